This design comes from an exercise in tuning for small area, a short achievable clock period and few clock cycles per item on the open sky130 flow, not from production work. Where RTL was checked, it was by simulation tests only, not by an equivalence proof against the original. The runs stand in the order in which they began. Some may have run side by side, so a run need not build on the results above it, and the first need not be the original design. Not every run is shown, and edits may drop behaviour that the tests do not exercise. Function not checked in run 1: the RTL went through the layout flow alone. No activity file was given, so power comes from the tool's default toggle rates.

<file path="flow/config.mk">
export PLATFORM = sky130hd
export DESIGN_NAME = alu_exec_unit
export DESIGN_NICKNAME = alu_exec_unit
export VERILOG_FILES = /design/flow/design.v
export SDC_FILE = /design/flow/constraint.sdc
export NUM_CORES = 4
export LEC_CHECK = 0
export ABC_CLOCK_PERIOD_IN_PS = 3000
export CAP_MARGIN = 20
export CORE_MARGIN = 2
export CORE_UTILIZATION = 50
export SETUP_SLACK_MARGIN = 4.5
export SLEW_MARGIN = 20
</file>
<file path="flow/design.v">
`default_nettype none
package alu_exec_pkg;
    localparam logic [4:0] c_OP_ADD    = 5'd0;
    localparam logic [4:0] c_OP_SUB    = 5'd1;
    localparam logic [4:0] c_OP_XOR    = 5'd2;
    localparam logic [4:0] c_OP_OR     = 5'd3;
    localparam logic [4:0] c_OP_AND    = 5'd4;
    localparam logic [4:0] c_OP_SLL    = 5'd5;
    localparam logic [4:0] c_OP_SRL    = 5'd6;
    localparam logic [4:0] c_OP_SRA    = 5'd7;
    localparam logic [4:0] c_OP_SLT    = 5'd8;
    localparam logic [4:0] c_OP_SLTU   = 5'd9;
    localparam logic [4:0] c_OP_MUL    = 5'd16;
    localparam logic [4:0] c_OP_MULH   = 5'd17;
    localparam logic [4:0] c_OP_MULHSU = 5'd18;
    localparam logic [4:0] c_OP_MULHU  = 5'd19;
    localparam logic [4:0] c_OP_DIV    = 5'd20;
    localparam logic [4:0] c_OP_DIVU   = 5'd21;
    localparam logic [4:0] c_OP_REM    = 5'd22;
    localparam logic [4:0] c_OP_REMU   = 5'd23;
    localparam logic [1:0] c_ALU_OP_ADD    = 2'b00;
    localparam logic [1:0] c_ALU_OP_BRANCH = 2'b01;
    localparam logic [1:0] c_ALU_OP_RTYPE  = 2'b10;
    localparam logic [1:0] c_ALU_OP_ITYPE  = 2'b11;
    localparam logic [6:0] c_FUNCT7_ALT  = 7'd32;
    localparam logic [6:0] c_FUNCT7_MEXT = 7'd1;
    localparam logic [1:0] c_ST_IDLE     = 2'd0;
    localparam logic [1:0] c_ST_MUL      = 2'd1;
    localparam logic [1:0] c_ST_DIV      = 2'd2;
    localparam logic [1:0] c_ST_DONE_DIV = 2'd3;
    function automatic logic is_mul_op(input logic [4:0] op);
        is_mul_op = op[4] && !op[2];
    endfunction
    function automatic logic is_div_op(input logic [4:0] op);
        is_div_op = op[4] && op[2];
    endfunction
endpackage
`default_nettype wire
`default_nettype none
module alu_op_decode
#(
    parameter int M_EXT = 1
) (
    input  logic [1:0] alu_op,
    input  logic [2:0] funct3,
    input  logic [6:0] funct7,
    output logic [4:0] op
);
    logic       w_alt;
    logic [4:0] w_base_op;
    assign w_alt = (funct7 == alu_exec_pkg::c_FUNCT7_ALT);
    always_comb begin
        w_base_op = alu_exec_pkg::c_OP_ADD;
        case (funct3)
            3'd0:    w_base_op = alu_exec_pkg::c_OP_ADD;
            3'd1:    w_base_op = alu_exec_pkg::c_OP_SLL;
            3'd2:    w_base_op = alu_exec_pkg::c_OP_SLT;
            3'd3:    w_base_op = alu_exec_pkg::c_OP_SLTU;
            3'd4:    w_base_op = alu_exec_pkg::c_OP_XOR;
            3'd5:    w_base_op = w_alt ? alu_exec_pkg::c_OP_SRA : alu_exec_pkg::c_OP_SRL;
            3'd6:    w_base_op = alu_exec_pkg::c_OP_OR;
            default: w_base_op = alu_exec_pkg::c_OP_AND;
        endcase
    end
    always_comb begin
        op = alu_exec_pkg::c_OP_ADD;
        case (alu_op)
            alu_exec_pkg::c_ALU_OP_ADD: op = alu_exec_pkg::c_OP_ADD;
            alu_exec_pkg::c_ALU_OP_BRANCH: begin
                case (funct3)
                    3'd4, 3'd5: op = alu_exec_pkg::c_OP_SLT;
                    3'd6, 3'd7: op = alu_exec_pkg::c_OP_SLTU;
                    default:    op = alu_exec_pkg::c_OP_SUB;
                endcase
            end
            alu_exec_pkg::c_ALU_OP_RTYPE: begin
                if ((M_EXT != 0) && (funct7 == alu_exec_pkg::c_FUNCT7_MEXT))
                    op = {2'b10, funct3};
                else if ((funct3 == 3'd0) && w_alt)
                    op = alu_exec_pkg::c_OP_SUB;
                else
                    op = w_base_op;
            end
            default: begin
                op = (funct3 == 3'd0) ? alu_exec_pkg::c_OP_ADD : w_base_op;
            end
        endcase
    end
endmodule
`default_nettype wire
`default_nettype none
module alu_exec_unit
#(
    parameter int XLEN  = 32,
    parameter int M_EXT = 1
) (
    input  logic            clk,
    input  logic            rst,
    input  logic            flush,
    input  logic            in_valid,
    output logic            in_ready,
    input  logic [1:0]      alu_op,
    input  logic [2:0]      funct3,
    input  logic [6:0]      funct7,
    input  logic [XLEN-1:0] op_a,
    input  logic [XLEN-1:0] op_b,
    output logic            out_valid,
    input  logic            out_ready,
    output logic [XLEN-1:0] result,
    output logic            result_zero
);
    generate
        if (XLEN != 32) begin : g_bad_xlen
            $error("alu_exec_unit: only XLEN = 32 is supported");
        end
    endgenerate
    localparam int c_BASE  = 0;    
    localparam int c_ABSA  = 1;    
    localparam int c_ABSB  = 2;    
    localparam int c_LZC   = 3;    
    localparam int c_SHIFT = 4;    
    localparam int c_DITER = 5;    
    localparam int c_MITER = 6;    
    localparam int c_RES   = 7;    
    localparam int c_NEGHI = 8;    
    localparam int c_FIN   = 9;    
    localparam int c_NST   = 10;
    logic             r_xv;        
    logic [c_NST-1:0] r_st;
    logic             r_div;       
    logic             r_quot;      
    logic             r_mul0;      
    logic             r_negb;      
    logic             r_fneg;      
    logic             r_sub;       
    logic             r_rsum, r_rxor, r_ror, r_rand, r_rsh, r_rslt, r_rsltu;
    logic             r_sll, r_sra;
    logic [4:0]       r_cnt;
    logic             r_cy;
    logic [31:0]      r_a;
    logic [31:0]      r_b;
    logic [31:0]      r_s;
    logic [31:0]      r_c;
    logic             r_rv;        
    logic [31:0]      r_res;
    logic             r_sv;        
    logic [31:0]      r_sres;
    logic             r_rdy;
    logic [4:0] w_op;
    alu_op_decode #(.M_EXT(M_EXT)) u_decode (
        .alu_op (alu_op),
        .funct3 (funct3),
        .funct7 (funct7),
        .op     (w_op)
    );
    wire w_in_m    = w_op[4];
    wire w_in_div  = w_op[4] && w_op[2];
    wire w_in_quot = w_in_div && !w_op[1];
    wire w_a_sgn   = (w_op == alu_exec_pkg::c_OP_MULH) || (w_op == alu_exec_pkg::c_OP_MULHSU) ||
                     (w_op == alu_exec_pkg::c_OP_DIV)  || (w_op == alu_exec_pkg::c_OP_REM);
    wire w_b_sgn   = (w_op == alu_exec_pkg::c_OP_MULH) || (w_op == alu_exec_pkg::c_OP_DIV) ||
                     (w_op == alu_exec_pkg::c_OP_REM);
    wire w_in_nega = w_a_sgn && op_a[31];
    wire w_in_negb = w_b_sgn && op_b[31];
    wire w_lo_zero = (r_b == 32'd0);
    wire a_sels = r_st[c_RES];
    wire a_selc = r_st[c_RES] || (r_st[c_FIN] && r_quot);
    wire a_inva = r_st[c_ABSA] || r_st[c_NEGHI] || (r_st[c_FIN] && r_div && !r_quot && r_fneg);
    wire a_za   = r_st[c_ABSB] || (r_st[c_FIN] && !(r_div && !r_quot));
    wire a_invb = r_sub || r_st[c_ABSB] || r_st[c_DITER] || (r_st[c_FIN] && r_quot && r_fneg);
    wire a_zb   = r_st[c_ABSA] || r_st[c_NEGHI] || (r_st[c_FIN] && r_div && !r_quot);
    wire a_ci   = r_sub || r_st[c_ABSA] || r_st[c_ABSB] || r_st[c_DITER] ||
                  (r_st[c_FIN] && r_fneg) || (r_st[c_RES] && r_cy) ||
                  (r_st[c_NEGHI] && w_lo_zero);
    wire [31:0] w_xa  = ((a_sels ? r_s : r_a) ^ {32{a_inva}}) & {32{!a_za}};
    wire [31:0] w_xb  = ((a_selc ? r_c : r_b) ^ {32{a_invb}}) & {32{!a_zb}};
    wire [32:0] w_sum = {1'b0, w_xa} + {1'b0, w_xb} + {32'd0, a_ci};
    function automatic logic [31:0] rev32(input logic [31:0] x);
        rev32 = {x[0], x[1], x[2], x[3], x[4], x[5], x[6], x[7],
                 x[8], x[9], x[10], x[11], x[12], x[13], x[14], x[15],
                 x[16], x[17], x[18], x[19], x[20], x[21], x[22], x[23],
                 x[24], x[25], x[26], x[27], x[28], x[29], x[30], x[31]};
    endfunction
    wire         w_sh_align = r_st[c_SHIFT];
    wire         w_sh_left  = w_sh_align || r_sll;
    wire [31:0]  w_sh_data  = w_sh_align ? r_b : r_a;
    wire [4:0]   w_sh_amt   = w_sh_align ? r_cnt : r_b[4:0];
    wire [31:0]  w_sh_in    = w_sh_left ? rev32(w_sh_data) : w_sh_data;
    wire         w_sh_fill  = r_sra && w_sh_data[31];
    wire [32:0]  w_sh_wide  = $signed({w_sh_fill, w_sh_in}) >>> w_sh_amt;
    wire [31:0]  w_sh_out   = w_sh_left ? rev32(w_sh_wide[31:0]) : w_sh_wide[31:0];
    wire w_lt  = (r_a[31] ^ r_b[31]) ? r_a[31] : w_sum[31];
    wire w_ltu = !w_sum[32];
    wire [31:0] w_xres = ({32{r_rsum}} & w_sum[31:0]) |
                         ({32{r_rxor}} & (r_a ^ r_b)) |
                         ({32{r_ror}}  & (r_a | r_b)) |
                         ({32{r_rand}} & (r_a & r_b)) |
                         ({32{r_rsh}}  & w_sh_out) |
                         {31'd0, (r_rslt && w_lt) || (r_rsltu && w_ltu)};
    function automatic logic [71:0] csa36(input logic [35:0] x, input logic [35:0] y,
                                          input logic [35:0] z);
        logic [35:0] s, c;
        s = x ^ y ^ z;
        c = (x & y) | (x & z) | (y & z);
        csa36 = {c[34:0], 1'b0, s};
    endfunction
    wire [35:0] w_p0  = {4'd0, r_a & {32{r_b[0]}}};
    wire [35:0] w_p1  = {3'd0, r_a & {32{r_b[1]}}, 1'd0};
    wire [35:0] w_p2  = {2'd0, r_a & {32{r_b[2]}}, 2'd0};
    wire [35:0] w_p3  = {1'd0, r_a & {32{r_b[3]}}, 3'd0};
    wire [71:0] w_l1a = csa36({4'd0, r_s}, {4'd0, r_c}, w_p0);
    wire [71:0] w_l1b = csa36(w_p1, w_p2, w_p3);
    wire [71:0] w_l2  = csa36(w_l1a[35:0], w_l1a[71:36], w_l1b[35:0]);
    wire [71:0] w_l3  = csa36(w_l2[35:0], w_l2[71:36], w_l1b[71:36]);
    wire [4:0]  w_low = {1'b0, w_l3[3:0]} + {1'b0, w_l3[39:36]} + {4'd0, r_cy};
    function automatic logic [5:0] clz32(input logic [31:0] x);
        logic [15:0] v16;
        logic [7:0]  v8;
        logic [3:0]  v4;
        logic [1:0]  v2;
        logic [4:0]  r;
        r[4] = (x[31:16] == 16'd0);
        v16  = r[4] ? x[15:0] : x[31:16];
        r[3] = (v16[15:8] == 8'd0);
        v8   = r[3] ? v16[7:0] : v16[15:8];
        r[2] = (v8[7:4] == 4'd0);
        v4   = r[2] ? v8[3:0] : v8[7:4];
        r[1] = (v4[3:2] == 2'd0);
        v2   = r[1] ? v4[1:0] : v4[3:2];
        r[0] = !v2[1];
        clz32 = (x == 32'd0) ? 6'd32 : {1'b0, r};
    endfunction
    wire [5:0] w_clz_a = clz32(r_a);
    wire [5:0] w_clz_b = clz32(r_b);
    wire       w_bz    = w_lo_zero;
    wire [5:0] w_lzd   = w_clz_b - w_clz_a;
    wire w_pop    = r_rv && out_ready;
    wire w_can    = !r_sv || w_pop;
    wire w_x_fin  = r_st[c_BASE] || r_st[c_FIN] || r_st[c_NEGHI] || (r_st[c_RES] && !r_fneg);
    wire w_x_fire = r_xv && w_x_fin && w_can;
    wire w_load   = in_valid && r_rdy;
    wire w_step   = r_xv && !w_x_fin;
    logic             n_xv;
    logic [c_NST-1:0] n_st;
    logic             n_div, n_quot, n_mul0, n_negb, n_fneg, n_sub;
    logic             n_rsum, n_rxor, n_ror, n_rand, n_rsh, n_rslt, n_rsltu, n_sll, n_sra;
    logic [4:0]       n_cnt;
    logic             n_cy;
    logic [31:0]      n_a, n_b, n_s, n_c;
    logic             n_rv, n_sv;
    logic [31:0]      n_res, n_sres;
    logic             n_rdy;
    logic             n_fin;
    always_comb begin
        n_st    = r_st;
        n_div   = r_div;
        n_quot  = r_quot;
        n_mul0  = r_mul0;
        n_negb  = r_negb;
        n_fneg  = r_fneg;
        n_sub   = r_sub;
        n_rsum  = r_rsum;
        n_rxor  = r_rxor;
        n_ror   = r_ror;
        n_rand  = r_rand;
        n_rsh   = r_rsh;
        n_rslt  = r_rslt;
        n_rsltu = r_rsltu;
        n_sll   = r_sll;
        n_sra   = r_sra;
        n_cnt   = r_cnt;
        n_cy    = r_cy;
        n_a     = r_a;
        n_b     = r_b;
        n_s     = r_s;
        n_c     = r_c;
        if (w_load) begin
            n_a     = op_a;
            n_b     = op_b;
            n_s     = 32'd0;
            n_c     = 32'd0;
            n_cy    = 1'b0;
            n_cnt   = 5'd7;
            n_div   = w_in_div;
            n_quot  = w_in_quot;
            n_mul0  = (w_op == alu_exec_pkg::c_OP_MUL);
            n_negb  = w_in_negb;
            n_fneg  = (w_in_div && !w_in_quot) ? w_in_nega : (w_in_nega ^ w_in_negb);
            n_sub   = (w_op == alu_exec_pkg::c_OP_SUB) || (w_op == alu_exec_pkg::c_OP_SLT) ||
                      (w_op == alu_exec_pkg::c_OP_SLTU);
            n_rsum  = w_in_m || (w_op == alu_exec_pkg::c_OP_ADD) || (w_op == alu_exec_pkg::c_OP_SUB);
            n_rxor  = (w_op == alu_exec_pkg::c_OP_XOR);
            n_ror   = (w_op == alu_exec_pkg::c_OP_OR);
            n_rand  = (w_op == alu_exec_pkg::c_OP_AND);
            n_rsh   = (w_op == alu_exec_pkg::c_OP_SLL) || (w_op == alu_exec_pkg::c_OP_SRL) ||
                      (w_op == alu_exec_pkg::c_OP_SRA);
            n_rslt  = (w_op == alu_exec_pkg::c_OP_SLT);
            n_rsltu = (w_op == alu_exec_pkg::c_OP_SLTU);
            n_sll   = (w_op == alu_exec_pkg::c_OP_SLL);
            n_sra   = (w_op == alu_exec_pkg::c_OP_SRA);
            n_st    = '0;
            if (!w_in_m)        n_st[c_BASE]  = 1'b1;
            else if (w_in_nega) n_st[c_ABSA]  = 1'b1;
            else if (w_in_negb) n_st[c_ABSB]  = 1'b1;
            else if (w_in_div)  n_st[c_LZC]   = 1'b1;
            else                n_st[c_MITER] = 1'b1;
        end else if (w_step) begin
            n_st = '0;
            if (r_st[c_ABSA]) begin
                n_a = w_sum[31:0];
                if (r_negb)     n_st[c_ABSB]  = 1'b1;
                else if (r_div) n_st[c_LZC]   = 1'b1;
                else            n_st[c_MITER] = 1'b1;
            end
            if (r_st[c_ABSB]) begin
                n_b = w_sum[31:0];
                if (r_div) n_st[c_LZC]   = 1'b1;
                else       n_st[c_MITER] = 1'b1;
            end
            if (r_st[c_LZC]) begin
                n_c = {32{w_bz}};                  
                if (w_bz && r_quot) n_fneg = 1'b0;
                if (w_bz || (w_clz_a > w_clz_b)) begin
                    n_st[c_FIN] = 1'b1;            
                end else begin
                    n_cnt = w_lzd[4:0];
                    n_st[c_SHIFT] = 1'b1;
                end
            end
            if (r_st[c_SHIFT]) begin
                n_b = w_sh_out;
                n_st[c_DITER] = 1'b1;
            end
            if (r_st[c_DITER]) begin
                if (w_sum[32]) n_a = w_sum[31:0];
                n_c   = {r_c[30:0], w_sum[32]};
                n_b   = {1'b0, r_b[31:1]};
                n_cnt = r_cnt - 5'd1;
                if (r_cnt == 5'd0) n_st[c_FIN]   = 1'b1;
                else               n_st[c_DITER] = 1'b1;
            end
            if (r_st[c_MITER]) begin
                n_s   = w_l3[35:4];
                n_c   = w_l3[71:40];
                n_cy  = w_low[4];
                n_b   = {w_low[3:0], r_b[31:4]};
                n_cnt = r_cnt - 5'd1;
                if (r_cnt != 5'd0) n_st[c_MITER] = 1'b1;
                else if (r_mul0)   n_st[c_FIN]   = 1'b1;
                else               n_st[c_RES]   = 1'b1;
            end
            if (r_st[c_RES]) begin
                n_a = w_sum[31:0];
                n_st[c_NEGHI] = 1'b1;
            end
        end
        if (flush)         n_xv = 1'b0;
        else if (w_load)   n_xv = 1'b1;
        else if (w_x_fire) n_xv = 1'b0;
        else               n_xv = r_xv;
        n_rv   = r_rv;
        n_sv   = r_sv;
        n_res  = r_res;
        n_sres = r_sres;
        if (flush) begin
            n_rv = 1'b0;
            n_sv = 1'b0;
        end else if (!r_rv) begin
            if (w_x_fire) begin
                n_res = w_xres;
                n_rv  = 1'b1;
            end
        end else if (w_pop) begin
            if (r_sv) begin
                n_res = r_sres;
                if (w_x_fire) n_sres = w_xres;
                else          n_sv   = 1'b0;
            end else if (w_x_fire) begin
                n_res = w_xres;
            end else begin
                n_rv = 1'b0;
            end
        end else if (w_x_fire) begin
            n_sres = w_xres;
            n_sv   = 1'b1;
        end
        n_fin = n_st[c_BASE] || n_st[c_FIN] || n_st[c_NEGHI] || (n_st[c_RES] && !n_fneg);
        n_rdy = !n_xv || (n_fin && !n_sv);
    end
    always_ff @(posedge clk or posedge rst) begin
        if (rst) begin
            r_xv  <= 1'b0;
            r_rv  <= 1'b0;
            r_sv  <= 1'b0;
            r_rdy <= 1'b0;
        end else begin
            r_xv  <= n_xv;
            r_rv  <= n_rv;
            r_sv  <= n_sv;
            r_rdy <= n_rdy;
        end
    end
    always_ff @(posedge clk) begin
        r_st    <= n_st;
        r_div   <= n_div;
        r_quot  <= n_quot;
        r_mul0  <= n_mul0;
        r_negb  <= n_negb;
        r_fneg  <= n_fneg;
        r_sub   <= n_sub;
        r_rsum  <= n_rsum;
        r_rxor  <= n_rxor;
        r_ror   <= n_ror;
        r_rand  <= n_rand;
        r_rsh   <= n_rsh;
        r_rslt  <= n_rslt;
        r_rsltu <= n_rsltu;
        r_sll   <= n_sll;
        r_sra   <= n_sra;
        r_cnt   <= n_cnt;
        r_cy    <= n_cy;
        r_a     <= n_a;
        r_b     <= n_b;
        r_s     <= n_s;
        r_c     <= n_c;
        r_res   <= n_res;
        r_sres  <= n_sres;
    end
    assign in_ready    = r_rdy;
    assign out_valid   = r_rv;
    assign result      = r_res;
    assign result_zero = (r_res == 32'd0);
endmodule
`default_nettype wire
</file>
<file path="flow/run.sh">
#!/bin/bash
# synth_recipe.tcl (not shown) runs the flow's synth.tcl, then flattens the netlist and writes it again
# the make line also repeats each setting of config.mk as NAME=value (left out here)
make -C /OpenROAD-flow-scripts/flow DESIGN_CONFIG=/design/flow/config.mk WORK_HOME=/design/flow/orfs CLKGATE_MAP_FILE= SYNTH_SCRIPT=/design/flow/synth_recipe.tcl finish
</file>
<file path="flow/constraint.sdc">
create_clock -name core_clock -period 9.0 [get_ports {clk}]
set_input_delay 1.8000 -clock core_clock [delete_from_list [all_inputs] [get_ports {clk}]]
set_output_delay 1.8000 -clock core_clock [all_outputs]
set_load 0.01 [all_outputs]
</file>
==> results.yml, run 1 <==
floorplanning:
  start_util: 0.505
  die_w_um: 226
  fp-row-count: 81
  ioPinCount: 116
  core-area_um2: 48700
  die-area_um2: 51000
  die_y_um: 226
route:
  dr.pass1.iters: 9
  vias: 26700
  drc: 0
  met2WireLength_um: 52300
  wire_per_inst_um: 32.4
  wirelength_um: 126000
  dr.max_layer_used: "met5"
  drt-met1-wl_um: 45400
  drtAntennaViolNets: 0
  route.met3.wl_um: 17300
  drt-initial-drc-count: 3776
  viasPerCell: 6.90
synthesis:
  synth_nets: 3404
  netlist_area_um2: 24600
  synth_edf_count: 146
  yosysTopAreaCell: "edfxtp_1"
  syn_area_per_cell_um2: 7.99
  synth-seq-cells: 226
  synth.yosys.warnings: 2
  synth_common_cells: "nand2_1 (390), nor2_1 (358), inv_1 (269)"
  synth_cell_types: 84
  synth_ff_type: "edfxtp_1"
  yosysMostFrequentCell: "nand2_1"
  synth-seq-area-share: 0.244
  ys_async_sr_fraction: 0.0177
  synth.top_cell.area_share: 0.178
  synthCells: 3081
  synthTopCellsByArea: "edfxtp_1 (18%), fa_1 (10%), dfxtp_1 (6.2%)"
cts:
  cts_max_level: 1
  cts-root-buf: "clkbuf_16"
  clock_path_buffers: 3
  insertion_delay_ps: 630
  cts.clk_slew.worst_paths_ps: 70
  cts.sinks: 226
  cts_tree: "done"
  cts_made_buffers: 30
  cts_hold_buf: 0
sta:
  setup_viol: 0
  hold-worst-slack_ps: 511
  final.setup.tns_ps: 0
  finalCriticalPeriod_ps: 4620
  relSlewSlack: 0.268
  finalHoldViolations: 0
  finClkSkew_ps: 20.5
  tightest_slew_ps: 1090
  grt_setup_unrepaired: "yes"
  final-max-slew-violation-count: 0
  min_period_over_period: 0.513
  fmax_mhz: 217
grt:
  antenna_found_initial: 9
  track_usage: 0.481
  grt_pass1_vias: 25400
  grt_pass1_wl_um: 177000
  grt_max_degree: 78
  gr-total-overflow: 0
finish:
  area_delta_synth_final_pct: 19.8
  layout-drive-gt1-share: 0.146
  nFillCells: 4380
  nets: 3511
place:
  globalplace.congestion: 1.05
  dpl.hpwl_um: 90100
  port_buffers: 115
pwr:
  p_comb_frac: 0.526
  p_total_uw: 5410
  peakVddDrop_uv: 160
  intPower_uw: 2890
  pwr-share-seq: 0.246
  switching_share: 0.466
  power_leakage_uw: 0.0120
  power_per_cell_area_nw_per_um2: 184
  power_switching_uw: 2520
  clkPwrFrac: 0.228
flow_run:
  cap_violations: 0
worst_setup_path:
  worstSetupPathType: "flip-flop to flip-flop"
  crit_required_ps: 9370
  worstSetupEndpointType: "flip-flop"
  start_kind: "flip-flop"
  crit_fanout: 4
  crit_arrival_ps: 4990
outcome:
  status: "no timing/DRC/antenna violations"
min_path:
  worstHoldPathType: "flip-flop to flip-flop"
[layer usage]
layer | vias up | track usage
li1 | 11100 | -
met1 | 13000 | 0.614
met2 | 2158 | 0.703
met3 | 522 | 0.149
met4 | 8 | 0.314
met5 | - | 0
[final timing paths]
path / cells after the start / endpoint / startpoint / slack [ps]
min in group asynchronous: 2 / r_rdy / rst / 1390
worst max register to register: 15 / r_res[7] / r_b[17] / 4380
worst min register to register: 2 / r_s[1] / r_s[1] / 510
worst min-delay path: 2 / r_s[1] / r_s[1] / 510
max in group asynchronous: 2 / r_rv / rst / 7470
worst max-delay path: 15 / r_res[7] / r_b[17] / 4380
[critical path, stage by stage (launching register included)]
cell and delay (ps):
edfxtp_1 490, or4_1 590, nor2_4 180, nand2_2 130, nor2_4 150, a21oi_2 80
fa_2 380, nand2b_1 230, a21oi_4 310, nand2b_1 190, a21boi_0 180, xor2_2 430
o21ai_0 340, a221o_1 470, nor2_1 110, o21ai_0 90
[cell type report]
class | instances | area [um^2] | share of cell area
timing repair buffer | 286 | 2750 | 0.0933
sequential | 226 | 6010 | 0.204
multi-input combinational | 2369 | 17900 | 0.606
antenna | 1 | 2.50 | 0.0000849
clock buffer | 44 | 892 | 0.0303
tap | 664 | 831 | 0.0282
clock inverter | 12 | 86.3 | 0.00293
inverter | 275 | 1030 | 0.0351
[per-stage QoR]
stage / setup slack (ps) / cells / utilization / instance area (um^2)
floorplan: 4510 / 3081 / - / 24600
global placement: 2930 / 3707 / 0.540 / 26300
detailed placement: 3010 / 3710 / 0.541 / 26400
CTS: 4420 / 3834 / 0.585 / 28500
global route: 4320 / 3876 / 0.605 / 29500
finish: 4380 / 3877 / 0.605 / 29500
[power groups by stage]
stage / combinational, uW / sequential [uW] / clock, uW
2_1_floorplan: 1450 / 1300 / 0
3_3_place_gp: 2310 / 1380 / 0
3_5_place_dp: 2350 / 1380 / 0
4_1_cts: 2560 / 1320 / 1230
5_1_grt: 2960 / 1330 / 1260
6_report: 2850 / 1330 / 1230
[state kept, by name (all words and copies together) (netlist names), 5 cells and up]
name	count
r_sres	32
r_res	32
r_st	10
r_c	32
r_s	31
r_b	32
r_a	32
r_cnt	5
[cell usage in the layout (no fill, tap or decap), types with 29 or more instances in the layout]
| cell type | netlist | final |
|---|---|---|
| nand3_1 | 44 | 43 |
| buf_4 | 6 | 142 |
| clkbuf_16 | 0 | 36 |
| mux2i_1 | 123 | 117 |
| nand2_1 | 390 | 363 |
| dfxtp_1 | 76 | 73 |
| nor2_1 | 358 | 343 |
| fa_1 | 126 | 124 |
| o21ai_0 | 163 | 142 |
| ha_1 | 116 | 103 |
| o22ai_1 | 41 | 41 |
| a21oi_1 | 220 | 196 |
| nand2b_1 | 43 | 41 |
| mux2_2 | 40 | 39 |
| a21o_1 | 40 | 39 |
| nor3_1 | 36 | 29 |
| a211o_1 | 43 | 43 |
| clkdlybuf4s50_1 | 0 | 115 |
| inv_1 | 269 | 268 |
| o211ai_1 | 56 | 56 |
| a211oi_1 | 57 | 53 |
| edfxtp_1 | 146 | 146 |
| xor2_1 | 75 | 67 |
| a31oi_1 | 50 | 46 |
[kinds of logic (layout without fill, tap and decap cells)]
kind of cell | count (synthesis) | in the layout | synth area share
AND/OR/NAND/NOR | 995 | 995 | 0.174
AO/OA/AOI/OAI | 858 | 858 | 0.228
buffers and inverters | 486 | 617 | 0.0771
adder cells (fa/ha/maj) | 242 | 242 | 0.161
flip-flops | 226 | 226 | 0.244
multiplexers | 177 | 177 | 0.0804
XOR/XNOR | 97 | 97 | 0.0345
other | 0 | 1 | 0
[timing repair]
item                       CTS  global route
setup buffers               65            39
setup endpoints to repair  134           103
pin swaps                   36            66
cloned                       3             3
hold endpoints to repair     0             0
resized for setup          115           136
==> inputs of run 2 (changes only) <==
--- a/flow/design.v
+++ b/flow/design.v
@@ -122,7 +122,7 @@
     localparam int c_DITER = 5;    
     localparam int c_MITER = 6;    
     localparam int c_RES   = 7;    
-    localparam int c_NEGHI = 8;    
+    localparam int c_CORR  = 8;    
     localparam int c_FIN   = 9;    
     localparam int c_NST   = 10;
     logic             r_xv;        
@@ -132,20 +132,21 @@
     logic             r_mul0;      
     logic             r_negb;      
     logic             r_fneg;      
+    logic             r_ms;        
+    logic             r_corr;      
+    logic             r_pb;        
     logic             r_sub;       
+    logic             r_mfire;     
     logic             r_rsum, r_rxor, r_ror, r_rand, r_rsh, r_rslt, r_rsltu;
     logic             r_sll, r_sra;
     logic [4:0]       r_cnt;
     logic             r_cy;
     logic [31:0]      r_a;
     logic [31:0]      r_b;
-    logic [31:0]      r_s;
-    logic [31:0]      r_c;
+    logic [32:0]      r_s;
+    logic [32:0]      r_c;
     logic             r_rv;        
     logic [31:0]      r_res;
-    logic             r_sv;        
-    logic [31:0]      r_sres;
-    logic             r_rdy;
     logic [4:0] w_op;
     alu_op_decode #(.M_EXT(M_EXT)) u_decode (
         .alu_op (alu_op),
@@ -162,18 +163,31 @@
                      (w_op == alu_exec_pkg::c_OP_REM);
     wire w_in_nega = w_a_sgn && op_a[31];
     wire w_in_negb = w_b_sgn && op_b[31];
-    wire w_lo_zero = (r_b == 32'd0);
-    wire a_sels = r_st[c_RES];
-    wire a_selc = r_st[c_RES] || (r_st[c_FIN] && r_quot);
-    wire a_inva = r_st[c_ABSA] || r_st[c_NEGHI] || (r_st[c_FIN] && r_div && !r_quot && r_fneg);
-    wire a_za   = r_st[c_ABSB] || (r_st[c_FIN] && !(r_div && !r_quot));
-    wire a_invb = r_sub || r_st[c_ABSB] || r_st[c_DITER] || (r_st[c_FIN] && r_quot && r_fneg);
-    wire a_zb   = r_st[c_ABSA] || r_st[c_NEGHI] || (r_st[c_FIN] && r_div && !r_quot);
-    wire a_ci   = r_sub || r_st[c_ABSA] || r_st[c_ABSB] || r_st[c_DITER] ||
-                  (r_st[c_FIN] && r_fneg) || (r_st[c_RES] && r_cy) ||
-                  (r_st[c_NEGHI] && w_lo_zero);
-    wire [31:0] w_xa  = ((a_sels ? r_s : r_a) ^ {32{a_inva}}) & {32{!a_za}};
-    wire [31:0] w_xb  = ((a_selc ? r_c : r_b) ^ {32{a_invb}}) & {32{!a_zb}};
+    function automatic logic [6:0] adder_ctl(input logic [c_NST-1:0] st, input logic quot,
+                                             input logic div, input logic fneg,
+                                             input logic sub, input logic cy);
+        logic sels, selc, inva, za, invb, zb, ci;
+        sels = st[c_RES];
+        selc = st[c_RES] || st[c_CORR] || (st[c_FIN] && quot);
+        inva = st[c_ABSA] || (st[c_FIN] && div && !quot && fneg);
+        za   = st[c_ABSB] || (st[c_FIN] && !(div && !quot));
+        invb = (sub && st[c_BASE]) || st[c_ABSB] || st[c_LZC] || st[c_DITER] ||
+               (st[c_FIN] && quot && fneg);
+        zb   = st[c_ABSA] || (st[c_FIN] && div && !quot);
+        ci   = (sub && st[c_BASE]) || st[c_ABSA] || st[c_ABSB] || st[c_LZC] || st[c_DITER] ||
+               (st[c_FIN] && fneg) || (st[c_RES] && cy);
+        adder_ctl = {sels, selc, inva, za, invb, zb, ci};
+    endfunction
+    logic [6:0] r_actl;
+    wire a_sels = r_actl[6];
+    wire a_selc = r_actl[5];
+    wire a_inva = r_actl[4];
+    wire a_za   = r_actl[3];
+    wire a_invb = r_actl[2];
+    wire a_zb   = r_actl[1];
+    wire a_ci   = r_actl[0];
+    wire [31:0] w_xa  = ((a_sels ? r_s[31:0] : r_a) ^ {32{a_inva}}) & {32{!a_za}};
+    wire [31:0] w_xb  = ((a_selc ? r_c[31:0] : r_b) ^ {32{a_invb}}) & {32{!a_zb}};
     wire [32:0] w_sum = {1'b0, w_xa} + {1'b0, w_xb} + {32'd0, a_ci};
     function automatic logic [31:0] rev32(input logic [31:0] x);
         rev32 = {x[0], x[1], x[2], x[3], x[4], x[5], x[6], x[7],
@@ -196,61 +210,98 @@
                          ({32{r_ror}}  & (r_a | r_b)) |
                          ({32{r_rand}} & (r_a & r_b)) |
                          ({32{r_rsh}}  & w_sh_out) |
+                         ({32{r_mfire}} & {w_low[7:0], r_b[31:8]}) |
                          {31'd0, (r_rslt && w_lt) || (r_rsltu && w_ltu)};
-    function automatic logic [71:0] csa36(input logic [35:0] x, input logic [35:0] y,
-                                          input logic [35:0] z);
-        logic [35:0] s, c;
+    function automatic logic [81:0] csa41(input logic [40:0] x, input logic [40:0] y,
+                                          input logic [40:0] z);
+        logic [40:0] s, c;
         s = x ^ y ^ z;
         c = (x & y) | (x & z) | (y & z);
-        csa36 = {c[34:0], 1'b0, s};
+        csa41 = {c[39:0], 1'b0, s};
     endfunction
-    wire [35:0] w_p0  = {4'd0, r_a & {32{r_b[0]}}};
-    wire [35:0] w_p1  = {3'd0, r_a & {32{r_b[1]}}, 1'd0};
-    wire [35:0] w_p2  = {2'd0, r_a & {32{r_b[2]}}, 2'd0};
-    wire [35:0] w_p3  = {1'd0, r_a & {32{r_b[3]}}, 3'd0};
-    wire [71:0] w_l1a = csa36({4'd0, r_s}, {4'd0, r_c}, w_p0);
-    wire [71:0] w_l1b = csa36(w_p1, w_p2, w_p3);
-    wire [71:0] w_l2  = csa36(w_l1a[35:0], w_l1a[71:36], w_l1b[35:0]);
-    wire [71:0] w_l3  = csa36(w_l2[35:0], w_l2[71:36], w_l1b[71:36]);
-    wire [4:0]  w_low = {1'b0, w_l3[3:0]} + {1'b0, w_l3[39:36]} + {4'd0, r_cy};
+    wire [33:0] w_m1 = {r_ms, r_ms, r_a};
+    wire [33:0] w_m2 = {r_ms, r_a, 1'b0};
+    logic [34:0] w_pp [4];
+    always_comb begin
+        for (int j = 0; j < 4; j++) begin
+            logic        b1, b0, bm, one, two;
+            logic [33:0] y;
+            b1  = r_b[2*j+1];
+            b0  = r_b[2*j];
+            bm  = (j == 0) ? r_pb : r_b[2*j-1];
+            one = b0 ^ bm;
+            two = (b1 && !b0 && !bm) || (!b1 && b0 && bm);
+            y   = (({34{one}} & w_m1) | ({34{two}} & w_m2)) ^ {34{b1}};
+            w_pp[j] = {{1'b0, !y[33], y[32]} + 3'd1, y[31:0]};
+        end
+    end
+    wire [40:0] w_r0 = {6'd0, w_pp[0]};
+    wire [40:0] w_r1 = {4'd0, w_pp[1], 1'b0, r_cy};
+    wire [40:0] w_r2 = {2'd0, w_pp[2], 4'd0};
+    wire [40:0] w_r3 = {w_pp[3], 6'd0};
+    wire [81:0] w_l1a = csa41({8'd0, r_s}, {8'd0, r_c}, w_r0);
+    wire [81:0] w_l1b = csa41(w_r1, w_r2, w_r3);
+    wire [81:0] w_l2  = csa41(w_l1a[40:0], w_l1a[81:41], w_l1b[40:0]);
+    wire [81:0] w_l3  = csa41(w_l2[40:0], w_l2[81:41], w_l1b[81:41]);
+    wire [8:0]  w_low = {1'b0, w_l3[7:0]} + {1'b0, w_l3[48:41]};
+    logic [31:0] w_nb;
+    always_comb begin
+        for (int j = 0; j < 16; j++) begin
+            w_nb[2*j]   = op_b[2*j+1];
+            w_nb[2*j+1] = 1'b0;
+        end
+    end
     function automatic logic [5:0] clz32(input logic [31:0] x);
-        logic [15:0] v16;
-        logic [7:0]  v8;
-        logic [3:0]  v4;
-        logic [1:0]  v2;
-        logic [4:0]  r;
-        r[4] = (x[31:16] == 16'd0);
-        v16  = r[4] ? x[15:0] : x[31:16];
-        r[3] = (v16[15:8] == 8'd0);
-        v8   = r[3] ? v16[7:0] : v16[15:8];
-        r[2] = (v8[7:4] == 4'd0);
-        v4   = r[2] ? v8[3:0] : v8[7:4];
-        r[1] = (v4[3:2] == 2'd0);
-        v2   = r[1] ? v4[1:0] : v4[3:2];
-        r[0] = !v2[1];
-        clz32 = (x == 32'd0) ? 6'd32 : {1'b0, r};
+        logic [15:0] z1;
+        logic [15:0] c1;
+        logic [7:0]  z2;
+        logic [15:0] c2;
+        logic [3:0]  z3;
+        logic [11:0] c3;
+        logic [1:0]  z4;
+        logic [7:0]  c4;
+        for (int i = 0; i < 16; i++) begin
+            z1[i] = !(x[2*i+1] || x[2*i]);
+            c1[i] = !x[2*i+1];
+        end
+        for (int i = 0; i < 8; i++) begin
+            z2[i]         = z1[2*i+1] && z1[2*i];
+            c2[2*i +: 2]  = z1[2*i+1] ? {1'b1, c1[2*i]} : {1'b0, c1[2*i+1]};
+        end
+        for (int i = 0; i < 4; i++) begin
+            z3[i]         = z2[2*i+1] && z2[2*i];
+            c3[3*i +: 3]  = z2[2*i+1] ? {1'b1, c2[4*i +: 2]} : {1'b0, c2[4*i+2 +: 2]};
+        end
+        for (int i = 0; i < 2; i++) begin
+            z4[i]         = z3[2*i+1] && z3[2*i];
+            c4[4*i +: 4]  = z3[2*i+1] ? {1'b1, c3[6*i +: 3]} : {1'b0, c3[6*i+3 +: 3]};
+        end
+        if (z4[1] && z4[0]) clz32 = 6'd32;
+        else                clz32 = z4[1] ? {2'b01, c4[3:0]} : {2'b00, c4[7:4]};
     endfunction
     wire [5:0] w_clz_a = clz32(r_a);
     wire [5:0] w_clz_b = clz32(r_b);
-    wire       w_bz    = w_lo_zero;
+    wire       w_bz    = (r_b == 32'd0);
+    wire       w_altb  = !w_sum[32];       
     wire [5:0] w_lzd   = w_clz_b - w_clz_a;
     wire w_pop    = r_rv && out_ready;
-    wire w_can    = !r_sv || w_pop;
-    wire w_x_fin  = r_st[c_BASE] || r_st[c_FIN] || r_st[c_NEGHI] || (r_st[c_RES] && !r_fneg);
+    wire w_can    = !r_rv || out_ready;
+    wire w_x_fin  = r_st[c_BASE] || r_st[c_FIN] || r_st[c_CORR] || (r_st[c_RES] && !r_corr) ||
+                    r_mfire;
     wire w_x_fire = r_xv && w_x_fin && w_can;
-    wire w_load   = in_valid && r_rdy;
+    wire w_rdy    = !rst && (!r_xv || (w_x_fin && w_can));
+    wire w_load   = in_valid && w_rdy;
     wire w_step   = r_xv && !w_x_fin;
     logic             n_xv;
     logic [c_NST-1:0] n_st;
-    logic             n_div, n_quot, n_mul0, n_negb, n_fneg, n_sub;
+    logic             n_div, n_quot, n_mul0, n_negb, n_fneg, n_sub, n_ms, n_corr, n_pb;
     logic             n_rsum, n_rxor, n_ror, n_rand, n_rsh, n_rslt, n_rsltu, n_sll, n_sra;
     logic [4:0]       n_cnt;
     logic             n_cy;
-    logic [31:0]      n_a, n_b, n_s, n_c;
-    logic             n_rv, n_sv;
-    logic [31:0]      n_res, n_sres;
-    logic             n_rdy;
-    logic             n_fin;
+    logic [31:0]      n_a, n_b;
+    logic [32:0]      n_s, n_c;
+    logic             n_rv;
+    logic [31:0]      n_res;
     always_comb begin
         n_st    = r_st;
         n_div   = r_div;
@@ -259,6 +310,9 @@
         n_negb  = r_negb;
         n_fneg  = r_fneg;
         n_sub   = r_sub;
+        n_ms    = r_ms;
+        n_corr  = r_corr;
+        n_pb    = r_pb;
         n_rsum  = r_rsum;
         n_rxor  = r_rxor;
         n_ror   = r_ror;
@@ -277,18 +331,21 @@
         if (w_load) begin
             n_a     = op_a;
             n_b     = op_b;
-            n_s     = 32'd0;
-            n_c     = 32'd0;
+            n_s     = {1'b1, w_nb};
+            n_c     = 33'd0;
             n_cy    = 1'b0;
-            n_cnt   = 5'd7;
+            n_pb    = 1'b0;
+            n_cnt   = 5'd3;
+            n_ms    = w_in_nega;
+            n_corr  = w_in_m && !w_in_div && w_op[1] && op_b[31];
             n_div   = w_in_div;
             n_quot  = w_in_quot;
             n_mul0  = (w_op == alu_exec_pkg::c_OP_MUL);
             n_negb  = w_in_negb;
-            n_fneg  = (w_in_div && !w_in_quot) ? w_in_nega : (w_in_nega ^ w_in_negb);
+            n_fneg  = w_in_quot ? (w_in_nega ^ w_in_negb) : w_in_nega;
             n_sub   = (w_op == alu_exec_pkg::c_OP_SUB) || (w_op == alu_exec_pkg::c_OP_SLT) ||
                       (w_op == alu_exec_pkg::c_OP_SLTU);
-            n_rsum  = w_in_m || (w_op == alu_exec_pkg::c_OP_ADD) || (w_op == alu_exec_pkg::c_OP_SUB);
+            n_rsum  = (w_in_m && (w_op != alu_exec_pkg::c_OP_MUL)) || (w_op == alu_exec_pkg::c_OP_ADD) || (w_op == alu_exec_pkg::c_OP_SUB);
             n_rxor  = (w_op == alu_exec_pkg::c_OP_XOR);
             n_ror   = (w_op == alu_exec_pkg::c_OP_OR);
             n_rand  = (w_op == alu_exec_pkg::c_OP_AND);
@@ -300,32 +357,27 @@
             n_sra   = (w_op == alu_exec_pkg::c_OP_SRA);
             n_st    = '0;
             if (!w_in_m)        n_st[c_BASE]  = 1'b1;
+            else if (!w_in_div) n_st[c_MITER] = 1'b1;
             else if (w_in_nega) n_st[c_ABSA]  = 1'b1;
             else if (w_in_negb) n_st[c_ABSB]  = 1'b1;
-            else if (w_in_div)  n_st[c_LZC]   = 1'b1;
-            else                n_st[c_MITER] = 1'b1;
+            else                n_st[c_LZC]   = 1'b1;
         end else if (w_step) begin
             n_st = '0;
             if (r_st[c_ABSA]) begin
                 n_a = w_sum[31:0];
-                if (r_negb)     n_st[c_ABSB]  = 1'b1;
-                else if (r_div) n_st[c_LZC]   = 1'b1;
-                else            n_st[c_MITER] = 1'b1;
+                if (r_negb) n_st[c_ABSB] = 1'b1;
+                else        n_st[c_LZC]  = 1'b1;
             end
             if (r_st[c_ABSB]) begin
                 n_b = w_sum[31:0];
-                if (r_div) n_st[c_LZC]   = 1'b1;
-                else       n_st[c_MITER] = 1'b1;
+                n_st[c_LZC] = 1'b1;
             end
             if (r_st[c_LZC]) begin
-                n_c = {32{w_bz}};                  
+                n_c   = {33{w_bz}};                
+                n_cnt = w_lzd[4:0];
                 if (w_bz && r_quot) n_fneg = 1'b0;
-                if (w_bz || (w_clz_a > w_clz_b)) begin
-                    n_st[c_FIN] = 1'b1;            
-                end else begin
-                    n_cnt = w_lzd[4:0];
-                    n_st[c_SHIFT] = 1'b1;
-                end
+                if (w_bz || w_altb) n_st[c_FIN]   = 1'b1;    
+                else                n_st[c_SHIFT] = 1'b1;
             end
             if (r_st[c_SHIFT]) begin
                 n_b = w_sh_out;
@@ -333,71 +385,50 @@
             end
             if (r_st[c_DITER]) begin
                 if (w_sum[32]) n_a = w_sum[31:0];
-                n_c   = {r_c[30:0], w_sum[32]};
+                n_c   = {1'b0, r_c[30:0], w_sum[32]};
                 n_b   = {1'b0, r_b[31:1]};
                 n_cnt = r_cnt - 5'd1;
                 if (r_cnt == 5'd0) n_st[c_FIN]   = 1'b1;
                 else               n_st[c_DITER] = 1'b1;
             end
             if (r_st[c_MITER]) begin
-                n_s   = w_l3[35:4];
-                n_c   = w_l3[71:40];
-                n_cy  = w_low[4];
-                n_b   = {w_low[3:0], r_b[31:4]};
+                n_s   = w_l3[40:8];
+                n_c   = w_l3[81:49];
+                n_cy  = w_low[8];
+                n_pb  = r_b[7];
+                n_b   = {w_low[7:0], r_b[31:8]};
                 n_cnt = r_cnt - 5'd1;
                 if (r_cnt != 5'd0) n_st[c_MITER] = 1'b1;
                 else if (r_mul0)   n_st[c_FIN]   = 1'b1;
                 else               n_st[c_RES]   = 1'b1;
             end
             if (r_st[c_RES]) begin
-                n_a = w_sum[31:0];
-                n_st[c_NEGHI] = 1'b1;
+                n_c = {1'b0, w_sum[31:0]};
+                n_st[c_CORR] = 1'b1;
             end
         end
         if (flush)         n_xv = 1'b0;
         else if (w_load)   n_xv = 1'b1;
         else if (w_x_fire) n_xv = 1'b0;
         else               n_xv = r_xv;
-        n_rv   = r_rv;
-        n_sv   = r_sv;
-        n_res  = r_res;
-        n_sres = r_sres;
+        n_rv  = r_rv;
+        n_res = r_res;
         if (flush) begin
             n_rv = 1'b0;
-            n_sv = 1'b0;
-        end else if (!r_rv) begin
-            if (w_x_fire) begin
-                n_res = w_xres;
-                n_rv  = 1'b1;
-            end
-        end else if (w_pop) begin
-            if (r_sv) begin
-                n_res = r_sres;
-                if (w_x_fire) n_sres = w_xres;
-                else          n_sv   = 1'b0;
-            end else if (w_x_fire) begin
-                n_res = w_xres;
-            end else begin
-                n_rv = 1'b0;
-            end
         end else if (w_x_fire) begin
-            n_sres = w_xres;
-            n_sv   = 1'b1;
+            n_res = w_xres;
+            n_rv  = 1'b1;
+        end else if (w_pop) begin
+            n_rv = 1'b0;
         end
-        n_fin = n_st[c_BASE] || n_st[c_FIN] || n_st[c_NEGHI] || (n_st[c_RES] && !n_fneg);
-        n_rdy = !n_xv || (n_fin && !n_sv);
     end
     always_ff @(posedge clk or posedge rst) begin
         if (rst) begin
             r_xv  <= 1'b0;
             r_rv  <= 1'b0;
-            r_sv  <= 1'b0;
-            r_rdy <= 1'b0;
         end else begin
             r_xv  <= n_xv;
             r_rv  <= n_rv;
-            r_sv  <= n_sv;
-            r_rdy <= n_rdy;
         end
     end
     always_ff @(posedge clk) begin
@@ -408,7 +439,11 @@
         r_negb  <= n_negb;
         r_fneg  <= n_fneg;
         r_sub   <= n_sub;
+        r_ms    <= n_ms;
+        r_corr  <= n_corr;
+        r_pb    <= n_pb;
         r_rsum  <= n_rsum;
+        r_mfire <= n_st[c_MITER] && n_mul0 && (n_cnt == 5'd0);
         r_rxor  <= n_rxor;
         r_ror   <= n_ror;
         r_rand  <= n_rand;
@@ -418,15 +453,15 @@
         r_sll   <= n_sll;
         r_sra   <= n_sra;
         r_cnt   <= n_cnt;
+        r_actl  <= adder_ctl(n_st, n_quot, n_div, n_fneg, n_sub, n_cy);
         r_cy    <= n_cy;
         r_a     <= n_a;
         r_b     <= n_b;
         r_s     <= n_s;
         r_c     <= n_c;
         r_res   <= n_res;
-        r_sres  <= n_sres;
     end
-    assign in_ready    = r_rdy;
+    assign in_ready    = w_rdy;
     assign out_valid   = r_rv;
     assign result      = r_res;
     assign result_zero = (r_res == 32'd0);
--- a/flow/config.mk
+++ b/flow/config.mk
@@ -8,6 +8,6 @@
 export ABC_CLOCK_PERIOD_IN_PS = 3000
 export CAP_MARGIN = 20
 export CORE_MARGIN = 2
-export CORE_UTILIZATION = 50
+export CORE_UTILIZATION = 30
 export SETUP_SLACK_MARGIN = 4.5
 export SLEW_MARGIN = 20
==> results.yml, run 2 <==
sta:
  finalHoldViolations: 0
  final-max-slew-violation-count: 0
  finalCriticalPeriod_ps: 4570
  finalWorstSetupSlack_ps: 4430
  min_period_over_period: 0.508
  setup_viol: 0
  relSlewSlack: 0.223
  final.setup.tns_ps: 0
  tightest_slew_ps: 1160
  fmax_mhz: 219
  finClkSkew_ps: 22.7
  grt_setup_unrepaired: "yes"
route:
  wire_per_inst_um: 30.4
  viasPerCell: 6.35
  dr.pass1.iters: 8
  drt-initial-drc-count: 4832
  vias: 29900
  wirelength_um: 143000
  drtAntennaViolNets: 0
  drc: 0
synthesis:
  synth_nets: 3854
  synth.top_cell.area_share: 0.138
  yosysTopAreaCell: "edfxtp_1"
  synth_common_cells: "a21oi_1 (328), nand2_1 (326), o21ai_0 (326)"
  synth-seq-area-share: 0.198
  ys_async_sr_fraction: 0.00976
  netlist_area_um2: 27100
  synth_ff_type: "edfxtp_1"
  synth-seq-cells: 205
  yosysMostFrequentCell: "a21oi_1"
  synth.yosys.warnings: 3
  syn_area_per_cell_um2: 7.71
  synth_edf_count: 124
  synthTopCellsByArea: "edfxtp_1 (14%), fa_1 (9.7%), mux2i_1 (6.1%)"
  synth_cell_types: 94
  synthCells: 3513
grt:
  antenna_found_initial: 5
  grt_max_degree: 85
  gr-total-overflow: 0
  grtUsageMet2: 0.414
  grt_pass1_vias: 26800
  track_usage: 0.291
  grt_util_met1: 0.388
  grt-busiest-layer: "met2"
  grt_pass1_wl_um: 199000
  grtUsageMet3: 0.0880
cts:
  cts.clk_slew.worst_paths_ps: 60
  clock_path_buffers: 3
  cts_hold_buf: 0
  cts_max_level: 1
  cts_made_buffers: 28
  cts-root-buf: "clkbuf_16"
  insertion_delay_ps: 620
  cts_tree: "done"
  cts.sinks: 205
floorplanning:
  core-area_um2: 89700
  start_util: 0.302
  die_w_um: 304
  die-area_um2: 92700
  die_y_um: 304
  fp-row-count: 110
  ioPinCount: 116
worst_setup_path:
  worstPathCellList: "buf_12 > buf_4 > xor2_1 > and2_4 > buf_12 > a22oi_2 > o21ai_1 > fa_1 > fa_1 > fa_1 > inv_1 > ha_4 > inv_1 > o21bai_1 > a21oi_2 > nand2_1 > o21ai_1 > or3_4 > o2111ai_2"
  worstSetupEndpointType: "flip-flop"
  start_kind: "flip-flop"
  crit_required_ps: 9520
  critPathSlowestCell: "fa_1"
  rrSetupSlack_ps: 4430
  r2r-start: "r_b[1]"
  cp_common_cell: "fa_1"
  slowest_delay_ps: 550
  worstSetupPathType: "flip-flop to flip-flop"
  ff2ff_path_depth: 19
  reg2reg_to: "r_actl[0]"
  crit_fanout: 16
  path_buf_inv: 5
  crit_arrival_ps: 5100
  cp_top_family: "adder cells"
pwr:
  p_comb_frac: 0.680
  intPower_uw: 3540
  power_leakage_uw: 0.0126
  switching_share: 0.514
  power_switching_uw: 3750
  pwr-share-seq: 0.166
  peakVddDrop_uv: 175
  clkPwrFrac: 0.155
  power_per_cell_area_nw_per_um2: 229
min_path:
  holdPathEnd: "r_actl[4]"
  hp-start: "r_fneg"
  worstHoldPathType: "flip-flop to flip-flop"
  min_path_cells: 2
outcome:
  status: "no timing/DRC/antenna violations"
flow_run:
  cap_violations: 0
place:
  dpl.hpwl_um: 102000
  globalplace.congestion: 1.01
  pre_cts_ws_ps: 3380
  port_buffers: 115
finish:
  reg_top3: "r_c (33), r_s (33)"
  layout_commonest_cell: "nand2_1"
  area_delta_synth_final_pct: 17.6
  fin_util: 0.355
  nets: 3848
  layout-drive-gt1-share: 0.126
  final_cell_mix: "nand2_1 (319), nor2_1 (314), a21oi_1 (312), o21ai_0 (312), inv_1 (226)"
run 2: cell types whose count changed after synthesis, moves of 43 or more:
cell      before  now
a21oi_1      220  328
a22oi_1       18  141
clkbuf_1     153  255
mux2i_1      123  166
nand2_1      390  326
o21ai_0      163  326
run 2: timing repair:
action	in CTS	in global routing
cloned	6	6
setup buffers	31	49
pin swaps	21	40
endpoints found under the setup margin	95	71
gates resized for setup	97	104
run 2: tightest hold or removal path, delay by kind of cell, from the launching register on:
| family | cells | cell delay [ps] |
|---|---|---|
| AOI/OAI and AO/OA | 1 | 80 |
| buffers and inverters | 1 | 50 |
| DFF | 1 | 310 |
run 2: power groups by stage:
stage                     Sequential [uW]  Combinational, uW  Clock, uW
after floorplan                      1150               2710          0
after global placement               1230               4230          0
after detailed placement             1230               4230          0
after CTS                            1200               4480       1130
after global routing                 1200               5260       1160
final                                1210               4960       1130
run 2: logic make-up (layout without fill, tap and decap cells):
group / after synthesis / after routing / share of synthesized area
other: 0 / 2 / 0
DFF: 205 / 205 / 0.198
muxes: 213 / 214 / 0.0852
adders and majority gates: 262 / 262 / 0.157
xor gates and xnor gates: 103 / 103 / 0.0333
AOI/OAI and AO/OA: 1282 / 1282 / 0.302
buffers and inverters: 593 / 604 / 0.0877
and+or+nand+nor: 855 / 859 / 0.137
run 2: cell type report:
cell class | instances | area (um^2)
clock inverters | 12 | 78.8
well taps | 1176 | 1470
fillers | 9388 | 57900
diodes | 2 | 5.00
multi-input cells | 2720 | 20200
repair buffers | 305 | 2950
clock buffers | 40 | 807
inverters | 247 | 976
flip-flops and latches | 205 | 5380
run 2: worst max path at each step:
| stage | from | cells past startpoint | endpoint |
|---|---|---|---|
| floorplan | r_b[0] | 19 | r_b[30] |
| global placement | r_b[1] | 20 | r_b[30] |
| detailed placement | r_b[1] | 20 | r_b[30] |
| CTS | r_b[1] | 22 | r_b[30] |
| global route | r_b[1] | 24 | r_actl[0] |
| finish | r_b[1] | 19 | r_actl[0] |
run 2: stage by stage:
stage	hold slack (ps)	cells	area (um^2)	total power, uW
detailed placement	484	4561	29200	5460
global route	518	4705	31800	7620
CTS	493	4650	30800	6810
finish	492	4707	31800	7290
floorplan	442	3513	27100	3860
global placement	477	4561	29200	5460
run 2: layer usage:
| layer | up-vias | part of all wire |
|---|---|---|
| met5 | - | 0.000084 |
| met1 | 14200 | 0.38 |
| li1 | 12700 | - |
| met3 | 542 | 0.14 |
| met2 | 2420 | 0.40 |
| met4 | 2 | 0.077 |
Testbench counts for the RTL of run 2, summed over its fixed seeds: cycles 24,816, items 9,600.
==> inputs of run 3 (changes only) <==
--- a/flow/config.mk
+++ b/flow/config.mk
@@ -9,5 +9,5 @@
 export CAP_MARGIN = 20
 export CORE_MARGIN = 2
 export CORE_UTILIZATION = 30
-export SETUP_SLACK_MARGIN = 4.5
+export SETUP_SLACK_MARGIN = 5
 export SLEW_MARGIN = 20
==> results.yml, run 3 <==
grt:
  grt_max_degree: 103
  antenna_found_initial: 10
  grt_pass1_vias: 28100
  gr-total-overflow: 0
  grt_pass1_wl_um: 209000
  track_usage: 0.308
finish:
  multi_input_area_um2: 20900
  fin_util: 0.382
  layout-drive-gt1-share: 0.183
  layout_commonest_cell: "nand2_1"
  fin_cells: 4823
  reg_top3: "r_c (33), r_s (33)"
  nFillCells: 9137
  nets: 3964
  area_delta_synth_final_pct: 26.5
  final_cell_mix: "nand2_1 (310), nor2_1 (309), a21oi_1 (300), o21ai_0 (277), inv_1 (221)"
  area.sequential_um2: 5380
sta:
  fmax_mhz: 222
  tightest_slew_ps: 1260
  finalHoldViolations: 0
  grt_setup_unrepaired: "yes"
  final.setup.tns_ps: 0
  min_period_over_period: 0.500
  relSlewSlack: 0.145
  final-max-slew-violation-count: 0
  finClkSkew_ps: 13.4
  finalCriticalPeriod_ps: 4500
  setup_viol: 0
synthesis:
  synth_cell_types: 94
  synth-seq-area-share: 0.198
  yosysTopAreaCell: "edfxtp_1"
  ys_async_sr_fraction: 0.00976
  synth_edf_count: 124
  synthTopCellsByArea: "edfxtp_1 (14%), fa_1 (9.7%), mux2i_1 (6.1%)"
  synth-seq-cells: 205
  synth.yosys.warnings: 3
  synthCells: 3513
  synth_nets: 3854
  syn_area_per_cell_um2: 7.71
  synth_common_cells: "a21oi_1 (328), nand2_1 (326), o21ai_0 (326)"
  synth.top_cell.area_share: 0.138
  synth_ff_type: "edfxtp_1"
  netlist_area_um2: 27100
  yosysMostFrequentCell: "a21oi_1"
worst_setup_path:
  crit_required_ps: 9360
  worstSetupEndpointType: "flip-flop"
  crit_arrival_ps: 4860
  start_kind: "flip-flop"
  worstSetupPathType: "flip-flop to flip-flop"
  ff2ff_path_depth: 14
  worstPathCellList: "buf_6 > xnor2_1 > nor2_1 > xnor2_1 > fa_1 > inv_1 > ha_1 > ha_1 > ha_2 > inv_2 > fa_2 > xor2_1 > o21ai_0 > a211o_1"
  critPathSlowestCell: "dfxtp_4"
  rrSetupSlack_ps: 4500
  cp_top_family: "adder cells"
  crit_fanout: 75
  slowest_delay_ps: 540
  path_buf_inv: 3
  reg2reg_to: "r_res[28]"
  r2r-start: "r_pb"
cts:
  insertion_delay_ps: 620
  clock_path_buffers: 3
  cts_hold_buf: 0
  cts_made_buffers: 28
  cts_tree: "done"
  cts.clk_slew.worst_paths_ps: 60
  cts.sinks: 205
  cts_max_level: 1
  cts-root-buf: "clkbuf_16"
place:
  globalplace.congestion: 1.03
  dpl.hpwl_um: 101000
  dp_cells: 4564
  port_buffers: 115
route:
  dr.pass1.iters: 10
  drc: 0
  drt-initial-drc-count: 4890
  viasPerCell: 6.45
  wire_per_inst_um: 31.9
  drtAntennaViolNets: 0
  vias: 31100
  wirelength_um: 154000
floorplanning:
  core-area_um2: 89700
  ioPinCount: 116
  fp-row-count: 110
  die_w_um: 304
  die-area_um2: 92700
  die_y_um: 304
  start_util: 0.302
pwr:
  power_leakage_uw: 0.0136
  p_total_uw: 8040
  power_per_cell_area_nw_per_um2: 235
  peakVddDrop_uv: 157
flow_run:
  cap_violations: 0
min_path:
  hp-start: "r_fneg"
  min_path_cells: 2
  worstHoldPathType: "flip-flop to flip-flop"
  holdPathEnd: "r_actl[4]"
outcome:
  status: "no timing/DRC/antenna violations"
[run 3: cell count changes in the layout (fill, tap and decap cells not counted), moves of 12 or more]
cell / previous run / this run
bufbuf_16: 2 / 15
o21ai_1: 21 / 54
buf_12: 13 / 27
buf_6: 9 / 42
o21ai_0: 312 / 277
buf_4: 155 / 205
a21oi_1: 312 / 300
[run 3: worst max path at each step]
stage / end / start / cells after the start / slack, ps
after floorplan: r_actl[0] / funct7[0] / 13 / 4580
after global placement: r_actl[0] / funct3[2] / 14 / 3570
after detailed placement: r_actl[0] / funct3[2] / 14 / 3570
final: r_res[28] / r_pb / 14 / 4500
after global routing: r_res[28] / r_b[1] / 16 / 4400
after CTS: r_actl[0] / r_b[2] / 18 / 4620
[run 3: area by class of cell]
type,instances,area share
Clock buffer,36,0.0231
Sequential cell,205,0.157
Tap cell,1176,0.0430
Antenna cell,2,0.000146
Inverter,247,0.0297
Clock inverter,16,0.00351
Multi-Input combinational cell,2722,0.611
Timing Repair Buffer,419,0.133
[run 3: power by group]
part,total [uW],leakage [uW],internal (uW),switching [uW]
Sequential,1180,0.00183,1090,82.8
Clock,1140,0.000465,625,514
Combinational,5720,0.0113,2190,3530
[run 3: cells by family (layout without fill, tap and decap cells)]
kind of cell	Yosys count	count (layout)	share of synthesized area
other cells	0	2	0
compound gates	1282	1282	0.302
fa+ha+maj	262	262	0.157
flops	205	205	0.198
simple gates	855	860	0.137
buf+inv	593	718	0.0877
mux	213	215	0.0852
xor+xnor	103	103	0.0333
[run 3: per-stage QoR]
stage | instance area (um^2) | worst slack [ps] | hold WS (ps)
4_1_cts | 32700 | 4620 | 469
5_1_grt | 34200 | 4400 | 495
3_3_place_gp | 29300 | 3570 | 458
3_5_place_dp | 29300 | 3570 | 457
2_1_floorplan | 27400 | 4580 | 442
6_report | 34300 | 4500 | 468
[run 3: metal layers]
layer / track usage / up-vias / wire length, um
li1: - / 12900 / -
met1: 0.396 / 14900 / 57400
met2: 0.444 / 2721 / 61800
met3: 0.114 / 617 / 23400
met4: 0.168 / 14 / 11300
met5: 0 / - / 85
[run 3: tightest hold or removal path, stage by stage (launching register included)]
cell,delay (ps)
dfxtp_1,310
inv_1,50
o41ai_1,70
[run 3: repair_timing]
action	in CTS	in global routing
pin swaps	54	66
cloned	22	11
setup buffers	114	58
resized for setup	240	213
hold endpoints to repair	0	0
endpoints found under the setup margin	224	121
==> inputs of run 4 (changes only) <==
--- a/flow/design.v
+++ b/flow/design.v
@@ -140,7 +140,8 @@
     logic             r_rsum, r_rxor, r_ror, r_rand, r_rsh, r_rslt, r_rsltu;
     logic             r_sll, r_sra;
     logic [4:0]       r_cnt;
-    logic             r_cy;
+    logic [7:0]       r_ls;        
+    logic [7:0]       r_lc;
     logic [31:0]      r_a;
     logic [31:0]      r_b;
     logic [32:0]      r_s;
@@ -185,7 +186,7 @@
     wire a_za   = r_actl[3];
     wire a_invb = r_actl[2];
     wire a_zb   = r_actl[1];
-    wire a_ci   = r_actl[0];
+    wire a_ci   = r_actl[0] || (r_st[c_RES] && w_low[8]);
     wire [31:0] w_xa  = ((a_sels ? r_s[31:0] : r_a) ^ {32{a_inva}}) & {32{!a_za}};
     wire [31:0] w_xb  = ((a_selc ? r_c[31:0] : r_b) ^ {32{a_invb}}) & {32{!a_zb}};
     wire [32:0] w_sum = {1'b0, w_xa} + {1'b0, w_xb} + {32'd0, a_ci};
@@ -236,14 +237,14 @@
         end
     end
     wire [40:0] w_r0 = {6'd0, w_pp[0]};
-    wire [40:0] w_r1 = {4'd0, w_pp[1], 1'b0, r_cy};
+    wire [8:0]  w_low = {1'b0, r_ls} + {1'b0, r_lc};
+    wire [40:0] w_r1 = {4'd0, w_pp[1], 1'b0, w_low[8]};
     wire [40:0] w_r2 = {2'd0, w_pp[2], 4'd0};
     wire [40:0] w_r3 = {w_pp[3], 6'd0};
     wire [81:0] w_l1a = csa41({8'd0, r_s}, {8'd0, r_c}, w_r0);
     wire [81:0] w_l1b = csa41(w_r1, w_r2, w_r3);
     wire [81:0] w_l2  = csa41(w_l1a[40:0], w_l1a[81:41], w_l1b[40:0]);
     wire [81:0] w_l3  = csa41(w_l2[40:0], w_l2[81:41], w_l1b[81:41]);
-    wire [8:0]  w_low = {1'b0, w_l3[7:0]} + {1'b0, w_l3[48:41]};
     logic [31:0] w_nb;
     always_comb begin
         for (int j = 0; j < 16; j++) begin
@@ -286,8 +287,7 @@
     wire [5:0] w_lzd   = w_clz_b - w_clz_a;
     wire w_pop    = r_rv && out_ready;
     wire w_can    = !r_rv || out_ready;
-    wire w_x_fin  = r_st[c_BASE] || r_st[c_FIN] || r_st[c_CORR] || (r_st[c_RES] && !r_corr) ||
-                    r_mfire;
+    wire w_x_fin  = r_st[c_BASE] || r_st[c_FIN] || r_st[c_CORR] || (r_st[c_RES] && !r_corr);
     wire w_x_fire = r_xv && w_x_fin && w_can;
     wire w_rdy    = !rst && (!r_xv || (w_x_fin && w_can));
     wire w_load   = in_valid && w_rdy;
@@ -297,7 +297,7 @@
     logic             n_div, n_quot, n_mul0, n_negb, n_fneg, n_sub, n_ms, n_corr, n_pb;
     logic             n_rsum, n_rxor, n_ror, n_rand, n_rsh, n_rslt, n_rsltu, n_sll, n_sra;
     logic [4:0]       n_cnt;
-    logic             n_cy;
+    logic [7:0]       n_ls, n_lc;
     logic [31:0]      n_a, n_b;
     logic [32:0]      n_s, n_c;
     logic             n_rv;
@@ -323,7 +323,8 @@
         n_sll   = r_sll;
         n_sra   = r_sra;
         n_cnt   = r_cnt;
-        n_cy    = r_cy;
+        n_ls    = r_ls;
+        n_lc    = r_lc;
         n_a     = r_a;
         n_b     = r_b;
         n_s     = r_s;
@@ -333,7 +334,8 @@
             n_b     = op_b;
             n_s     = {1'b1, w_nb};
             n_c     = 33'd0;
-            n_cy    = 1'b0;
+            n_ls    = 8'd0;
+            n_lc    = 8'd0;
             n_pb    = 1'b0;
             n_cnt   = 5'd3;
             n_ms    = w_in_nega;
@@ -394,7 +396,8 @@
             if (r_st[c_MITER]) begin
                 n_s   = w_l3[40:8];
                 n_c   = w_l3[81:49];
-                n_cy  = w_low[8];
+                n_ls  = w_l3[7:0];
+                n_lc  = w_l3[48:41];
                 n_pb  = r_b[7];
                 n_b   = {w_low[7:0], r_b[31:8]};
                 n_cnt = r_cnt - 5'd1;
@@ -443,7 +446,7 @@
         r_corr  <= n_corr;
         r_pb    <= n_pb;
         r_rsum  <= n_rsum;
-        r_mfire <= n_st[c_MITER] && n_mul0 && (n_cnt == 5'd0);
+        r_mfire <= n_st[c_FIN] && n_mul0;
         r_rxor  <= n_rxor;
         r_ror   <= n_ror;
         r_rand  <= n_rand;
@@ -453,8 +456,9 @@
         r_sll   <= n_sll;
         r_sra   <= n_sra;
         r_cnt   <= n_cnt;
-        r_actl  <= adder_ctl(n_st, n_quot, n_div, n_fneg, n_sub, n_cy);
-        r_cy    <= n_cy;
+        r_actl  <= adder_ctl(n_st, n_quot, n_div, n_fneg, n_sub, 1'b0);
+        r_ls    <= n_ls;
+        r_lc    <= n_lc;
         r_a     <= n_a;
         r_b     <= n_b;
         r_s     <= n_s;
--- a/flow/config.mk
+++ b/flow/config.mk
@@ -9,5 +9,5 @@
 export CAP_MARGIN = 20
 export CORE_MARGIN = 2
 export CORE_UTILIZATION = 30
-export SETUP_SLACK_MARGIN = 5
+export SETUP_SLACK_MARGIN = 4.5
 export SLEW_MARGIN = 20
==> results.yml, run 4 <==
outcome:
  status: "no timing/DRC/antenna violations"
worst_setup_path:
  crit_required_ps: 9360
  start_kind: "flip-flop"
  cp_top_family: "compound AO/OA/AOI/OAI gates"
  ff2ff_path_depth: 10
  worstPathCellList: "buf_6 > mux2i_1 > xor2_1 > nor2_1 > ha_1 > and3_1 > a2111oi_0 > nand3_1 > a21oi_2 > o31ai_1"
  path_buf_inv: 1
  critPathSlowestCell: "a2111oi_0"
  slowest_delay_ps: 1140
  worstSetupPathType: "flip-flop to flip-flop"
  crit_arrival_ps: 5030
  crit_fanout: 32
  path_depth: 10
  worstSetupEndpointType: "flip-flop"
synthesis:
  netlist_area_um2: 28200
  yosysTopAreaCell: "edfxtp_1"
  synthCells: 3615
  syn_area_per_cell_um2: 7.80
  yosysMostFrequentCell: "nand2_1"
  synth_common_cells: "nand2_1 (353), a21oi_1 (326), nor2_1 (300)"
  synth.top_cell.area_share: 0.133
  synth-seq-area-share: 0.200
  synth_nets: 3955
  synth-seq-cells: 218
  synth_edf_count: 125
  synth_ff_type: "edfxtp_1"
  ys_async_sr_fraction: 0.00917
  synth.yosys.warnings: 3
  synth_cell_types: 95
  synthTopCellsByArea: "edfxtp_1 (13%), fa_1 (9.3%), dfxtp_1 (6.5%)"
sta:
  finalCriticalPeriod_ps: 4660
  final-max-slew-violation-count: 0
  grt_setup_unrepaired: "yes"
  fmax_mhz: 214
  tightest_slew_ps: 1390
  relSlewSlack: 0.0506
  min_period_over_period: 0.518
  finClkSkew_ps: 41.6
  finalHoldViolations: 0
  final.setup.tns_ps: 0
  setup_viol: 0
floorplanning:
  start_util: 0.302
  ioPinCount: 116
  die_w_um: 311
  die-area_um2: 96400
  die_y_um: 311
  core-area_um2: 93200
  fp-row-count: 112
pwr:
  power_per_cell_area_nw_per_um2: 180
  power_leakage_uw: 0.0121
  peakVddDrop_uv: 126
  p_total_uw: 5790
finish:
  fin_cells: 4823
  area.sequential_um2: 5640
  multi_input_area_um2: 20700
  fin_util: 0.344
  nFillCells: 9741
  layout-drive-gt1-share: 0.109
  final_cell_mix: "nand2_1 (346), a21oi_1 (321), nor2_1 (293), o21ai_0 (291), inv_1 (234)"
  layout_commonest_cell: "nand2_1"
  reg_top3: "r_c (33), r_s (33)"
  nets: 3884
  fin_area_um2: 32100
  area_delta_synth_final_pct: 13.9
cts:
  cts_tree: "done"
  clock_path_buffers: 3
  cts_made_buffers: 28
  insertion_delay_ps: 630
  cts.clk_slew.worst_paths_ps: 70
  cts_hold_buf: 0
  cts_max_level: 1
  cts-root-buf: "clkbuf_16"
  cts.sinks: 218
grt:
  grt_util_met1: 0.378
  gr-total-overflow: 0
  grtUsageMet2: 0.423
  grt-busiest-layer: "met2"
  grt_pass1_wl_um: 206000
  grt_pass1_vias: 27700
  antenna_found_initial: 7
  track_usage: 0.287
  grt_max_degree: 98
  grtUsageMet3: 0.0690
route:
  vias: 30800
  drt-initial-drc-count: 4763
  wirelength_um: 145000
  drtAntennaViolNets: 0
  wire_per_inst_um: 30.1
  dr.pass1.iters: 7
  viasPerCell: 6.38
  drc: 0
flow_run:
  cap_violations: 0
place:
  dp_cells: 4737
  port_buffers: 115
  dpl.hpwl_um: 106000
  placed_area_um2: 30300
  globalplace.congestion: 1.03
min_path:
  worstHoldPathType: "flip-flop to flip-flop"
  min_path_cells: 2
==> run 4: timing repair <==
item / in CTS / in global routing
setup buffers: 9 / 20
gates resized for setup: 72 / 59
hold endpoints to repair: 0 / 0
endpoints found under the setup margin: 166 / 110
pin swaps: 10 / 25
cloned: 1 / 1
==> run 4: report_power, final <==
group / leakage (uW) / switching [uW] / internal [uW]
combinational: 0.00970 / 2180 / 1170
clock: 0.000466 / 523 / 697
sequential: 0.00194 / 89.9 / 1120
total: 0.0121 / 2790 / 2990
==> run 4: kinds of logic after synthesis <==
family                     after synthesis  synth area share
AOI/OAI and AO/OA                     1342             0.313
xor gates and xnor gates               100            0.0311
adders and majority gates              261             0.151
buffers and inverters                  597            0.0848
DFF                                    218             0.200
muxes                                  203            0.0817
and+or+nand+nor                        894             0.139
==> run 4: worst reg2reg max path, delay by kind of cell (launching register included) <==
family                   cells  cell delay (ps)
AO/OA/AOI/OAI                3             1590
AND/OR/NAND/NOR              3              870
multiplexers                 1              530
adder cells (fa/ha/maj)      1              490
buffers and inverters        1              370
flip-flops                   1              320
XOR/XNOR                     1              250
==> run 4: worst paths after layout <==
kind	start	end	slack (ps)
min in group asynchronous	rst	r_rv	1420
max in group asynchronous	rst	r_xv	7470
max	r_actl[5]	r_res[22]	4340
max reg2reg	r_actl[5]	r_res[22]	4340
min	r_div	r_div	460
min reg2reg	r_div	r_div	460
==> run 4: layer usage <==
metal  wire length, um  part of all wire  vias up
met5                23           0.00016        -
met4             10800             0.074        4
met3             17500              0.12      519
met2             61200              0.42     2302
met1             55800              0.38    14900
li1                  -                 -    13100
==> run 4: metrics by stage <==
stage               setup slack, ps  hold WS [ps]
global route                   4410           480
detailed placement             3380           451
CTS                            4500           461
floorplan                      4390           431
finish                         4340           459
global placement               3410           446
==> run 4: layout make-up <==
cell class | count | area share
Antenna cell | 3 | 0.000234
Clock buffer | 33 | 0.0227
Clock inverter | 19 | 0.00709
Inverter | 243 | 0.0287
Multi-Input combinational cell | 2801 | 0.645
Sequential cell | 218 | 0.176
Tap cell | 1254 | 0.0489
Timing Repair Buffer | 252 | 0.0718
Testbench counts for the RTL of run 4, summed over its fixed seeds: cycles 25,256, items 9,600.
==> inputs of run 5 (changes only) <==
==> flow/design.v: back to that of run 2 <==
--- a/flow/config.mk
+++ b/flow/config.mk
@@ -9,5 +9,5 @@
 export CAP_MARGIN = 20
 export CORE_MARGIN = 2
 export CORE_UTILIZATION = 30
-export SETUP_SLACK_MARGIN = 4.5
+export SETUP_SLACK_MARGIN = 4.0
 export SLEW_MARGIN = 20
==> results.yml, run 5 <==
worst_setup_path:
  worstSetupPathType: "flip-flop to flip-flop"
  crit_arrival_ps: 5340
  worstSetupEndpointType: "flip-flop"
  endpoint: "r_res[0]"
  crit_fanout: 22
  ff2ff_path_depth: 14
  rrSetupSlack_ps: 4010
  r2r-start: "r_actl[5]"
  reg2reg_to: "r_res[0]"
  cp-startpoint: "r_actl[5]"
  start_kind: "flip-flop"
  crit_required_ps: 9350
synthesis:
  syn_area_per_cell_um2: 7.71
  yosysMostFrequentCell: "a21oi_1"
  synth-seq-cells: 205
  ys_async_sr_fraction: 0.00976
  synth_cell_types: 94
  netlist_area_um2: 27100
  synth_common_cells: "a21oi_1 (328), nand2_1 (326), o21ai_0 (326)"
  synth_ff_type: "edfxtp_1"
  synth_nets: 3854
  synthTopCellsByArea: "edfxtp_1 (14%), fa_1 (9.7%), mux2i_1 (6.1%)"
  synth-seq-area-share: 0.198
  synthCells: 3513
  synth_edf_count: 124
  synth.top_cell.area_share: 0.138
  synth.yosys.warnings: 3
  yosysTopAreaCell: "edfxtp_1"
pwr:
  peakVddDrop_uv: 152
  p_comb_frac: 0.644
  intPower_uw: 3360
  power_per_cell_area_nw_per_um2: 227
  switching_share: 0.514
  power_switching_uw: 3550
  power_leakage_uw: 0.0121
  pwr-share-seq: 0.177
  clkPwrFrac: 0.179
sta:
  finalHoldViolations: 0
  final.setup.tns_ps: 0
  finClkSkew_ps: 20.9
  tightest_slew_ps: 1240
  relSlewSlack: 0.168
  grt_setup_unrepaired: "yes"
  fmax_mhz: 200
  setup_viol: 0
  final-max-slew-violation-count: 0
  finalCriticalPeriod_ps: 4990
  min_period_over_period: 0.555
floorplanning:
  die-area_um2: 92700
  start_util: 0.302
  fp-row-count: 110
  core-area_um2: 89700
  die_y_um: 304
  ioPinCount: 116
  die_w_um: 304
grt:
  track_usage: 0.289
  antenna_found_initial: 7
  grt_pass1_wl_um: 199000
  grt_pass1_vias: 26600
  gr-total-overflow: 0
  grt_max_degree: 116
flow_run:
  cap_violations: 0
place:
  dp_cells: 4560
  globalplace.congestion: 1.04
  port_buffers: 115
  dpl.hpwl_um: 102000
route:
  drc: 0
  viasPerCell: 6.39
  drtAntennaViolNets: 0
  wirelength_um: 141000
  dr.pass1.iters: 7
  vias: 29600
  drt-initial-drc-count: 4861
  wire_per_inst_um: 30.3
finish:
  final_cell_mix: "a21oi_1 (325), o21ai_0 (323), nand2_1 (319), nor2_1 (318), inv_1 (236)"
  area_delta_synth_final_pct: 12.6
  layout-drive-gt1-share: 0.0842
  nFillCells: 9485
  layout_commonest_cell: "a21oi_1"
  fin_cells: 4633
  nets: 3774
  reg_top3: "r_c (33), r_s (33)"
cts:
  cts_max_level: 1
  cts-root-buf: "clkbuf_16"
  insertion_delay_ps: 600
  cts.sinks: 205
  clock_path_buffers: 3
  cts_made_buffers: 28
  cts.clk_slew.worst_paths_ps: 60
  cts_tree: "done"
outcome:
  status: "no timing/DRC/antenna violations"
min_path:
  worstHoldPathType: "flip-flop to flip-flop"
[run 5: cell count changes after synthesis, moves of 11 or more]
cell	before	now
a211oi_2	12	1
buf_1	55	44
buf_2	18	32
dfxtp_1	91	79
mux2_2	44	33
mux2i_1	139	166
nand2_1	353	326
nor2_1	300	325
nor3_1	53	21
o211ai_1	98	51
o21ai_0	298	326
o221a_2	15	3
[run 5: per-layer routing]
metal	vias up	track usage	routed length [um]
met4	6	0.152	9490
met5	-	0	34
met3	467	0.0789	18600
met1	14300	0.395	55500
met2	2286	0.413	56900
li1	12500	-	-
[run 5: kinds of logic (layout without fill, tap and decap cells)]
family | Yosys count | count (layout) | synth area share
AO/OA/AOI/OAI | 1282 | 1282 | 0.302
XOR/XNOR | 103 | 103 | 0.0333
adder cells (fa/ha/maj) | 262 | 262 | 0.157
buffers and inverters | 593 | 533 | 0.0877
flip-flops | 205 | 205 | 0.198
multiplexers | 213 | 213 | 0.0852
other | 0 | 2 | 0
AND/OR/NAND/NOR | 855 | 857 | 0.137
[run 5: cell type report]
| type | count | area, um^2 | area share |
|---|---|---|---|
| multi-input cells | 2717 | 19500 | 0.641 |
| clock buffers | 30 | 729 | 0.0239 |
| well taps | 1176 | 1470 | 0.0483 |
| diodes | 2 | 5.00 | 0.000164 |
| clock inverters | 22 | 260 | 0.00854 |
| inverters | 247 | 947 | 0.0311 |
| repair buffers | 234 | 2150 | 0.0706 |
| flip-flops and latches | 205 | 5380 | 0.176 |
[run 5: worst max-delay path: stages (launching register included)]
cell	delay [ps]
dfxtp_4	520
buf_6	360
mux2i_1	260
xor2_1	160
nor2_1	60
ha_1	400
and3_1	250
a221o_1	340
a221oi_2	580
nor2_1	380
o211ai_2	270
a21boi_1	130
or3_1	400
and2_1	210
a311o_1	360
[run 5: how the worst min path moves through the flow]
stage | from | endpoint | slack, ps | cells past startpoint
6_report | r_fneg | r_actl[4] | 480 | 2
5_1_grt | r_fneg | r_actl[4] | 510 | 2
4_1_cts | r_fneg | r_actl[4] | 490 | 2
3_5_place_dp | r_fneg | r_actl[4] | 480 | 2
3_3_place_gp | r_fneg | r_actl[4] | 460 | 2
2_1_floorplan | r_fneg | r_actl[4] | 440 | 2
[run 5: repair_timing]
item                       4_1_cts  5_1_grt
cloned                           1        1
hold buffers                     0        0
setup buffers                    7       10
gates resized for setup         22       36
setup endpoints to repair       69       70
pin swaps                        1        5
[run 5: power by group through the flow]
| stage | Combinational [uW] | Clock [uW] | Sequential (uW) |
|---|---|---|---|
| 2_1_floorplan | 2710 | 0 | 1150 |
| 3_3_place_gp | 4190 | 0 | 1230 |
| 3_5_place_dp | 4200 | 0 | 1230 |
| 4_1_cts | 4260 | 1240 | 1210 |
| 5_1_grt | 4750 | 1280 | 1210 |
| 6_report | 4450 | 1240 | 1220 |
[run 5: through the flow]
step | total power [uW] | util | setup slack, ps | instance area [um^2] | hold WS, ps
3_5_place_dp | 5430 | 0.325 | 3120 | 29100 | 476
3_3_place_gp | 5430 | 0.324 | 3160 | 29100 | 456
5_1_grt | 7240 | 0.340 | 3880 | 30500 | 509
4_1_cts | 6700 | 0.337 | 3930 | 30300 | 486
6_report | 6910 | 0.340 | 4010 | 30500 | 483
2_1_floorplan | 3860 | - | 4110 | 27100 | 442
Testbench counts for the RTL of run 5, summed over its fixed seeds: cycles 24,816, items 9,600.
==> inputs of run 6 (changes only) <==
--- a/flow/config.mk
+++ b/flow/config.mk
@@ -5,9 +5,9 @@
 export SDC_FILE = /design/flow/constraint.sdc
 export NUM_CORES = 4
 export LEC_CHECK = 0
-export ABC_CLOCK_PERIOD_IN_PS = 3000
+export ABC_CLOCK_PERIOD_IN_PS = 4500
 export CAP_MARGIN = 20
 export CORE_MARGIN = 2
 export CORE_UTILIZATION = 30
-export SETUP_SLACK_MARGIN = 4.0
+export SETUP_SLACK_MARGIN = 4.5
 export SLEW_MARGIN = 20
==> results.yml, run 6 <==
place:
  globalplace.congestion: 1.01
  port_buffers: 115
  dp_cells: 4561
  dpl.hpwl_um: 102000
sta:
  grt_setup_unrepaired: "yes"
  fmax_mhz: 219
  final-max-slew-violation-count: 0
  finalHoldViolations: 0
  min_period_over_period: 0.508
  setup_viol: 0
  tightest_slew_ps: 1160
  relSlewSlack: 0.223
  final.setup.tns_ps: 0
  finClkSkew_ps: 22.7
  finalCriticalPeriod_ps: 4570
synthesis:
  netlist_area_um2: 27100
  synth_edf_count: 124
  synth-seq-area-share: 0.198
  synth.top_cell.area_share: 0.138
  synth_cell_types: 94
  synthCells: 3513
  syn_area_per_cell_um2: 7.71
  synth_compound_area_frac: 0.302
  yosysMostFrequentCell: "a21oi_1"
  muxShareOfSynthArea: 0.0852
  synth_ff_type: "edfxtp_1"
  synth.yosys.warnings: 3
  synth_comb_area_leader: "compound AO/OA/AOI/OAI gates"
  synth_nets: 3854
  yosysTopAreaCell: "edfxtp_1"
  synth_common_cells: "a21oi_1 (328), nand2_1 (326), o21ai_0 (326)"
  synth-seq-cells: 205
  ys_async_sr_fraction: 0.00976
  synthXorXnorAreaFrac: 0.0333
  synthTopCellsByArea: "edfxtp_1 (14%), fa_1 (9.7%), mux2i_1 (6.1%)"
  synth_fa_ha_area_frac: 0.157
  synthSimpleGateAreaFrac: 0.137
min_path:
  holdPathEnd: "r_actl[4]"
  min_path_cells: 2
  worstHoldPathType: "flip-flop to flip-flop"
  hp-start: "r_fneg"
floorplanning:
  die_y_um: 304
  die_w_um: 304
  die-area_um2: 92700
  start_util: 0.302
  core-area_um2: 89700
  fp-row-count: 110
  ioPinCount: 116
worst_setup_path:
  path_buf_inv: 5
  crit_fanout: 16
  cp_common_cell: "fa_1"
  worstSetupEndpointType: "flip-flop"
  ff2ff_path_depth: 19
  cp_top_family: "adder cells"
  worstSetupPathType: "flip-flop to flip-flop"
  rrSetupSlack_ps: 4430
  crit_arrival_ps: 5100
  worstPathCellList: "buf_12 > buf_4 > xor2_1 > and2_4 > buf_12 > a22oi_2 > o21ai_1 > fa_1 > fa_1 > fa_1 > inv_1 > ha_4 > inv_1 > o21bai_1 > a21oi_2 > nand2_1 > o21ai_1 > or3_4 > o2111ai_2"
  path_depth: 19
  critPathSlowestCell: "fa_1"
  start_kind: "flip-flop"
  crit_required_ps: 9520
  slowest_delay_ps: 550
  r2r-start: "r_b[1]"
  reg2reg_to: "r_actl[0]"
finish:
  layout-drive-gt1-share: 0.126
  nets: 3848
  nFillCells: 9388
  fin_cells: 4707
  layout_commonest_cell: "nand2_1"
  final_cell_mix: "nand2_1 (319), nor2_1 (314), a21oi_1 (312), o21ai_0 (312), inv_1 (226)"
  area_delta_synth_final_pct: 17.6
  reg_top3: "r_c (33), r_s (33)"
cts:
  cts_max_level: 1
  cts_made_buffers: 28
  cts_hold_buf: 0
  insertion_delay_ps: 620
  clock_path_buffers: 3
  cts.sinks: 205
  cts.clk_slew.worst_paths_ps: 60
  cts-root-buf: "clkbuf_16"
  cts_tree: "done"
grt:
  grt_pass1_vias: 26800
  grt_pass1_wl_um: 199000
  track_usage: 0.291
  gr-total-overflow: 0
  grt_max_degree: 85
  antenna_found_initial: 5
route:
  drt-initial-drc-count: 4832
  wire_per_inst_um: 30.4
  viasPerCell: 6.35
  drtAntennaViolNets: 0
  dr.pass1.iters: 8
  wirelength_um: 143000
  drc: 0
  vias: 29900
pwr:
  pwr-share-seq: 0.166
  clkPwrFrac: 0.155
  switching_share: 0.514
  power_per_cell_area_nw_per_um2: 229
  peakVddDrop_uv: 175
  power_leakage_uw: 0.0126
  power_switching_uw: 3750
  intPower_uw: 3540
  p_comb_frac: 0.680
outcome:
  status: "no timing/DRC/antenna violations"
flow_run:
  cap_violations: 0
[run 6: stage by stage]
stage          hold WS, ps  utilization  total power, uW  setup slack (ps)  instance area (um^2)
2_1_floorplan          442            -             3860              4520                 27100
3_3_place_gp           477        0.325             5460              3410                 29200
3_5_place_dp           484        0.325             5460              3380                 29200
4_1_cts                493        0.343             6810              4380                 30800
5_1_grt                518        0.355             7620              4290                 31800
6_report               492        0.355             7290              4430                 31800
[run 6: power by group through the flow]
stage	clock (uW)	combinational, uW	sequential, uW
global route	1160	5260	1200
global placement	0	4230	1230
finish	1130	4960	1210
detailed placement	0	4230	1230
floorplan	0	2710	1150
CTS	1130	4480	1200
[run 6: cells by family after synthesis]
kind of cell	Yosys count
AO/OA/AOI/OAI	1282
XOR/XNOR	103
adder cells (fa/ha/maj)	262
buffers and inverters	593
flip-flops	205
multiplexers	213
AND/OR/NAND/NOR	855
[run 6: worst max-delay path by stage]
| stage | from | end | slack (ps) |
|---|---|---|---|
| 2_1_floorplan | r_b[0] | r_b[30] | 4520 |
| 3_3_place_gp | r_b[1] | r_b[30] | 3410 |
| 3_5_place_dp | r_b[1] | r_b[30] | 3380 |
| 4_1_cts | r_b[1] | r_b[30] | 4380 |
| 5_1_grt | r_b[1] | r_actl[0] | 4290 |
| 6_report | r_b[1] | r_actl[0] | 4430 |
[run 6: cell type report]
| class | count | area (um^2) | share of cell area |
|---|---|---|---|
| sequential | 205 | 5380 | 0.169 |
| clock buffer | 40 | 807 | 0.0254 |
| antenna | 2 | 5.00 | 0.000157 |
| multi-input combinational | 2720 | 20200 | 0.633 |
| tap | 1176 | 1470 | 0.0462 |
| inverter | 247 | 976 | 0.0307 |
| timing repair buffer | 305 | 2950 | 0.0927 |
| clock inverter | 12 | 78.8 | 0.00248 |
[run 6: what timing repair did]
action / in CTS / in global routing
resized for setup: 97 / 104
setup buffers: 31 / 49
pin swaps: 21 / 40
setup endpoints to repair: 95 / 71
gates cloned: 6 / 6
[run 6: worst reg2reg max path, stage by stage, from the launching register on]
cell,delay [ps]
edfxtp_1,490
buf_12,180
buf_4,150
xor2_1,220
and2_4,240
buf_12,190
a22oi_2,60
o21ai_1,120
fa_1,450
fa_1,490
fa_1,550
inv_1,90
ha_4,300
inv_1,60
o21bai_1,180
a21oi_2,120
nand2_1,80
o21ai_1,80
or3_4,380
o2111ai_2,90
[run 6: routing by layer]
layer	wire length, um	vias up	global-route usage
met3	19500	542	0.0880
li1	-	12700	-
met4	11000	2	0.168
met2	57700	2420	0.414
met1	55000	14200	0.388
met5	12	-	0
==> inputs of run 7 (changes only) <==
==> flow/config.mk (replaced) <==
export PLATFORM = sky130hd
export DESIGN_NAME = alu_exec_unit
export DESIGN_NICKNAME = alu_exec_unit
export VERILOG_FILES = /design/flow/design.v
export SDC_FILE = /design/flow/constraint.sdc
export NUM_CORES = 4
export LEC_CHECK = 0
export ABC_CLOCK_PERIOD_IN_PS = 3000
export CAP_MARGIN = 20
export CORE_MARGIN = 2
export CORE_UTILIZATION = 45
export SETUP_SLACK_MARGIN = 4.6
export SLEW_MARGIN = 20
==> results.yml, run 7 <==
sta:
  fmax_mhz: 223
  min_period_over_period: 0.498
  final-max-slew-violation-count: 0
  setup_viol: 0
  hold-worst-slack_ps: 489
  grt_setup_unrepaired: "yes"
  final.setup.tns_ps: 0
  finalCriticalPeriod_ps: 4480
  relSlewSlack: 0.269
  tightest_slew_ps: 1100
  finClkSkew_ps: 33.0
  finalHoldViolations: 0
worst_setup_path:
  worstPathCellList: "buf_6 > clkinv_4 > nor2_4 > buf_12 > a22oi_1 > o22ai_1 > a21oi_2 > fa_1 > inv_2 > fa_1 > fa_1 > inv_2 > ha_4 > inv_4 > o21bai_1 > a21oi_2 > xnor2_2 > and2_4 > o22ai_2 > a21oi_1"
  crit_required_ps: 9450
  crit_fanout: 16
  ff2ff_path_depth: 20
  cp_common_cell: "fa_1"
  endpoint: "r_b[31]"
  critPathSlowestCell: "fa_1"
  cp-startpoint: "r_b[1]"
  reg2reg_to: "r_b[31]"
  slowest_delay_ps: 610
  path_buf_inv: 6
  crit_arrival_ps: 4930
  rrSetupSlack_ps: 4520
  worstSetupPathType: "flip-flop to flip-flop"
  cp_top_family: "adder cells"
  start_kind: "flip-flop"
  r2r-start: "r_b[1]"
  worstSetupEndpointType: "flip-flop"
  path_depth: 20
synthesis:
  synth_nets: 3854
  synth_ff_type: "edfxtp_1"
  synth_edf_count: 124
  synth-seq-area-share: 0.198
  synth_cell_types: 94
  synth_common_cells: "a21oi_1 (328), nand2_1 (326), o21ai_0 (326)"
  yosysTopAreaCell: "edfxtp_1"
  syn_area_per_cell_um2: 7.71
  synth.top_cell.area_share: 0.138
  yosysMostFrequentCell: "a21oi_1"
  netlist_area_um2: 27100
  synth-seq-cells: 205
  ys_async_sr_fraction: 0.00976
  synthCells: 3513
  synth.yosys.warnings: 3
  synthTopCellsByArea: "edfxtp_1 (14%), fa_1 (9.7%), mux2i_1 (6.1%)"
grt:
  track_usage: 0.451
  grt_pass1_wl_um: 205000
  grt_pass1_vias: 27800
  grt_max_degree: 108
  gr-total-overflow: 0
  antenna_found_initial: 6
pwr:
  p_comb_frac: 0.684
  clkPwrFrac: 0.158
  pwr-share-seq: 0.157
  power_per_cell_area_nw_per_um2: 235
  peakVddDrop_uv: 159
  intPower_uw: 3640
  switching_share: 0.516
  power_leakage_uw: 0.0130
  power_switching_uw: 3880
cts:
  cts_tree: "done"
  cts-root-buf: "clkbuf_16"
  cts.sinks: 205
  clock_path_buffers: 3
  cts_max_level: 1
  cts_made_buffers: 28
  cts.clk_slew.worst_paths_ps: 60
  insertion_delay_ps: 610
finish:
  area_delta_synth_final_pct: 18.0
  layout-drive-gt1-share: 0.138
  reg_top3: "r_c (33), r_s (33)"
  final_cell_mix: "nand2_1 (320), nor2_1 (313), a21oi_1 (312), o21ai_0 (309), inv_1 (223)"
  layout_commonest_cell: "nand2_1"
  nFillCells: 5651
  nets: 3888
route:
  drc: 0
  vias: 30900
  wirelength_um: 149000
  drt-initial-drc-count: 5325
  drtAntennaViolNets: 0
  dr.pass1.iters: 9
  wire_per_inst_um: 34.2
  viasPerCell: 7.11
min_path:
  worstHoldPathType: "flip-flop to flip-flop"
  min_path_cells: 2
place:
  dpl.hpwl_um: 103000
  globalplace.congestion: 1.02
  port_buffers: 115
floorplanning:
  die-area_um2: 62100
  die_y_um: 249
  fp-row-count: 89
  start_util: 0.457
  core-area_um2: 59200
  die_w_um: 249
  ioPinCount: 116
flow_run:
  cap_violations: 0
outcome:
  status: "no timing/DRC/antenna violations"
run 7: cell counts after synthesis:
No cell type changed its count.
run 7: area by class of cell:
cell class	instances	area, um^2	area share
multi-input cells	2720	20100	0.630
flip-flops and latches	205	5380	0.168
repair buffers	345	3530	0.110
inverters	247	997	0.0312
well taps	773	967	0.0303
clock buffers	33	751	0.0235
clock inverters	19	185	0.00580
diodes	5	12.5	0.000392
run 7: kinds of logic (layout without fill, tap and decap cells):
family,after synthesis,after routing,synth area share
AO/OA/AOI/OAI,1282,1282,0.302
XOR/XNOR,103,103,0.0333
adder cells (fa/ha/maj),262,262,0.157
buffers and inverters,593,644,0.0877
flip-flops,205,205,0.198
multiplexers,213,213,0.0852
other,0,5,0
AND/OR/NAND/NOR,855,860,0.137
run 7: layer usage:
metal,up-vias,share of wire,track usage
li1,12700,-,-
met1,14600,0.37,0.596
met2,2825,0.39,0.621
met3,707,0.15,0.160
met4,8,0.089,0.288
met5,-,0.00073,0
run 7: worst register-to-register path, delay by kind of cell (launching register included):
kind | cells | cell delay [ps]
xor gates and xnor gates | 1 | 290
adders and majority gates | 4 | 1910
buffers and inverters | 6 | 560
and+or+nand+nor | 2 | 390
DFF | 1 | 420
AOI/OAI and AO/OA | 7 | 830
run 7: repair_timing:
item	CTS	global route
hold endpoints to repair	0	0
resized for setup	111	138
cloned	13	7
hold buffers	0	0
pin swaps	17	50
setup buffers	40	63
endpoints found under the setup margin	130	91
run 7: worst min-delay path by stage:
stage / from / endpoint / slack (ps)
final: r_s[3] / r_s[3] / 490
after global routing: r_s[3] / r_s[3] / 520
after CTS: r_s[3] / r_s[3] / 490
after detailed placement: r_s[3] / r_s[3] / 480
after global placement: r_s[3] / r_s[3] / 470
after floorplan: r_fneg / r_actl[4] / 440
run 7: per-stage QoR:
step	cells	worst slack, ps	area (um^2)	util	total power, uW
after floorplan	3513	4570	27100	-	3870
after global placement	4166	3620	28700	0.485	5530
after detailed placement	4167	3510	28700	0.485	5580
after CTS	4272	4490	30800	0.520	7040
after global routing	4342	4420	31900	0.539	7770
final	4347	4520	31900	0.539	7520
run 7: power groups by stage:
stage	clock (uW)	combinational (uW)	sequential, uW
2_1_floorplan	0	2710	1150
3_3_place_gp	0	4310	1220
5_1_grt	1220	5380	1180
4_1_cts	1190	4660	1180
6_report	1190	5150	1180
3_5_place_dp	0	4360	1210

[re-timing with driven ports]
How much do the figures lean on ideal ports? The routed layouts below were timed once more, with nothing changed but the port constraints.
Step 1 sets driving cells, clkbuf_16 on the clock port and buf_2 on the other inputs (assumed; they add their load-dependent delay and slew).
Step 2 also shifts input and output timing later by t, the mid clock arrival at the registers, as if the neighbouring blocks saw the same clock.
a / b / c = no drivers / after step 1 / after step 2; a / b = the first two.
run | shift t [ns] | setup WS [ns] | worst setup path at the end
run 1 | 0.681 | 4.384 / 4.384 / 3.993 | input to register
run 2 | 0.671 | 4.425 / 4.425 / 3.969 | input to register
run 3 | 0.678 | 4.496 / 4.496 / 3.989 | input to register
run 4 | 0.671 | 4.336 / 4.336 / 3.969 | input to register
run 5 | 0.655 | 4.008 / 4.008 / 3.511 | input to register
run 6 | 0.671 | 4.425 / 4.425 / 3.969 | input to register
run 7 | 0.647 | 4.520 / 4.520 / 4.062 | input to register
After both steps every run listed still meets setup and hold. For run 3, which loses most, drivers alone change the setup slack by 0.000 ns; drivers and shift together by -0.507 ns.
